From an optimization exercise on the open Yosys and OpenROAD flow, aimed at small area; shortcuts taken in it are not production practice.
RTL that was checked went through simulation tests only; none was proved equivalent to the original.
Order is by start time. A run may have started before the one above it ended, and the first run may already hold edits.
Some runs may be left out. An edit can pass the tests and still lose a function that they never use.
Only the layout flow was run in runs 5 and 6; the RTL was not checked for function there.

**design.v**
```verilog
`default_nettype none
package l2_gan_pkg;
    localparam int WIDTH       = 16;
    localparam int TOTAL_WORDS = 73;
    localparam int L1_W_BASE = 0;   localparam int L1_W_LEN = 16;
    localparam int L1_B_BASE = 16;  localparam int L1_B_LEN = 4;
    localparam int L2_W_BASE = 20;  localparam int L2_W_LEN = 8;
    localparam int L2_B_BASE = 28;  localparam int L2_B_LEN = 2;
    localparam int L3_W_BASE = 30;  localparam int L3_W_LEN = 2;
    localparam int L3_B_BASE = 32;  localparam int L3_B_LEN = 1;
    localparam int L4_W_BASE = 33;  localparam int L4_W_LEN = 1;
    localparam int L4_B_BASE = 34;  localparam int L4_B_LEN = 1;
    localparam int L5_W_BASE = 35;  localparam int L5_W_LEN = 1;
    localparam int L5_B_BASE = 36;  localparam int L5_B_LEN = 1;
    localparam int L6_W_BASE = 37;  localparam int L6_W_LEN = 2;
    localparam int L6_B_BASE = 39;  localparam int L6_B_LEN = 2;
    localparam int L7_W_BASE = 41;  localparam int L7_W_LEN = 8;
    localparam int L7_B_BASE = 49;  localparam int L7_B_LEN = 4;
    localparam int L8_W_BASE = 53;  localparam int L8_W_LEN = 16;
    localparam int L8_B_BASE = 69;  localparam int L8_B_LEN = 4;
    typedef enum logic [1:0] {
        ST_IDLE = 2'd0,
        ST_LOAD = 2'd1,
        ST_DONE = 2'd2
    } state_t;
endpackage : l2_gan_pkg
`default_nettype wire
`default_nettype none
import l2_gan_pkg::*;
module l2_gan_param_loader (
    input  logic                 clk,
    input  logic                 rst,
    input  logic                 start,
    input  logic [WIDTH-1:0]     in_data,
    input  logic                 in_valid,
    output logic                 in_ready,
    output logic                 busy,
    output logic                 params_valid,
    output logic [6:0]           word_cnt,
    output logic                 cksum_err,
    output logic [255:0]         L1_w,
    output logic [63:0]          L1_b,
    output logic [127:0]         L2_w,
    output logic [31:0]          L2_b,
    output logic [31:0]          L3_w,
    output logic [15:0]          L3_b,
    output logic [15:0]          L4_w,
    output logic [15:0]          L4_b,
    output logic [15:0]          L5_w,
    output logic [15:0]          L5_b,
    output logic [31:0]          L6_w,
    output logic [31:0]          L6_b,
    output logic [127:0]         L7_w,
    output logic [63:0]          L7_b,
    output logic [255:0]         L8_w,
    output logic [63:0]          L8_b
);
    localparam int LOAD_WORDS = TOTAL_WORDS + 1;
    logic [1:0]                    state_q, state_d;   
    logic [6:0]                    cnt_q, cnt_d;
    logic [WIDTH-1:0]              bank_q [TOTAL_WORDS];
    logic [WIDTH*TOTAL_WORDS-1:0]  bank_flat;
    logic                          accept;
    assign accept = (state_q == ST_LOAD) && in_valid && !start;
    always_ff @(posedge clk or posedge rst) begin
        if (rst) begin
            state_q <= ST_IDLE;
            cnt_q   <= '0;
        end else begin
            state_q <= state_d;
            cnt_q   <= cnt_d;
        end
    end
    always_comb begin
        state_d = state_q;
        cnt_d   = cnt_q;
        case (state_q)
            ST_IDLE: begin
                if (start) begin
                    state_d = ST_LOAD;
                    cnt_d   = '0;
                end
            end
            ST_LOAD: begin
                if (start) begin
                    cnt_d = '0;
                end else if (in_valid) begin
                    cnt_d = cnt_q + 7'd1;
                    if (cnt_q == 7'(LOAD_WORDS - 1)) state_d = ST_DONE;
                end
            end
            ST_DONE: begin
                if (start) begin
                    state_d = ST_LOAD;
                    cnt_d   = '0;
                end
            end
            default: begin
                state_d = ST_IDLE;
                cnt_d   = '0;
            end
        endcase
    end
    for (genvar i = 0; i < TOTAL_WORDS; i++) begin : g_bank
        always_ff @(posedge clk or posedge rst) begin
            if (rst) begin
                bank_q[i] <= '0;
            end else if (accept && (cnt_q == 7'(i))) begin
                bank_q[i] <= in_data;
            end
        end
        assign bank_flat[i*WIDTH +: WIDTH] = bank_q[i];
    end
    logic [WIDTH-1:0] sum_q, sum_d;
    logic             err_q, err_d;
    always_comb begin
        sum_d = sum_q;
        err_d = err_q;
        if (start && (state_q != ST_LOAD || state_q == ST_LOAD)) begin
            sum_d = '0;
            err_d = 1'b0;
        end else if (accept) begin
            if (cnt_q < 7'(TOTAL_WORDS)) sum_d = sum_q + in_data;
            else                         err_d = ((sum_q + in_data) != '0);
        end
    end
    always_ff @(posedge clk or posedge rst) begin
        if (rst) begin
            sum_q <= '0;
            err_q <= 1'b0;
        end else begin
            sum_q <= sum_d;
            err_q <= err_d;
        end
    end
    assign cksum_err    = err_q;
    assign params_valid = (state_q == ST_DONE) && !err_q;
    assign in_ready = (state_q == ST_LOAD);
    assign busy     = (state_q == ST_LOAD);
    assign word_cnt = cnt_q;
    assign L1_w = bank_flat[L1_W_BASE*WIDTH +: L1_W_LEN*WIDTH];
    assign L1_b = bank_flat[L1_B_BASE*WIDTH +: L1_B_LEN*WIDTH];
    assign L2_w = bank_flat[L2_W_BASE*WIDTH +: L2_W_LEN*WIDTH];
    assign L2_b = bank_flat[L2_B_BASE*WIDTH +: L2_B_LEN*WIDTH];
    assign L3_w = bank_flat[L3_W_BASE*WIDTH +: L3_W_LEN*WIDTH];
    assign L3_b = bank_flat[L3_B_BASE*WIDTH +: L3_B_LEN*WIDTH];
    assign L4_w = bank_flat[L4_W_BASE*WIDTH +: L4_W_LEN*WIDTH];
    assign L4_b = bank_flat[L4_B_BASE*WIDTH +: L4_B_LEN*WIDTH];
    assign L5_w = bank_flat[L5_W_BASE*WIDTH +: L5_W_LEN*WIDTH];
    assign L5_b = bank_flat[L5_B_BASE*WIDTH +: L5_B_LEN*WIDTH];
    assign L6_w = bank_flat[L6_W_BASE*WIDTH +: L6_W_LEN*WIDTH];
    assign L6_b = bank_flat[L6_B_BASE*WIDTH +: L6_B_LEN*WIDTH];
    assign L7_w = bank_flat[L7_W_BASE*WIDTH +: L7_W_LEN*WIDTH];
    assign L7_b = bank_flat[L7_B_BASE*WIDTH +: L7_B_LEN*WIDTH];
    assign L8_w = bank_flat[L8_W_BASE*WIDTH +: L8_W_LEN*WIDTH];
    assign L8_b = bank_flat[L8_B_BASE*WIDTH +: L8_B_LEN*WIDTH];
endmodule
`default_nettype wire
```
**constraint.sdc**
```tcl
create_clock -name core_clock -period 5.0 [get_ports {clk}]
set_input_delay 1.0000 -clock core_clock [delete_from_list [all_inputs] [get_ports {clk}]]
set_output_delay 1.0000 -clock core_clock [all_outputs]
set_load 0.01 [all_outputs]
```
**run.sh**
```bash
#!/bin/bash
# synth_recipe.tcl (not shown) runs the flow's synth.tcl, then flattens the netlist and writes it again
# the make line also repeats each setting of config.mk as NAME=value (left out here)
make -C /OpenROAD-flow-scripts/flow DESIGN_CONFIG=/design/flow/config.mk WORK_HOME=/design/flow/orfs CLKGATE_MAP_FILE= SYNTH_SCRIPT=/design/flow/synth_recipe.tcl finish
```
**config.mk**
```make
export PLATFORM = sky130hd
export DESIGN_NAME = l2_gan_param_loader
export DESIGN_NICKNAME = l2_gan_param_loader
export VERILOG_FILES = /design/flow/design.v
export SDC_FILE = /design/flow/constraint.sdc
export NUM_CORES = 4
export LEC_CHECK = 0
export CAP_MARGIN = 20
export CORE_AREA = 5 5 445 445
export DIE_AREA = 0 0 450 450
export SLEW_MARGIN = 20
```
==> flow_summary.yaml, run 1 <==
run_status:
  status: "finished clean"
synth:
  synth_warnings: 2
  ys_types: 61
  syn_inst: 2883
  synthArstFlopShare: 1.00
  yosysTopAreaCell: "dfrtp_1"
  ys_seq_elements: 1194
  synth_fp_nets: 2923
  yosys-top-cells-area: "dfrtp_1 (64%), mux2_2 (28%), clkbuf_1 (0.98%), nor2_8 (0.90%), buf_4 (0.58%)"
  syn_area_per_cell_um2: 16.2
  synth.yosys.seq_area_share: 0.641
  syn_area_mm2: 0.0466
  synth_commonest_cells: "dfrtp_1 (1194), mux2_2 (1166), clkbuf_1 (122)"
  synth_top_cell_area_share: 0.641
  synth_edf_count: 0
  synthFlopType: "dfrtp_1"
  yosysMostFrequentCell: "dfrtp_1"
clock_tree:
  clkLatencyLatePin_ns: 0.79
  cts_inserted_buffers: 136
  cts_sinks: 1194
  postCtsHoldBufs: 0
  clk_pin_slew_worst_paths_ns: 0.06
  htree_levels: 4
  cts_tree: "done"
  cts.path.max_buffers: 3
  clockRootBuffer: "clkbuf_16"
  cts_resized: 0
  post_cts_buffers: 0
grt:
  grt_pass1_wl_um: 263000
  grt_pass1_vias: 31900
  grtUsageTotal: 0.183
  grt-ovfl-total: 0
  grt_antenna_before_repair: 20
  grt_max_degree: 155
floorplan:
  num_rows: 161
  io_pins: 1199
  coreArea_mm2: 0.193
  die_h_um: 450
  dieArea_mm2: 0.203
  initial_core_util: 0.242
  die_w_um: 450
routing:
  wl_um: 190000
  drt_iter0_drc: 1731
  via_count: 29900
  drc_errors: 0
  drt.antenna.violating_nets: 0
  via_per_inst: 4.44
  drt_first_pass_iters: 5
  wl_per_cell_um: 28.2
timing:
  finClkSkew_ns: 0.0338
  fin_tns_setup_ns: 0
  tightest_slew_ns: 1.00
  hold_viol: 0
  whs_ns: 0.485
  drv_slew: 0
  finalSetupViolCount: 0
  max-slew-margin-rel: 0.332
  finalCriticalPeriod_ns: 3.34
  rsz0062_at_grt: "false"
  worst_slack_ns: 1.66
  post-route-period-util: 0.667
  fmax_mhz: 300
finish:
  instances_no_fill: 6726
  drive_gt1_frac: 0.371
  fill_cells: 18700
  syn2layout_area_growth_pct: 41.5
  ff_latch_area_mm2: 0.0299
  layout.nets: 4131
  multi_input_area_mm2: 0.0155
worst_setup_path:
  path_max_fanout: 16
  arrival_ns: 4.01
  cp.required_ns: 5.67
  worstSetupEndpointType: "flop"
  start_kind: "flop"
  crit_type: "flop to flop"
flow_run:
  max-cap-violations: 0
placement:
  place_ws_ns: 0.907
  dp.cells: 6478
  placement.io_buffers: 1198
  place_hpwl_um: 133000
  gp_congestion: 0.805
worst_hold_path:
  hp-class: "flop to flop"
## logic make-up after synthesis
logic type               after synthesis  share of synthesized area
multiplexers                        1168                      0.282
adder cells (fa/ha/maj)               20                    0.00553
XOR/XNOR                               9                    0.00169
flip-flops                          1194                      0.641
buffers and inverters                231                     0.0263
AO/OA/AOI/OAI                         93                     0.0140
AND/OR/NAND/NOR                      168                     0.0286
## through the flow
stage / utilization / cell area, µm²
global placement: 0.318 / 61300
detailed placement: 0.318 / 61300
global route: 0.342 / 65900
CTS: 0.342 / 65800
floorplan: - / 46600
finish: 0.342 / 65900
## area by class of cell
type / instances / area share
antenna: 8 / 0.000304
clock buffer: 191 / 0.0589
clock inverter: 48 / 0.00984
inverter: 10 / 0.000627
multi-input combinational: 1458 / 0.235
sequential: 1194 / 0.453
tap: 2526 / 0.0480
timing repair buffer: 1291 / 0.194
## sequential cells by signal, summed over array words and instances, names as in the netlist
register  cells
cnt_q         7
bank_q     1168
state_q       2
sum_q        16
err_q         1
## path summary, 6_finish.rpt
path,cells past startpoint,start,slack [ns],endpoint
worst max-delay path,8,state_q[1]$_DFFE_PP0P_,1.66,bank_q[14][9]$_DFFE_PP0P_
worst min-delay path,2,sum_q[10]$_DFFE_PP0P_,0.48,sum_q[10]$_DFFE_PP0P_
worst max register to register,8,state_q[1]$_DFFE_PP0P_,1.66,bank_q[14][9]$_DFFE_PP0P_
worst min register to register,2,sum_q[10]$_DFFE_PP0P_,0.48,sum_q[10]$_DFFE_PP0P_
max in group asynchronous,4,rst,2.93,bank_q[53][0]$_DFFE_PP0P_
min in group asynchronous,3,rst,0.94,bank_q[35][9]$_DFFE_PP0P_
## worst max-delay path, stage by stage, from the launching register on
cell,delay [ns]
dfrtp_1,0.40
and2b_1,0.42
nand2_2,0.16
or2_1,0.43
nor2_8,0.22
nand2_2,0.06
buf_4,0.33
nor2_4,0.74
mux2_2,0.41
## per-layer routing
layer  vias to the layer above  track usage  part of all wire
met1                     16000        0.212              0.38
met2                      1048        0.320              0.50
met5                         -            0          0.000068
li1                      12600            -                 -
met4                         2       0.0709             0.042
met3                       263       0.0516             0.070
## cells in the final DEF, fill, tap and decap left out, drive strengths merged, types with 6 or more instances in the layout
master / instances
a21o: 9
a21oi: 13
a22o: 8
buf: 109
bufinv: 9
clkbuf: 191
clkdlybuf4s50: 1182
clkinv: 28
dfrtp: 1194
diode: 8
ha: 19
inv: 16
mux2: 1168
nand2: 33
nand3: 15
nor2: 84
o21ai: 22
o31ai: 6
xnor2: 6
Power of run 1 is not shown: the default activity estimate is doubtful for this run.
==> run 2: changes to the inputs <==
==> design.v (replaced) <==
`default_nettype none
package l2_gan_pkg;
    localparam int WIDTH       = 16;
    localparam int TOTAL_WORDS = 73;
    localparam int L1_W_BASE = 0;   localparam int L1_W_LEN = 16;
    localparam int L1_B_BASE = 16;  localparam int L1_B_LEN = 4;
    localparam int L2_W_BASE = 20;  localparam int L2_W_LEN = 8;
    localparam int L2_B_BASE = 28;  localparam int L2_B_LEN = 2;
    localparam int L3_W_BASE = 30;  localparam int L3_W_LEN = 2;
    localparam int L3_B_BASE = 32;  localparam int L3_B_LEN = 1;
    localparam int L4_W_BASE = 33;  localparam int L4_W_LEN = 1;
    localparam int L4_B_BASE = 34;  localparam int L4_B_LEN = 1;
    localparam int L5_W_BASE = 35;  localparam int L5_W_LEN = 1;
    localparam int L5_B_BASE = 36;  localparam int L5_B_LEN = 1;
    localparam int L6_W_BASE = 37;  localparam int L6_W_LEN = 2;
    localparam int L6_B_BASE = 39;  localparam int L6_B_LEN = 2;
    localparam int L7_W_BASE = 41;  localparam int L7_W_LEN = 8;
    localparam int L7_B_BASE = 49;  localparam int L7_B_LEN = 4;
    localparam int L8_W_BASE = 53;  localparam int L8_W_LEN = 16;
    localparam int L8_B_BASE = 69;  localparam int L8_B_LEN = 4;
    typedef enum logic [1:0] {
        ST_IDLE = 2'd0,
        ST_LOAD = 2'd1,
        ST_DONE = 2'd2
    } state_t;
endpackage : l2_gan_pkg
`default_nettype wire
`default_nettype none
import l2_gan_pkg::*;
module l2_gan_param_loader (
    input  logic                 clk,
    input  logic                 rst,
    input  logic                 start,
    input  logic [WIDTH-1:0]     in_data,
    input  logic                 in_valid,
    output logic                 in_ready,
    output logic                 busy,
    output logic                 params_valid,
    output logic [6:0]           word_cnt,
    output logic                 cksum_err,
    output logic [255:0]         L1_w,
    output logic [63:0]          L1_b,
    output logic [127:0]         L2_w,
    output logic [31:0]          L2_b,
    output logic [31:0]          L3_w,
    output logic [15:0]          L3_b,
    output logic [15:0]          L4_w,
    output logic [15:0]          L4_b,
    output logic [15:0]          L5_w,
    output logic [15:0]          L5_b,
    output logic [31:0]          L6_w,
    output logic [31:0]          L6_b,
    output logic [127:0]         L7_w,
    output logic [63:0]          L7_b,
    output logic [255:0]         L8_w,
    output logic [63:0]          L8_b
);
    logic                          busy_q;
    logic [6:0]                    cnt_q;
    logic [WIDTH*TOTAL_WORDS-1:0]  bank_q;
    logic                          accept;
    logic                          last;      
    logic                          store;
    assign last   = cnt_q[6] & cnt_q[3] & cnt_q[0];
    assign accept = busy_q & in_valid & ~start;
    assign store  = accept & ~last;
    always_ff @(posedge clk or posedge rst) begin
        if (rst) begin
            busy_q <= 1'b0;
            cnt_q  <= '0;
        end else if (start) begin
            busy_q <= 1'b1;
            cnt_q  <= '0;
        end else if (accept) begin
            busy_q <= ~last;
            cnt_q  <= cnt_q + 7'd1;
        end
    end
    always_ff @(posedge clk) begin
        if (store) bank_q <= {in_data, bank_q[WIDTH*TOTAL_WORDS-1:WIDTH]};
    end
    logic [WIDTH-1:0] sum_q, sum_nx;
    logic             err_q;
    assign sum_nx = sum_q + in_data;
    always_ff @(posedge clk) begin
        if (start)      sum_q <= '0;
        else if (store) sum_q <= sum_nx;
    end
    always_ff @(posedge clk or posedge rst) begin
        if (rst)                 err_q <= 1'b0;
        else if (start)          err_q <= 1'b0;
        else if (accept && last) err_q <= (sum_nx != '0);
    end
    assign cksum_err    = err_q;
    assign params_valid = ~busy_q & cnt_q[1] & ~err_q;
    assign in_ready = busy_q;
    assign busy     = busy_q;
    assign word_cnt = cnt_q;
    assign L1_w = bank_q[L1_W_BASE*WIDTH +: L1_W_LEN*WIDTH];
    assign L1_b = bank_q[L1_B_BASE*WIDTH +: L1_B_LEN*WIDTH];
    assign L2_w = bank_q[L2_W_BASE*WIDTH +: L2_W_LEN*WIDTH];
    assign L2_b = bank_q[L2_B_BASE*WIDTH +: L2_B_LEN*WIDTH];
    assign L3_w = bank_q[L3_W_BASE*WIDTH +: L3_W_LEN*WIDTH];
    assign L3_b = bank_q[L3_B_BASE*WIDTH +: L3_B_LEN*WIDTH];
    assign L4_w = bank_q[L4_W_BASE*WIDTH +: L4_W_LEN*WIDTH];
    assign L4_b = bank_q[L4_B_BASE*WIDTH +: L4_B_LEN*WIDTH];
    assign L5_w = bank_q[L5_W_BASE*WIDTH +: L5_W_LEN*WIDTH];
    assign L5_b = bank_q[L5_B_BASE*WIDTH +: L5_B_LEN*WIDTH];
    assign L6_w = bank_q[L6_W_BASE*WIDTH +: L6_W_LEN*WIDTH];
    assign L6_b = bank_q[L6_B_BASE*WIDTH +: L6_B_LEN*WIDTH];
    assign L7_w = bank_q[L7_W_BASE*WIDTH +: L7_W_LEN*WIDTH];
    assign L7_b = bank_q[L7_B_BASE*WIDTH +: L7_B_LEN*WIDTH];
    assign L8_w = bank_q[L8_W_BASE*WIDTH +: L8_W_LEN*WIDTH];
    assign L8_b = bank_q[L8_B_BASE*WIDTH +: L8_B_LEN*WIDTH];
endmodule
`default_nettype wire
==> flow_summary.yaml, run 2 <==
placement:
  placement.io_buffers: 1198
  dp.cells: 5158
  place_hpwl_um: 98800
  dpl_cell_area_mm2: 0.0527
  gp_congestion: 0.910
synth:
  yosysMostFrequentCell: "edfxtp_1"
  synth_commonest_cells: "edfxtp_1 (1168), nand2_1 (22), dfxtp_1 (16), ha_1 (16), inv_1 (14)"
  yosys-top-cells-area: "edfxtp_1 (95%), dfxtp_1 (0.87%), dfrtp_1 (0.61%), ha_1 (0.54%), nand3b_1 (0.26%)"
  synthArstFlopShare: 0.00754
  syn_area_mm2: 0.0370
  ys_types: 57
  yosysTopAreaCell: "edfxtp_1"
  syn_inst: 1393
  synth_top_cell_area_share: 0.948
  syn_area_per_cell_um2: 26.6
  synthFlopType: "edfxtp_1"
  synth.yosys.seq_area_share: 0.963
  synth_fp_nets: 1430
  ys_seq_elements: 1193
  synth_edf_count: 1168
  synth_warnings: 1
timing:
  max-slew-margin-rel: 0.493
  post-route-period-util: 0.620
  drv_slew: 0
  finalSetupViolCount: 0
  finalCriticalPeriod_ns: 3.10
  finClkSkew_ns: 0.0404
  fin_tns_setup_ns: 0
  fmax_mhz: 322
  hold_viol: 0
  rsz0062_at_grt: "false"
  tightest_slew_ns: 0.761
flow_run:
  max-cap-violations: 0
routing:
  via_per_inst: 3.65
  drt_first_pass_iters: 7
  drt.antenna.violating_nets: 0
  wl_um: 127000
  wl_per_cell_um: 23.5
  drt_iter0_drc: 1643
  via_count: 19700
  drc_errors: 0
finish:
  top_register: "bank_q"
  syn2layout_area_growth_pct: 54.3
  instances_no_fill: 5397
  largest_reg_flops: 1168
  reg.largest.list: "bank_q x1168, sum_q x16, cnt_q x7"
  most-common-layout-cells: "clkdlybuf4s50_1 (1198), edfxtp_1 (1168), clkbuf_16 (131), buf_4 (34), nand2_1 (22)"
  layout.nets: 2801
  drive_gt1_frac: 0.0920
  mostFrequentLayoutCell: "clkdlybuf4s50_1"
  fill_cells: 18800
  fin_area_mm2: 0.0571
worst_setup_path:
  cp.required_ns: 5.67
  path_buf_inv: 2
  path_cells: "clkdlybuf4s50_1 -> ha_1 -> inv_1 -> fa_1 -> nor2b_1 -> o21ai_0 -> a2111oi_0 -> nor4_1 -> o2111ai_1 -> nor4_2 -> a21oi_1"
  cp-startpoint: "in_data[0]"
  timing.rr.start: "busy_q$_DFFE_PP0P_"
  crit_family: "compound AO/OA/AOI/OAI gates"
  crit_type: "input pin to flop"
  worstSetupEndpoint: "err_q$_DFFE_PP0P_"
  regToRegSetupSlack_ns: 2.18
  rr_endpoint: "bank_q[841]$_DFFE_PP_"
  start_kind: "input pin"
  rr_worst_depth: 5
  slowest_delay_ns: 0.67
  worstSetupEndpointType: "flop"
  slowest_stage: "a2111oi_0"
  path_max_fanout: 4
  arrival_ns: 3.77
  cp.depth: 11
clock_tree:
  clkLatencyLatePin_ns: 0.75
  clk_pin_slew_worst_paths_ns: 0.06
  cts_resized: 0
  cts.path.max_buffers: 3
  cts_inserted_buffers: 130
  postCtsHoldBufs: 0
  post_cts_buffers: 0
  clockRootBuffer: "clkbuf_16"
  cts_tree: "done"
  htree_levels: 4
  cts_sinks: 1193
floorplan:
  initial_core_util: 0.192
  die_h_um: 450
  num_rows: 161
  dieArea_mm2: 0.203
  io_pins: 1199
  coreArea_mm2: 0.193
  die_w_um: 450
grt:
  grtUsageTotal: 0.119
  grt_pass1_vias: 20500
  grt-ovfl-total: 0
  grt_pass1_wl_um: 170000
  grt_antenna_before_repair: 1
  grt_max_degree: 90
run_status:
  status: "finished clean"
worst_hold_path:
  hp-class: "flop to flop"
run 2: cell types whose count changed after synthesis, moves of 23 or more:
cell	delta
dfrtp_1	-1185
edfxtp_1	+1168
mux2_2	-1166
clkbuf_1	-117
buf_4	-34
buf_2	-23
nor2_2	-23
run 2: routing by layer:
layer / vias up / share of wire / GRT usage
met5: - / 0 / 0
met1: 10100 / 0.33 / 0.115
met3: 180 / 0.089 / 0.0474
met2: 1072 / 0.55 / 0.225
met4: 0 / 0.034 / 0.0431
li1: 8414 / - / -
run 2: cells by family after synthesis:
family	synth area share
simple gates	0.0121
fa+ha+maj	0.00595
flops	0.963
xor+xnor	0.00284
compound gates	0.0136
buf+inv	0.00277
run 2: worst min path at each step:
stage	to	startpoint	cells past startpoint
global placement	bank_q[532]$_DFFE_PP_	bank_q[548]$_DFFE_PP_	0
finish	bank_q[625]$_DFFE_PP_	bank_q[641]$_DFFE_PP_	0
CTS	bank_q[469]$_DFFE_PP_	bank_q[485]$_DFFE_PP_	0
detailed placement	bank_q[696]$_DFFE_PP_	bank_q[712]$_DFFE_PP_	0
floorplan	sum_q[0]$_SDFFE_PP0P_	sum_q[0]$_SDFFE_PP0P_	2
global route	bank_q[594]$_DFFE_PP_	bank_q[610]$_DFFE_PP_	0
run 2: area by class of cell:
cell class	instances	area [µm²]	share of cell area
clock buffer	151	3350	0.0587
clock inverter	87	1060	0.0185
antenna	1	2.50	0.0000438
timing repair buffer	1248	12600	0.220
tap	2526	3160	0.0554
sequential	1193	35600	0.624
inverter	14	60.1	0.00105
multi-input combinational	177	1280	0.0224
run 2: through the flow:
step	utilization	setup slack [ns]	hold slack [ns]
2_1_floorplan	-	0.0441	0.450
3_5_place_dp	0.274	1.12	0.431
6_report	0.296	1.90	0.430
4_1_cts	0.296	1.71	0.427
3_3_place_gp	0.274	1.15	0.427
5_1_grt	0.296	1.65	0.436
run 2: worst reg2reg max path, stage by stage, from the launching register on:
cell and delay, ns:
dfrtp_1 0.50, nand2_1 0.16, or3_1 0.70, inv_8 0.46
buf_12 0.32, buf_12 0.32
Power of run 2 is not shown: the default activity estimate is doubtful for this run.
==> run 3: changes to the inputs <==
==> flow/run.sh (new file) <==
#!/bin/bash
# Standard layout, except that the port buffers are the smallest buffer cell.
set -e
cp standard.sh standard_copy.sh.txt
export BUFFER_PORTS_ARGS="-buffer_cell sky130_fd_sc_hd__buf_1"
bash standard.sh > standard.log 2>&1
==> standard.sh (new file) <==
#!/bin/bash
# synth_recipe.tcl (not shown) runs the flow's synth.tcl, then flattens the netlist and writes it again
# the make line also repeats each setting of config.mk as NAME=value (left out here)
make -C /OpenROAD-flow-scripts/flow DESIGN_CONFIG=/design/flow/config.mk WORK_HOME=/design/flow/orfs CLKGATE_MAP_FILE= SYNTH_SCRIPT=/design/flow/synth_recipe.tcl "${@:-finish}"
removed: run.sh
==> flow_summary.yaml, run 3 <==
run_status:
  status: "finished clean"
finish:
  ff_latch_area_mm2: 0.0356
  drive_gt1_frac: 0.0793
  layout.nets: 2775
  syn2layout_area_growth_pct: 32.3
  most-common-layout-cells: "buf_1 (1198), edfxtp_1 (1168), clkbuf_16 (121), clkinv_1 (27), nand2_1 (22)"
  mostFrequentLayoutCell: "buf_1"
  largest_reg_flops: 1168
  fill_cells: 19600
  top_register: "bank_q"
  reg.largest.list: "bank_q x1168, sum_q x16, cnt_q x7"
  multi_input_area_mm2: 0.00128
grt:
  grt_antenna_before_repair: 4
  grt_max_degree: 100
  grt_pass1_wl_um: 161000
  grt_pass1_vias: 19800
  use_met2: 0.210
  grtUsageTotal: 0.111
  busiest_layer: "met2"
  gr-usage-met1: 0.110
  use_met3: 0.0374
  grt-ovfl-total: 0
routing:
  drc_errors: 0
  drt_first_pass_iters: 7
  drt_iter0_drc: 1663
  via_per_inst: 3.70
  drt.antenna.violating_nets: 0
  via_count: 19900
  wl_um: 119000
  wl_per_cell_um: 22.2
worst_setup_path:
  crit_type: "flop to flop"
  path_max_fanout: 52
  cp.required_ns: 5.40
  arrival_ns: 3.41
  timing.rr.start: "busy_q$_DFFE_PP0P_"
  rr_worst_depth: 5
  regToRegSetupSlack_ns: 1.99
  rr_endpoint: "bank_q[403]$_DFFE_PP_"
  start_kind: "flop"
  worstSetupEndpointType: "flop"
floorplan:
  die_w_um: 450
  dieArea_mm2: 0.203
  initial_core_util: 0.192
  coreArea_mm2: 0.193
  io_pins: 1199
  num_rows: 161
  die_h_um: 450
timing:
  tightest_slew_ns: 0.849
  rsz0062_at_grt: "false"
  finalSetupViolCount: 0
  fmax_mhz: 333
  hold_viol: 0
  post-route-period-util: 0.601
  worst_slack_ns: 1.99
  drv_slew: 0
  max-slew-margin-rel: 0.434
  finClkSkew_ns: 0.0315
  fin_tns_setup_ns: 0
  finalCriticalPeriod_ns: 3.01
synth:
  synth_warnings: 1
  synth_fp_nets: 1430
  syn_inst: 1393
  ys_seq_elements: 1193
  ys_types: 57
  yosysMostFrequentCell: "edfxtp_1"
  synthFlopType: "edfxtp_1"
  synthArstFlopShare: 0.00754
  synth.yosys.seq_area_share: 0.963
  synth_commonest_cells: "edfxtp_1 (1168), nand2_1 (22), dfxtp_1 (16), ha_1 (16), inv_1 (14)"
  synth_top_cell_area_share: 0.948
  syn_area_per_cell_um2: 26.6
  synth_edf_count: 1168
  yosysTopAreaCell: "edfxtp_1"
  yosys-top-cells-area: "edfxtp_1 (95%), dfxtp_1 (0.87%), dfrtp_1 (0.61%), ha_1 (0.54%), nand3b_1 (0.26%)"
  syn_area_mm2: 0.0370
clock_tree:
  clockRootBuffer: "clkbuf_16"
  cts_tree: "done"
  clk_pin_slew_worst_paths_ns: 0.06
  postCtsHoldBufs: 0
  htree_levels: 3
  cts_resized: 0
  cts_sinks: 1193
  clkLatencyLatePin_ns: 0.74
  cts_inserted_buffers: 120
  cts.path.max_buffers: 3
  post_cts_buffers: 0
placement:
  place_hpwl_um: 93200
  place_ws_ns: 1.29
  gp_congestion: 0.929
  placement.io_buffers: 1198
worst_hold_path:
  hp-class: "input pin to asynchronous set/reset pin"
flow_run:
  max-cap-violations: 0
-- run 3: worst max path at each step --
stage | from | end | slack, ns | cells past startpoint
after floorplan | in_valid | bank_q[0]$_DFFE_PP_ | 0.04 | 4
after global placement | start | bank_q[426]$_DFFE_PP_ | 1.32 | 6
after detailed placement | start | bank_q[360]$_DFFE_PP_ | 1.29 | 6
after CTS | busy_q$_DFFE_PP0P_ | bank_q[341]$_DFFE_PP_ | 1.98 | 5
after global routing | busy_q$_DFFE_PP0P_ | bank_q[341]$_DFFE_PP_ | 1.81 | 5
final | busy_q$_DFFE_PP0P_ | bank_q[403]$_DFFE_PP_ | 1.99 | 5
-- run 3: worst max-delay path, cell delays in order, from the launching register on --
cell and delay, ns:
dfrtp_1 0.47, nand2_1 0.15, or3_1 0.73, inv_8 0.58
buf_12 0.30, buf_12 0.29
-- run 3: cell families after synthesis --
logic type	synth area share
buf+inv	0.00277
fa+ha+maj	0.00595
compound gates	0.0136
flops	0.963
simple gates	0.0121
xor+xnor	0.00284
-- run 3: layout make-up --
cell class              instances  share of cell area
clock inverters                83              0.0152
repair buffers               1232               0.102
well taps                    2526              0.0646
clock buffers                 138              0.0632
diodes                          4            0.000204
flip-flops and latches       1193               0.728
multi-input cells             177              0.0261
inverters                      14             0.00123
-- run 3: routing by layer --
| metal | up-vias | wire, µm |
|---|---|---|
| met5 | - | 0 |
| met4 | 0 | 4700 |
| met3 | 188 | 10700 |
| met2 | 1182 | 65200 |
| met1 | 10100 | 38800 |
| li1 | 8365 | - |
-- run 3: through the flow --
step                      hold WS, ns  utilization  instances  cell area [µm²]
final                           0.207        0.254       5367            49000
after global routing            0.145        0.254       5366            48900
after CTS                       0.104        0.254       5363            48900
after detailed placement        0.430        0.234       5142            45100
after global placement          0.428        0.234       5142            45100
after floorplan                 0.450            -       1393            37000
Power of run 3 is not shown: the default activity estimate is doubtful for this run.
==> run 4: changes to the inputs <==
==> flow/run.sh (replaced) <==
#!/bin/bash
# Standard layout, except that the port buffers are the smallest buffer cell
# and the clock tree uses small clock buffers without dummy loads.
set -e
export BUFFER_PORTS_ARGS="-buffer_cell sky130_fd_sc_hd__buf_1"
export CTS_ARGS="-sink_clustering_enable -repair_clock_nets -sink_clustering_size 24 -sink_clustering_max_diameter 50 -buf_list sky130_fd_sc_hd__clkbuf_8 -dont_use_dummy_load"
bash standard.sh > standard.log 2>&1
==> flow_summary.yaml, run 4 <==
run_status:
  status: "finished clean"
timing:
  hold_viol: 0
  tightest_slew_ns: 0.856
  finClkSkew_ns: 0.0879
  fin_tns_setup_ns: 0
  finalCriticalPeriod_ns: 3.06
  rsz0062_at_grt: "false"
  finalSetupViolCount: 0
  fmax_mhz: 326
  post-route-period-util: 0.613
  drv_slew: 0
  max-slew-margin-rel: 0.429
synth:
  yosys-top-cells-area: "edfxtp_1 (95%), dfxtp_1 (0.87%), dfrtp_1 (0.61%), ha_1 (0.54%), nand3b_1 (0.26%)"
  yosysTopAreaCell: "edfxtp_1"
  synth_edf_count: 1168
  ys_types: 57
  synth_fp_nets: 1430
  synth_warnings: 1
  syn_area_mm2: 0.0370
  synthFlopType: "edfxtp_1"
  yosysMostFrequentCell: "edfxtp_1"
  ys_seq_elements: 1193
  syn_inst: 1393
  synth_top_cell_area_share: 0.948
  synth_commonest_cells: "edfxtp_1 (1168), nand2_1 (22), dfxtp_1 (16), ha_1 (16), inv_1 (14)"
  syn_area_per_cell_um2: 26.6
  synthArstFlopShare: 0.00754
  synth.yosys.seq_area_share: 0.963
worst_setup_path:
  path_max_fanout: 52
  rr_worst_depth: 5
  cp-startpoint: "busy_q$_DFFE_PP0P_"
  start_kind: "flop"
  timing.rr.start: "busy_q$_DFFE_PP0P_"
  path_cells: "nand2_1 -> or3_1 -> inv_8 -> buf_12 -> buf_12"
  rr_endpoint: "bank_q[467]$_DFFE_PP_"
  worstSetupEndpointType: "flop"
  arrival_ns: 3.47
  cp.required_ns: 5.41
  cpMostUsedCell: "buf_12"
  slowest_stage: "or3_1"
  crit_type: "flop to flop"
  regToRegSetupSlack_ns: 1.94
  worstSetupEndpoint: "bank_q[467]$_DFFE_PP_"
  slowest_delay_ns: 0.73
placement:
  placement.io_buffers: 1198
  gp_congestion: 0.929
  place_hpwl_um: 93200
clock_tree:
  clk_pin_slew_worst_paths_ns: 0.09
  htree_levels: 3
  cts_sinks: 1193
  cts_resized: 0
  cts_inserted_buffers: 104
  cts.path.max_buffers: 3
  clkLatencyLatePin_ns: 0.81
  cts_tree: "done"
  clockRootBuffer: "clkbuf_8"
routing:
  drt_iter0_drc: 1703
  drt.antenna.violating_nets: 0
  via_count: 19400
  drt_first_pass_iters: 5
  wl_um: 118000
  drc_errors: 0
  via_per_inst: 3.70
  wl_per_cell_um: 22.5
grt:
  grt_antenna_before_repair: 3
  grt_pass1_wl_um: 159000
  grt-ovfl-total: 0
  grt_pass1_vias: 19500
  grtUsageTotal: 0.110
  grt_max_degree: 100
floorplan:
  io_pins: 1199
  die_h_um: 450
  die_w_um: 450
  dieArea_mm2: 0.203
  initial_core_util: 0.192
  num_rows: 161
  coreArea_mm2: 0.193
worst_hold_path:
  min_from: "bank_q[467]$_DFFE_PP_"
  hp-class: "flop to flop"
finish:
  reg.largest.list: "bank_q x1168, sum_q x16, cnt_q x7"
  syn2layout_area_growth_pct: 25.9
  drive_gt1_frac: 0.0559
  layout.nets: 2760
  largest_reg_flops: 1168
  ff_latch_area_mm2: 0.0356
  top_register: "bank_q"
  most-common-layout-cells: "buf_1 (1198), edfxtp_1 (1168), clkbuf_8 (104), nand2_1 (22), buf_12 (19)"
  multi_input_area_mm2: 0.00128
  fill_cells: 19800
  mostFrequentLayoutCell: "buf_1"
flow_run:
  max-cap-violations: 0
-- run 4: changes by cell type in the layout (fill, tap and decap cells not counted) --
cell	previous run	this run
bufinv_16	9	0
clkbuf_1	17	0
clkbuf_16	121	0
clkbuf_8	0	104
clkinv_1	27	0
clkinv_2	20	0
clkinv_4	9	0
clkinv_8	2	0
clkinvlp_4	7	0
diode_2	4	8
dlygate4sd3_1	0	1
inv_16	2	0
inv_6	5	0
inv_8	3	1
-- run 4: critical path: cells and delay by family, from the launching register on --
kind / cells / cell delay, ns
simple gates: 2 / 0.88
flops: 1 / 0.49
buf+inv: 3 / 1.16
-- run 4: worst min path at each step --
stage,to,slack [ns],cells after the start
floorplan,sum_q[0]$_SDFFE_PP0P_,0.45,2
global placement,bank_q[540]$_DFFE_PP_,0.43,0
detailed placement,bank_q[1101]$_DFFE_PP_,0.43,0
CTS,bank_q[1154]$_DFFE_PP_,0.24,1
global route,bank_q[1154]$_DFFE_PP_,0.28,1
finish,bank_q[451]$_DFFE_PP_,0.39,0
-- run 4: cell type report --
class / instances / share of cell area
Antenna cell: 8 / 0.000430
Clock buffer: 104 / 0.0307
Inverter: 14 / 0.00129
Multi-Input combinational cell: 177 / 0.0275
Sequential cell: 1193 / 0.765
Tap cell: 2526 / 0.0679
Timing Repair Buffer: 1233 / 0.107
-- run 4: stage by stage --
stage | cells | utilization | hold WS (ns) | cell area (µm²) | setup slack [ns]
floorplan | 1393 | - | 0.450 | 37000 | 0.0441
global placement | 5142 | 0.234 | 0.428 | 45100 | 1.32
detailed placement | 5142 | 0.234 | 0.430 | 45100 | 1.29
CTS | 5247 | 0.242 | 0.241 | 46500 | 1.86
global route | 5252 | 0.242 | 0.277 | 46600 | 1.73
finish | 5255 | 0.242 | 0.388 | 46600 | 1.94
-- run 4: cells by family after synthesis --
logic type,synth area share
AO/OA/AOI/OAI,0.0136
XOR/XNOR,0.00284
adder cells (fa/ha/maj),0.00595
buffers and inverters,0.00277
flip-flops,0.963
AND/OR/NAND/NOR,0.0121
-- run 4: what timing repair did --
| item | 4_1_cts | 5_1_grt |
|---|---|---|
| hold buffers | 1 | 0 |
| setup buffers | 0 | 0 |
| hold endpoints to repair | 9 | 0 |
-- run 4: layer usage --
layer / wire, µm / vias up / track usage / share of wire
met2: 64300 / 1070 / 0.208 / 0.54
met3: 10100 / 171 / 0.0362 / 0.085
met5: 0 / - / 0 / 0
met1: 39300 / 9982 / 0.110 / 0.33
li1: - / 8210 / - / -
met4: 4440 / 0 / 0.0419 / 0.038
Power of run 4 is not shown: the default activity estimate is doubtful for this run.
==> run 5: changes to the inputs <==
--- a/design.v
+++ b/design.v
@@ -80,18 +80,13 @@
         if (store) bank_q <= {in_data, bank_q[WIDTH*TOTAL_WORDS-1:WIDTH]};
     end
-    logic [WIDTH-1:0] sum_q, sum_nx;
-    logic             err_q;
-    assign sum_nx = sum_q + in_data;
+    logic [WIDTH-1:0] sum_q;
+    logic             done;
     always_ff @(posedge clk) begin
-        if (start)      sum_q <= '0;
-        else if (store) sum_q <= sum_nx;
+        if (start)       sum_q <= '0;
+        else if (accept) sum_q <= sum_q + in_data;
     end
-    always_ff @(posedge clk or posedge rst) begin
-        if (rst)                 err_q <= 1'b0;
-        else if (start)          err_q <= 1'b0;
-        else if (accept && last) err_q <= (sum_nx != '0);
-    end
-    assign cksum_err    = err_q;
-    assign params_valid = ~busy_q & cnt_q[1] & ~err_q;
+    assign done         = ~busy_q & cnt_q[1];
+    assign cksum_err    = done & (|sum_q);
+    assign params_valid = done & ~(|sum_q);
     assign in_ready = busy_q;
     assign busy     = busy_q;
==> flow/run.sh (replaced) <==
#!/bin/bash
# Standard layout, except that the port buffers are the smallest buffer cell
# and the clock tree uses small clock buffers without dummy loads.
set -e
export BUFFER_PORTS_ARGS="-buffer_cell sky130_fd_sc_hd__buf_1"
export CTS_ARGS="-sink_clustering_enable -repair_clock_nets -sink_clustering_size 14 -sink_clustering_max_diameter 40 -buf_list sky130_fd_sc_hd__clkbuf_4 -dont_use_dummy_load"
bash standard.sh > standard.log 2>&1
--- a/config.mk
+++ b/config.mk
@@ -7,5 +7,5 @@
 export LEC_CHECK = 0
 export CAP_MARGIN = 20
-export CORE_AREA = 5 5 445 445
-export DIE_AREA = 0 0 450 450
+export CORE_AREA = 5 5 295 295
+export DIE_AREA = 0 0 300 300
 export SLEW_MARGIN = 20
==> flow_summary.yaml, run 5 <==
run_status:
  status: "aborted with a tool error"
  tool.error: "[ERROR PPL-0024] Number of IO pins (1199) exceeds maximum number of available positions (1082). Increase the die perimeter from 1200.00um to 1630.64um."
  failed_stage: "I/O pin placement"
synth:
  synth_edf_count: 1168
  ys_seq_elements: 1192
  yosys-top-cells-area: "edfxtp_1 (95%), dfxtp_1 (0.87%), dfrtp_1 (0.54%), ha_1 (0.54%), nand2_1 (0.31%)"
  synthFlopType: "edfxtp_1"
  synth_commonest_cells: "edfxtp_1 (1168), nand2_1 (30), a21oi_1 (19)"
  syn_area_per_cell_um2: 26.7
  synthArstFlopShare: 0.00671
  syn_inst: 1378
  synth.yosys.seq_area_share: 0.967
  synth_fp_nets: 1415
  syn_area_mm2: 0.0368
  synth_warnings: 1
  synth_top_cell_area_share: 0.953
  ys_types: 53
  yosysMostFrequentCell: "edfxtp_1"
  yosysTopAreaCell: "edfxtp_1"
floorplan:
  initial_core_util: 0.441
  num_rows: 106
  die_h_um: 300
  die_w_um: 300
## run 5: kinds of logic after synthesis
group           synth area share
xor+xnor                 0.00238
buf+inv                  0.00133
flops                      0.967
simple gates              0.0120
compound gates            0.0106
fa+ha+maj                0.00598
mux                     0.000578
==> run 6: changes to the inputs <==
--- a/config.mk
+++ b/config.mk
@@ -7,5 +7,5 @@
 export LEC_CHECK = 0
 export CAP_MARGIN = 20
-export CORE_AREA = 5 5 295 295
-export DIE_AREA = 0 0 300 300
+export CORE_AREA = 5 5 245 245
+export DIE_AREA = 0 0 250 250
 export SLEW_MARGIN = 20
==> flow_summary.yaml, run 6 <==
synth:
  yosys-top-cells-area: "edfxtp_1 (95%), dfxtp_1 (0.87%), dfrtp_1 (0.54%), ha_1 (0.54%), nand2_1 (0.31%)"
  synthArstFlopShare: 0.00671
  ys_types: 53
  synth_warnings: 1
  syn_area_mm2: 0.0368
  syn_inst: 1378
  synth_commonest_cells: "edfxtp_1 (1168), nand2_1 (30), a21oi_1 (19)"
  yosysTopAreaCell: "edfxtp_1"
  synth_fp_nets: 1415
  synthFlopType: "edfxtp_1"
  synth_edf_count: 1168
  ys_seq_elements: 1192
  synth_top_cell_area_share: 0.953
  syn_area_per_cell_um2: 26.7
  yosysMostFrequentCell: "edfxtp_1"
  synth.yosys.seq_area_share: 0.967
run_status:
  failed_stage: "I/O pin placement"
  tool.error: "[ERROR PPL-0024] Number of IO pins (1199) exceeds maximum number of available positions (900). Increase the die perimeter from 1000.00um to 1630.64um."
  status: "aborted with a tool error"
floorplan:
  num_rows: 88
  die_w_um: 250
  die_h_um: 250
  initial_core_util: 0.642
## run 6: cell counts after synthesis
No cell type changed its count.
## run 6: kinds of logic after synthesis
| group | count (synthesis) | share of synthesized area |
|---|---|---|
| multiplexers | 2 | 0.000578 |
| flip-flops | 1192 | 0.967 |
| buffers and inverters | 12 | 0.00133 |
| AO/OA/AOI/OAI | 56 | 0.0106 |
| XOR/XNOR | 10 | 0.00238 |
| AND/OR/NAND/NOR | 89 | 0.0120 |
| adder cells (fa/ha/maj) | 17 | 0.00598 |
==> run 7: changes to the inputs <==
--- a/design.v
+++ b/design.v
@@ -83,6 +83,5 @@
     logic             done;
     always_ff @(posedge clk) begin
-        if (start)       sum_q <= '0;
-        else if (accept) sum_q <= sum_q + in_data;
+        sum_q <= (sum_q & {WIDTH{~start}}) + (in_data & {WIDTH{accept}});
     end
     assign done         = ~busy_q & cnt_q[1];
==> flow/run.sh (replaced) <==
#!/bin/bash
# Standard layout, except: the port buffers are the smallest buffer cell, the
# pins may sit one track apart (so a smaller die fits them), and the clock tree
# uses small leaf clock buffers under a strong root, without dummy loads.
set -e
export BUFFER_PORTS_ARGS="-buffer_cell sky130_fd_sc_hd__buf_1"
export PLACE_PINS_ARGS="-min_distance 1 -min_distance_in_tracks"
export CTS_ARGS="-sink_clustering_enable -repair_clock_nets -sink_clustering_size 10 -sink_clustering_max_diameter 35 -buf_list {sky130_fd_sc_hd__clkbuf_4 sky130_fd_sc_hd__clkbuf_8} -root_buf sky130_fd_sc_hd__clkbuf_16 -sink_clustering_buffer sky130_fd_sc_hd__clkbuf_4 -dont_use_dummy_load"
bash standard.sh > standard.log 2>&1
--- a/config.mk
+++ b/config.mk
@@ -7,5 +7,5 @@
 export LEC_CHECK = 0
 export CAP_MARGIN = 20
-export CORE_AREA = 5 5 245 245
-export DIE_AREA = 0 0 250 250
+export CORE_AREA = 5 5 255 255
+export DIE_AREA = 0 0 260 260
 export SLEW_MARGIN = 20
==> flow_summary.yaml, run 7 <==
finish:
  fill_cells: 4110
  mostFrequentLayoutCell: "buf_1"
  layout.nets: 2780
  reg.largest.list: "bank_q x1168, sum_q x16, cnt_q x7"
  ff_latch_area_mm2: 0.0356
  top_register: "bank_q"
  postLayoutCoreUtil: 0.711
  syn2layout_area_growth_pct: 19.4
  largest_reg_flops: 1168
  most-common-layout-cells: "buf_1 (1198), edfxtp_1 (1168), clkbuf_4 (142)"
  drive_gt1_frac: 0.0679
  multi_input_area_mm2: 0.00117
worst_setup_path:
  slowest_stage: "nor4_1"
  worstSetupEndpoint: "params_valid"
  crit_type: "flop to output port"
  rr_worst_depth: 11
  regToRegSetupSlack_ns: 1.97
  worstSetupEndpointType: "output port"
  rr_endpoint: "sum_q[12]$_DFF_P_"
  cp-startpoint: "sum_q[12]$_DFF_P_"
  cp.depth: 4
  cp.required_ns: 4.00
  path_max_fanout: 2
  arrival_ns: 2.18
  path_buf_inv: 1
  start_kind: "flop"
  path_cells: "nor4_1 -> nand4_1 -> nor3b_1 -> buf_1"
  timing.rr.start: "busy_q$_DFFE_PP0P_"
  slowest_delay_ns: 0.44
  crit_family: "simple AND/OR/NAND/NOR gates"
synth:
  yosys.area_share.adder: 0.00598
  synth_comb_area_leader: "simple AND/OR/NAND/NOR gates"
  yosysTopAreaCell: "edfxtp_1"
  syn_area_per_cell_um2: 26.9
  synthArstFlopShare: 0.00671
  syn_area_mm2: 0.0368
  synth_edf_count: 1168
  synth-xor-area-share: 0.00405
  syn_inst: 1370
  synth.yosys.seq_area_share: 0.967
  yosys-top-cells-area: "edfxtp_1 (95%), dfxtp_1 (0.87%), dfrtp_1 (0.54%), ha_1 (0.54%), nor2b_1 (0.27%)"
  ys_seq_elements: 1192
  synth_commonest_cells: "edfxtp_1 (1168), dfxtp_1 (16), ha_1 (16), nor2b_1 (16), and2_1 (15)"
  synthFlopType: "edfxtp_1"
  synth_compound_area_frac: 0.00833
  synth_warnings: 1
  synth_top_cell_area_share: 0.953
  synth_fp_nets: 1407
  synthMuxAreaShare: 0.000272
  yosysMostFrequentCell: "edfxtp_1"
  ys_types: 43
  synth-simple-area-share: 0.0126
timing:
  max-slew-margin-rel: 0.336
  fin_tns_setup_ns: 0
  worst_slack_ns: 1.82
  finClkSkew_ns: 0.0692
  tightest_slew_ns: 0.995
  fmax_mhz: 314
  hold_viol: 0
  finalSetupViolCount: 0
  post-route-period-util: 0.637
  drv_slew: 0
  rsz0062_at_grt: "false"
  finalCriticalPeriod_ns: 3.18
floorplan:
  initial_core_util: 0.595
  io_pins: 1199
  num_rows: 91
  die_h_um: 260
  coreArea_mm2: 0.0618
  die_w_um: 260
  dieArea_mm2: 0.0676
placement:
  place_hpwl_um: 77100
  place_ws_ns: 1.31
  gp_congestion: 0.970
  placement.io_buffers: 1198
routing:
  via_count: 19800
  via_per_inst: 5.53
  drc_errors: 0
  wl_um: 103000
  drt.antenna.violating_nets: 0
  drt_iter0_drc: 2016
  drt_first_pass_iters: 7
  wl_per_cell_um: 28.7
flow_run:
  max-cap-violations: 0
clock_tree:
  htree_levels: 4
  cts_resized: 0
  post_cts_buffers: 0
  postCtsHoldBufs: 0
  clk_pin_slew_worst_paths_ns: 0.10
  clockRootBuffer: "clkbuf_16"
  cts.path.max_buffers: 3
  cts_sinks: 1192
  cts_inserted_buffers: 159
  clkLatencyLatePin_ns: 0.65
  cts_tree: "done"
grt:
  grtUsageTotal: 0.291
  grt_max_degree: 181
  use_met3: 0.178
  grt-ovfl-total: 0
  busiest_layer: "met2"
  grt_pass1_vias: 19600
  gr-usage-met1: 0.324
  use_met2: 0.400
  grt_antenna_before_repair: 1
  grt_pass1_wl_um: 140000
worst_hold_path:
  hp-class: "input pin to asynchronous set/reset pin"
run_status:
  status: "finished clean"
-- run 7: cells by family (layout without fill, tap and decap cells) --
| family | count (synthesis) | in the layout |
|---|---|---|
| mux | 1 | 1 |
| simple gates | 87 | 87 |
| other cells | 0 | 1 |
| compound gates | 43 | 43 |
| fa+ha+maj | 17 | 17 |
| buf+inv | 13 | 1384 |
| xor+xnor | 17 | 17 |
| flops | 1192 | 1192 |
-- run 7: cell type report --
type / count / share of cell area
sequential: 1192 / 0.810
inverter: 4 / 0.000342
tap: 837 / 0.0238
timing repair buffer: 1221 / 0.109
multi-input combinational: 165 / 0.0266
clock buffer: 159 / 0.0298
antenna: 1 / 0.0000570
-- run 7: through the flow --
step	hold WS (ns)	std cells	cell area, µm²
after floorplan	0.499	1370	36900
after global placement	0.430	3419	42600
after detailed placement	0.430	3419	42600
after CTS	0.259	3578	43900
after global routing	0.301	3578	43900
final	0.300	3579	43900
-- run 7: worst min path at each step --
stage | startpoint | endpoint | cells past startpoint
2_1_floorplan | bank_q[16]$_DFFE_PP_ | bank_q[0]$_DFFE_PP_ | 0
3_5_place_dp | bank_q[204]$_DFFE_PP_ | bank_q[188]$_DFFE_PP_ | 0
5_1_grt | rst | cnt_q[2]$_DFFE_PP0P_ | 2
4_1_cts | rst | busy_q$_DFFE_PP0P_ | 2
6_report | rst | busy_q$_DFFE_PP0P_ | 2
3_3_place_gp | bank_q[36]$_DFFE_PP_ | bank_q[20]$_DFFE_PP_ | 0
-- run 7: worst reg2reg max path: stages, from the launching register on --
cell and delay (ns):
dfrtp_1 0.49, nand2_1 0.23, nor2_1 0.06, buf_4 0.17
and2_1 0.16, ha_1 0.21, fa_1 0.41, a21o_1 0.23
a311o_1 0.38, o2111a_2 0.18, o41ai_2 0.31, xnor2_1 0.16
-- run 7: per-layer routing --
metal,part of all wire,up-vias,wire (µm)
met5,0.00066,-,68
met1,0.32,9626,33000
met2,0.42,1582,43700
li1,-,8217,-
met4,0.088,2,9020
met3,0.17,374,17100
Power of run 7 is not shown: the default activity estimate is doubtful for this run.
==> run 8: changes to the inputs <==
--- a/design.v
+++ b/design.v
@@ -69,10 +69,7 @@
             busy_q <= 1'b0;
             cnt_q  <= '0;
-        end else if (start) begin
-            busy_q <= 1'b1;
-            cnt_q  <= '0;
-        end else if (accept) begin
-            busy_q <= ~last;
-            cnt_q  <= cnt_q + 7'd1;
+        end else begin
+            busy_q <= start | (busy_q & ~(in_valid & last));
+            cnt_q  <= (cnt_q & {7{~start}}) + {6'd0, accept};
         end
     end
==> flow/run.sh (replaced) <==
#!/bin/bash
# Standard layout, except: the port buffers are the smallest buffer cell, the
# pins may sit one track apart (so a smaller die fits them), and the clock tree
# uses small leaf clock buffers under a strong root, without dummy loads.
set -e
export BUFFER_PORTS_ARGS="-buffer_cell sky130_fd_sc_hd__buf_1"
export PLACE_PINS_ARGS="-min_distance 1 -min_distance_in_tracks"
export CTS_ARGS="-sink_clustering_enable -repair_clock_nets -sink_clustering_size 24 -sink_clustering_max_diameter 45 -buf_list {sky130_fd_sc_hd__clkbuf_8 sky130_fd_sc_hd__clkbuf_16} -root_buf sky130_fd_sc_hd__clkbuf_16 -sink_clustering_buffer sky130_fd_sc_hd__clkbuf_8 -dont_use_dummy_load"
bash standard.sh > standard.log 2>&1
==> flow_summary.yaml, run 8 <==
floorplan:
  num_rows: 91
  coreArea_mm2: 0.0618
  dieArea_mm2: 0.0676
  io_pins: 1199
  initial_core_util: 0.595
  die_h_um: 260
  die_w_um: 260
placement:
  placement.io_buffers: 1198
  gp_congestion: 0.971
  place_hpwl_um: 76800
  dp.cells: 3406
synth:
  ys_seq_elements: 1192
  syn_inst: 1361
  yosysTopAreaCell: "edfxtp_1"
  syn_area_mm2: 0.0368
  synth_edf_count: 1168
  synth.yosys.seq_area_share: 0.968
  synthFlopType: "edfxtp_1"
  synth_warnings: 1
  synth_top_cell_area_share: 0.953
  synth_commonest_cells: "edfxtp_1 (1168), nor2b_1 (18), ha_1 (17)"
  ys_types: 45
  syn_area_per_cell_um2: 27.0
  synthArstFlopShare: 0.00671
  yosysMostFrequentCell: "edfxtp_1"
  synth_fp_nets: 1399
  yosys-top-cells-area: "edfxtp_1 (95%), dfxtp_1 (0.87%), ha_1 (0.58%), dfrtp_1 (0.54%), nor2b_1 (0.31%)"
clock_tree:
  post_cts_buffers: 0
  postCtsHoldBufs: 0
  cts_sinks: 1192
  cts.path.max_buffers: 3
  clockRootBuffer: "clkbuf_16"
  cts_inserted_buffers: 116
  clk_pin_slew_worst_paths_ns: 0.07
  cts_tree: "done"
  cts_resized: 0
  htree_levels: 3
  clkLatencyLatePin_ns: 0.65
flow_run:
  max-cap-violations: 0
finish:
  mostFrequentLayoutCell: "buf_1"
  fill_cells: 4014
  drive_gt1_frac: 0.0544
  reg.largest.list: "bank_q x1168, sum_q x16, cnt_q x7"
  most-common-layout-cells: "buf_1 (1198), edfxtp_1 (1168), clkbuf_8 (107), nor2b_1 (18), ha_1 (17)"
  top_register: "bank_q"
  syn2layout_area_growth_pct: 20.3
  largest_reg_flops: 1168
  ff_latch_area_mm2: 0.0356
  instances_no_fill: 3524
  layout.nets: 2725
  multi_input_area_mm2: 0.00118
routing:
  drt.antenna.violating_nets: 0
  via_count: 19600
  drc_errors: 0
  drt_iter0_drc: 2108
  wl_um: 102000
  drt_first_pass_iters: 6
  wl_per_cell_um: 29.0
  via_per_inst: 5.57
timing:
  fin_tns_setup_ns: 0
  rsz0062_at_grt: "false"
  hold_viol: 0
  max-slew-margin-rel: 0.385
  post-route-period-util: 0.617
  finalCriticalPeriod_ns: 3.08
  fmax_mhz: 324
  drv_slew: 0
  tightest_slew_ns: 0.918
  finalSetupViolCount: 0
  finClkSkew_ns: 0.0784
worst_setup_path:
  worstSetupEndpointType: "flop"
  start_kind: "input pin"
  path_buf_inv: 2
  slowest_delay_ns: 0.74
  path_cells: "buf_1 -> buf_4 -> nor2_1 -> and2_1 -> ha_1 -> fa_1 -> a21o_1 -> nand3_1 -> a21oi_4 -> o31ai_2 -> xnor2_1"
  timing.rr.start: "busy_q$_DFF_PP0_"
  crit_family: "simple AND/OR/NAND/NOR gates"
  cp.required_ns: 5.46
  crit_type: "input pin to flop"
  regToRegSetupSlack_ns: 2.07
  path_max_fanout: 26
  arrival_ns: 3.55
  cp-startpoint: "start"
  slowest_stage: "nor2_1"
grt:
  grt-ovfl-total: 0
  grt_antenna_before_repair: 1
  grt_pass1_vias: 19100
  grt_max_degree: 147
  grt_pass1_wl_um: 138000
  grtUsageTotal: 0.286
run_status:
  status: "finished clean"
worst_hold_path:
  hp-class: "input pin to asynchronous set/reset pin"
[run 8: cell count changes after synthesis, sizes merged, moves of 3 or more]
| cell | delta |
|---|---|
| buf | -3 |
| o211ai | -3 |
| inv | -3 |
| o21ai | +7 |
| nand3 | -6 |
[run 8: cell type report]
type,instances,area share
clock buffer,116,0.0384
timing repair buffer,1213,0.107
multi-input combinational,163,0.0268
sequential,1192,0.804
antenna,2,0.000113
inverter,1,0.0000848
tap,837,0.0237
[run 8: path summary, 6_finish.rpt]
check,cells past startpoint,end
worst max-delay path,11,sum_q[12]$_DFF_P_
worst min-delay path,2,cnt_q[5]$_DFF_PP0_
worst max register to register,10,sum_q[12]$_DFF_P_
min in group core_clock,0,bank_q[700]$_DFFE_PP_
max in group asynchronous,2,cnt_q[3]$_DFF_PP0_
worst min register to register,0,bank_q[700]$_DFFE_PP_
[run 8: kinds of logic (layout without fill, tap and decap cells)]
kind of cell,count (synthesis),in the layout,synth area share
flops,1192,1192,0.968
simple gates,87,87,0.0133
xor+xnor,17,17,0.00405
buf+inv,6,1330,0.000748
compound gates,40,40,0.00779
fa+ha+maj,18,18,0.00633
mux,1,1,0.000272
other cells,0,2,0
[run 8: worst reg2reg max path, delay by kind of cell, from the launching register on]
| family | cells | cell delay, ns |
|---|---|---|
| simple gates | 4 | 1.28 |
| xor+xnor | 1 | 0.13 |
| flops | 1 | 0.46 |
| compound gates | 3 | 0.55 |
| fa+ha+maj | 2 | 0.41 |
[run 8: layer usage]
layer / up-vias / GRT usage / wire length, µm
met5: - / 0.00658 / 60
met4: 2 / 0.234 / 9530
met2: 1553 / 0.391 / 43200
met1: 9652 / 0.321 / 32700
li1: 8027 / - / -
met3: 378 / 0.171 / 16900
[run 8: stage by stage]
stage,util,hold WS (ns),worst slack [ns],area [µm²]
floorplan,-,0.499,-27.37,36800
global placement,0.688,0.427,1.29,42600
detailed placement,0.688,0.429,1.26,42600
CTS,0.716,0.289,1.89,44200
global route,0.716,0.338,1.67,44200
finish,0.716,0.324,1.92,44300
Power of run 8 is not shown: the default activity estimate is doubtful for this run.
==> run 9: changes to the inputs <==
==> flow/run.sh (replaced) <==
#!/bin/bash
# Standard layout, except: the port buffers are the smallest buffer cell, the
# pins may sit one track apart (so a smaller die fits them), and the clock tree
# uses small leaf clock buffers under a strong root, without dummy loads.
set -e
export BUFFER_PORTS_ARGS="-buffer_cell sky130_fd_sc_hd__buf_1"
export PLACE_PINS_ARGS="-min_distance 1 -min_distance_in_tracks"
export CTS_ARGS="-sink_clustering_enable -repair_clock_nets -sink_clustering_size 6 -sink_clustering_max_diameter 25 -buf_list {sky130_fd_sc_hd__clkbuf_4 sky130_fd_sc_hd__clkbuf_8} -root_buf sky130_fd_sc_hd__clkbuf_16 -sink_clustering_buffer sky130_fd_sc_hd__clkbuf_2 -dont_use_dummy_load"
bash standard.sh > standard.log 2>&1
==> flow_summary.yaml, run 9 <==
clock_tree:
  postCtsHoldBufs: 0
  clockRootBuffer: "clkbuf_16"
  post_cts_buffers: 0
  cts.path.max_buffers: 4
  clkLatencyLatePin_ns: 0.73
  cts_tree: "done"
  cts_resized: 0
  clk_pin_slew_worst_paths_ns: 0.11
  htree_levels: 5
  cts_inserted_buffers: 284
  cts_sinks: 1192
grt:
  grt_max_degree: 147
  grt_antenna_before_repair: 1
  grtUsageTotal: 0.295
  grt_pass1_vias: 20600
  grt_pass1_wl_um: 142000
  grt-ovfl-total: 0
worst_setup_path:
  slowest_stage: "nor4_1"
  start_kind: "flop"
  path_buf_inv: 1
  crit_family: "simple AND/OR/NAND/NOR gates"
  rr_endpoint: "sum_q[8]$_DFF_P_"
  arrival_ns: 2.02
  worstSetupEndpointType: "output port"
  path_max_fanout: 2
  cp.required_ns: 4.00
  rr_worst_depth: 10
  path_cells: "nor4_1 -> nand4_1 -> nor3b_1 -> buf_1"
  timing.rr.start: "busy_q$_DFF_PP0_"
  slowest_delay_ns: 0.35
  regToRegSetupSlack_ns: 2.03
  crit_type: "flop to output port"
timing:
  rsz0062_at_grt: "false"
  tightest_slew_ns: 0.934
  finClkSkew_ns: 0.0608
  post-route-period-util: 0.604
  drv_slew: 0
  fin_tns_setup_ns: 0
  max-slew-margin-rel: 0.375
  finalSetupViolCount: 0
  finalCriticalPeriod_ns: 3.02
  fmax_mhz: 331
  hold_viol: 0
synth:
  ys_types: 45
  synthFlopType: "edfxtp_1"
  synthArstFlopShare: 0.00671
  synth_top_cell_area_share: 0.953
  synth_warnings: 1
  yosysMostFrequentCell: "edfxtp_1"
  syn_area_per_cell_um2: 27.0
  synth_commonest_cells: "edfxtp_1 (1168), nor2b_1 (18), ha_1 (17)"
  ys_seq_elements: 1192
  syn_area_mm2: 0.0368
  yosysTopAreaCell: "edfxtp_1"
  synth.yosys.seq_area_share: 0.968
  yosys-top-cells-area: "edfxtp_1 (95%), dfxtp_1 (0.87%), ha_1 (0.58%), dfrtp_1 (0.54%), nor2b_1 (0.31%)"
  synth_fp_nets: 1399
  synth_edf_count: 1168
  syn_inst: 1361
finish:
  largest_reg_flops: 1168
  fill_cells: 4043
  multi_input_area_mm2: 0.00118
  syn2layout_area_growth_pct: 21.7
  ff_latch_area_mm2: 0.0356
  postLayoutCoreUtil: 0.724
  reg.largest.list: "bank_q x1168, sum_q x16, cnt_q x7"
  top_register: "bank_q"
  most-common-layout-cells: "buf_1 (1198), edfxtp_1 (1168), clkbuf_2 (235), clkbuf_16 (33), nor2b_1 (18)"
  drive_gt1_frac: 0.110
  mostFrequentLayoutCell: "buf_1"
  layout.nets: 2893
routing:
  wl_per_cell_um: 28.4
  wl_um: 105000
  drt_first_pass_iters: 5
  via_per_inst: 5.55
  drt.antenna.violating_nets: 0
  via_count: 20500
  drt_iter0_drc: 2037
  drc_errors: 0
placement:
  gp_congestion: 0.971
  place_hpwl_um: 76800
  placement.io_buffers: 1198
floorplan:
  die_w_um: 260
  initial_core_util: 0.595
  die_h_um: 260
  io_pins: 1199
  num_rows: 91
  dieArea_mm2: 0.0676
  coreArea_mm2: 0.0618
worst_hold_path:
  hp-class: "input pin to asynchronous set/reset pin"
run_status:
  status: "finished clean"
flow_run:
  max-cap-violations: 0
run 9: cell counts after synthesis:
Identical to the previous run, type by type.
run 9: cell families (layout without fill, tap and decap cells):
group                      count (synthesis)  after routing  synth area share
AOI/OAI and AO/OA                         40             40           0.00779
xor gates and xnor gates                  17             17           0.00405
buffers and inverters                      6           1498          0.000748
DFF                                     1192           1192             0.968
muxes                                      1              1          0.000272
adders and majority gates                 18             18           0.00633
other                                      0              1                 0
and+or+nand+nor                           87             87            0.0133
run 9: area by class of cell:
type	instances	share of cell area
Antenna cell	1	0.0000559
Tap cell	837	0.0234
Multi-Input combinational cell	163	0.0265
Clock buffer	284	0.0496
Inverter	1	0.0000838
Sequential cell	1192	0.795
Timing Repair Buffer	1213	0.105
run 9: layer usage:
layer | share of wire | track usage | vias up
met2 | 0.43 | 0.403 | 1673
met4 | 0.087 | 0.245 | 0
met5 | 0 | 0 | -
met3 | 0.16 | 0.181 | 382
li1 | - | - | 8442
met1 | 0.32 | 0.325 | 10000
run 9: stage by stage:
stage | hold slack (ns) | instances | setup WS (ns) | cell area (µm²)
6_report | 0.189 | 3691 | 1.98 | 44800
5_1_grt | 0.177 | 3690 | 1.76 | 44800
4_1_cts | 0.142 | 3690 | 1.90 | 44800
3_5_place_dp | 0.429 | 3406 | 1.26 | 42600
3_3_place_gp | 0.427 | 3406 | 1.29 | 42600
2_1_floorplan | 0.499 | 1361 | -27.37 | 36800
run 9: how the worst max path moves through the flow:
| stage | from | end | slack (ns) | depth (start not counted) |
|---|---|---|---|---|
| after floorplan | start | bank_q[0]$_DFFE_PP_ | -27.37 | 2 |
| after global placement | start | sum_q[13]$_DFF_P_ | 1.29 | 10 |
| after detailed placement | start | sum_q[8]$_DFF_P_ | 1.26 | 11 |
| after CTS | sum_q[4]$_DFF_P_ | params_valid | 1.90 | 4 |
| after global routing | busy_q$_DFF_PP0_ | sum_q[8]$_DFF_P_ | 1.76 | 10 |
| final | sum_q[4]$_DFF_P_ | params_valid | 1.98 | 4 |
Power of run 9 is not shown: the default activity estimate is doubtful for this run.
==> run 10: changes to the inputs <==
==> flow/run.sh (replaced) <==
#!/bin/bash
# Standard layout, except: the port buffers are the smallest buffer cell, the
# pins may sit one track apart (so a smaller die fits them), and the clock tree
# uses small leaf clock buffers under a strong root, without dummy loads.
set -e
export BUFFER_PORTS_ARGS="-buffer_cell sky130_fd_sc_hd__buf_1"
export PLACE_PINS_ARGS="-min_distance 1 -min_distance_in_tracks"
export CTS_ARGS="-sink_clustering_enable -repair_clock_nets -sink_clustering_size 11 -sink_clustering_max_diameter 40 -buf_list {sky130_fd_sc_hd__clkbuf_4 sky130_fd_sc_hd__clkbuf_8} -root_buf sky130_fd_sc_hd__clkbuf_16 -sink_clustering_buffer sky130_fd_sc_hd__clkbuf_4 -dont_use_dummy_load"
bash standard.sh > standard.log 2>&1
==> flow_summary.yaml, run 10 <==
timing:
  finalSetupViolCount: 0
  fmax_mhz: 322
  rsz0062_at_grt: "false"
  tightest_slew_ns: 0.920
  finalCriticalPeriod_ns: 3.11
  max-slew-margin-rel: 0.384
  fin_tns_setup_ns: 0
  post-route-period-util: 0.621
  finClkSkew_ns: 0.0709
  drv_slew: 0
  hold_viol: 0
grt:
  grt_pass1_vias: 19400
  grt_max_degree: 147
  grt-ovfl-total: 0
  grt_pass1_wl_um: 138000
  grtUsageTotal: 0.288
  grt_antenna_before_repair: 1
routing:
  drt_iter0_drc: 2237
  drc_errors: 0
  wl_um: 102000
  wl_per_cell_um: 28.8
  via_count: 19800
  drt.antenna.violating_nets: 0
  drt_first_pass_iters: 5
  via_per_inst: 5.57
floorplan:
  die_h_um: 260
  io_pins: 1199
  coreArea_mm2: 0.0618
  die_w_um: 260
  num_rows: 91
  dieArea_mm2: 0.0676
  initial_core_util: 0.595
synth:
  synth_fp_nets: 1399
  synth_warnings: 1
  syn_area_per_cell_um2: 27.0
  yosys-top-cells-area: "edfxtp_1 (95%), dfxtp_1 (0.87%), ha_1 (0.58%), dfrtp_1 (0.54%), nor2b_1 (0.31%)"
  yosysTopAreaCell: "edfxtp_1"
  synth.yosys.seq_area_share: 0.968
  synth_edf_count: 1168
  synth_commonest_cells: "edfxtp_1 (1168), nor2b_1 (18), ha_1 (17)"
  ys_types: 45
  synth_top_cell_area_share: 0.953
  synthFlopType: "edfxtp_1"
  syn_inst: 1361
  synthArstFlopShare: 0.00671
  ys_seq_elements: 1192
  yosysMostFrequentCell: "edfxtp_1"
  syn_area_mm2: 0.0368
finish:
  layout.nets: 2750
  top_register: "bank_q"
  mostFrequentLayoutCell: "buf_1"
  drive_gt1_frac: 0.0631
  most-common-layout-cells: "buf_1 (1198), edfxtp_1 (1168), clkbuf_4 (124), nor2b_1 (18), ha_1 (17)"
  fill_cells: 4098
  syn2layout_area_growth_pct: 18.9
  largest_reg_flops: 1168
  instances_no_fill: 3549
  reg.largest.list: "bank_q x1168, sum_q x16, cnt_q x7"
clock_tree:
  post_cts_buffers: 0
  cts.path.max_buffers: 3
  clockRootBuffer: "clkbuf_16"
  htree_levels: 4
  cts_resized: 0
  clk_pin_slew_worst_paths_ns: 0.11
  cts_tree: "done"
  clkLatencyLatePin_ns: 0.65
  cts_inserted_buffers: 141
  cts_sinks: 1192
  postCtsHoldBufs: 0
placement:
  dp.cells: 3406
  place_hpwl_um: 76800
  placement.io_buffers: 1198
  gp_congestion: 0.971
worst_setup_path:
  slowest_stage: "nor2_1"
  worstSetupEndpointType: "flop"
  slowest_delay_ns: 0.74
  path_cells: "buf_1 -> buf_4 -> nor2_1 -> and2_1 -> ha_1 -> fa_1 -> a21o_1 -> nand3_1 -> a21oi_4 -> o31ai_2 -> xnor2_1"
  arrival_ns: 3.57
  crit_type: "input pin to flop"
  start_kind: "input pin"
  path_max_fanout: 26
  cp.required_ns: 5.46
run_status:
  status: "finished clean"
worst_hold_path:
  hp-class: "input pin to asynchronous set/reset pin"
flow_run:
  max-cap-violations: 0
## run 10: worst paths after layout
path | from | endpoint | slack, ns | depth (start not counted)
max | start | sum_q[12]$_DFF_P_ | 1.89 | 11
min | rst | cnt_q[6]$_DFF_PP0_ | 0.26 | 2
max reg2reg | busy_q$_DFF_PP0_ | sum_q[12]$_DFF_P_ | 2.00 | 10
min reg2reg | bank_q[328]$_DFFE_PP_ | bank_q[312]$_DFFE_PP_ | 0.41 | 0
max in group asynchronous | rst | cnt_q[2]$_DFF_PP0_ | 4.45 | 2
min in group core_clock | bank_q[328]$_DFFE_PP_ | bank_q[312]$_DFFE_PP_ | 0.41 | 0
## run 10: kinds of logic (layout without fill, tap and decap cells)
kind of cell	after synthesis	after routing	synth area share
other	0	2	0
AO/OA/AOI/OAI	40	40	0.00779
XOR/XNOR	17	17	0.00405
adder cells (fa/ha/maj)	18	18	0.00633
flip-flops	1192	1192	0.968
multiplexers	1	1	0.000272
AND/OR/NAND/NOR	87	87	0.0133
buffers and inverters	6	1355	0.000748
## run 10: worst max-delay path, delay by kind of cell
family	cells	cell delay, ns
xor+xnor	1	0.13
buf+inv	2	0.30
compound gates	3	0.56
fa+ha+maj	2	0.41
simple gates	3	1.15
## run 10: layer usage
metal	wire length [µm]	GRT usage	up-vias
met3	16600	0.170	363
met5	0	0	-
met1	32700	0.324	9725
li1	-	-	8122
met2	43800	0.397	1547
met4	9050	0.231	0
## run 10: area by class of cell
class / count / area [µm²] / area share
Sequential cell: 1192 / 35600 / 0.814
Inverter: 1 / 3.75 / 0.0000858
Multi-Input combinational cell: 163 / 1180 / 0.0271
Antenna cell: 2 / 5.00 / 0.000114
Clock buffer: 141 / 1180 / 0.0269
Timing Repair Buffer: 1213 / 4720 / 0.108
Tap cell: 837 / 1050 / 0.0239
## run 10: per-stage QoR
step | worst slack (ns) | utilization | cell area [µm²] | hold WS [ns]
5_1_grt | 1.69 | 0.707 | 43700 | 0.249
3_5_place_dp | 1.26 | 0.688 | 42600 | 0.429
4_1_cts | 1.91 | 0.707 | 43700 | 0.212
2_1_floorplan | -27.37 | - | 36800 | 0.499
6_report | 1.89 | 0.707 | 43700 | 0.263
3_3_place_gp | 1.29 | 0.688 | 42600 | 0.427
Power of run 10 is not shown: the default activity estimate is doubtful for this run.
==> run 11: changes to the inputs <==
==> flow/run.sh (replaced) <==
#!/bin/bash
# Standard layout, except: the port buffers are the smallest buffer cell, the
# pins may sit one track apart (so a smaller die fits them), and the clock tree
# uses small leaf clock buffers under a strong root, without dummy loads.
set -e
export BUFFER_PORTS_ARGS="-buffer_cell sky130_fd_sc_hd__buf_1"
export PLACE_PINS_ARGS="-min_distance 1 -min_distance_in_tracks"
export CTS_ARGS="-sink_clustering_enable -repair_clock_nets -sink_clustering_size 10 -sink_clustering_max_diameter 35 -buf_list {sky130_fd_sc_hd__clkbuf_4 sky130_fd_sc_hd__clkbuf_8} -root_buf sky130_fd_sc_hd__clkbuf_16 -sink_clustering_buffer sky130_fd_sc_hd__clkbuf_4 -dont_use_dummy_load"
bash standard.sh > standard.log 2>&1
==> flow_summary.yaml, run 11 <==
worst_setup_path:
  path_max_fanout: 26
  cp.required_ns: 5.46
  worstSetupEndpointType: "flop"
  arrival_ns: 3.52
  rr_worst_depth: 10
  start_kind: "input pin"
  crit_type: "input pin to flop"
clock_tree:
  clk_pin_slew_worst_paths_ns: 0.09
  clkLatencyLatePin_ns: 0.64
  cts.path.max_buffers: 3
  htree_levels: 4
  cts_sinks: 1192
  cts_resized: 0
  postCtsHoldBufs: 0
  post_cts_buffers: 0
  cts_inserted_buffers: 160
  cts_tree: "done"
  clockRootBuffer: "clkbuf_16"
floorplan:
  initial_core_util: 0.595
  die_w_um: 260
  coreArea_mm2: 0.0618
  num_rows: 91
  die_h_um: 260
  io_pins: 1199
  dieArea_mm2: 0.0676
timing:
  max-slew-margin-rel: 0.383
  post-route-period-util: 0.613
  finalCriticalPeriod_ns: 3.06
  fin_tns_setup_ns: 0
  finalSetupViolCount: 0
  fmax_mhz: 326
  whs_ns: 0.282
  hold_viol: 0
  rsz0062_at_grt: "false"
  drv_slew: 0
  finClkSkew_ns: 0.0740
  worst_slack_ns: 1.94
  tightest_slew_ns: 0.922
placement:
  place_ws_ns: 1.26
  placement.io_buffers: 1198
  place_hpwl_um: 76800
  gp_congestion: 0.971
routing:
  drt.antenna.violating_nets: 0
  drt_iter0_drc: 2166
  drc_errors: 0
  drt_first_pass_iters: 5
  via_count: 19800
  wl_per_cell_um: 28.9
  via_per_inst: 5.56
  wl_um: 103000
finish:
  most-common-layout-cells: "buf_1 (1198), edfxtp_1 (1168), clkbuf_4 (143), nor2b_1 (18), ha_1 (17)"
  syn2layout_area_growth_pct: 19.3
  layout.nets: 2769
  largest_reg_flops: 1168
  reg.largest.list: "bank_q x1168, sum_q x16, cnt_q x7"
  fill_cells: 4088
  multi_input_area_mm2: 0.00118
  ff_latch_area_mm2: 0.0356
  top_register: "bank_q"
  drive_gt1_frac: 0.0696
  postLayoutCoreUtil: 0.710
  mostFrequentLayoutCell: "buf_1"
run_status:
  status: "finished clean"
grt:
  grt_pass1_vias: 19600
  grt-ovfl-total: 0
  grt_max_degree: 147
  grtUsageTotal: 0.291
  grt_pass1_wl_um: 139000
  grt_antenna_before_repair: 1
flow_run:
  max-cap-violations: 0
synth:
  synth_fp_nets: 1399
  syn_area_mm2: 0.0368
  synthArstFlopShare: 0.00671
  ys_types: 45
  synth_top_cell_area_share: 0.953
  yosysMostFrequentCell: "edfxtp_1"
  ys_seq_elements: 1192
  yosysTopAreaCell: "edfxtp_1"
  synth_commonest_cells: "edfxtp_1 (1168), nor2b_1 (18), ha_1 (17)"
  syn_area_per_cell_um2: 27.0
  yosys-top-cells-area: "edfxtp_1 (95%), dfxtp_1 (0.87%), ha_1 (0.58%), dfrtp_1 (0.54%), nor2b_1 (0.31%)"
  synth_edf_count: 1168
  synth.yosys.seq_area_share: 0.968
  syn_inst: 1361
  synthFlopType: "edfxtp_1"
  synth_warnings: 1
worst_hold_path:
  hp-class: "input pin to asynchronous set/reset pin"
## run 11: area by class of cell
| cell class | count | share of cell area |
|---|---|---|
| flip-flops and latches | 1192 | 0.811 |
| repair buffers | 1213 | 0.108 |
| clock buffers | 160 | 0.0301 |
| multi-input cells | 163 | 0.0270 |
| well taps | 837 | 0.0239 |
| diodes | 2 | 0.000114 |
| inverters | 1 | 0.0000856 |
## run 11: path summary, 6_finish.rpt
| path | slack, ns | endpoint | from |
|---|---|---|---|
| worst min register to register | 0.41 | bank_q[772]$_DFFE_PP_ | bank_q[788]$_DFFE_PP_ |
| worst min-delay path | 0.28 | busy_q$_DFF_PP0_ | rst |
| min in group core_clock | 0.41 | bank_q[772]$_DFFE_PP_ | bank_q[788]$_DFFE_PP_ |
| max in group asynchronous | 4.48 | cnt_q[2]$_DFF_PP0_ | rst |
| worst max register to register | 2.02 | sum_q[14]$_DFF_P_ | busy_q$_DFF_PP0_ |
| worst max-delay path | 1.94 | sum_q[14]$_DFF_P_ | start |
## run 11: metrics by stage
stage	cells	cell area (µm²)
4_1_cts	3566	43900
2_1_floorplan	1361	36800
5_1_grt	3566	43900
3_3_place_gp	3406	42600
6_report	3568	43900
3_5_place_dp	3406	42600
## run 11: critical path: stages
cell and delay (ns):
buf_1 0.08, buf_4 0.22, nor2_1 0.74, and2_1 0.24, ha_1 0.19, fa_1 0.22, a21o_1 0.15, nand3_1 0.16
a21oi_4 0.28, a221oi_2 0.10, xnor2_1 0.13
## run 11: kinds of logic after synthesis
logic type,Yosys count,synth area share
compound gates,40,0.00779
buf+inv,6,0.000748
simple gates,87,0.0133
mux,1,0.000272
flops,1192,0.968
fa+ha+maj,18,0.00633
xor+xnor,17,0.00405
## run 11: metal layers
metal  track usage  part of all wire
met5             0                 0
met1         0.331              0.32
met4         0.234             0.089
met3         0.174              0.16
met2         0.397              0.42
Power of run 11 is not shown: the default activity estimate is doubtful for this run.
==> run 12: changes to the inputs <==
--- a/design.v
+++ b/design.v
@@ -77,12 +77,32 @@
         if (store) bank_q <= {in_data, bank_q[WIDTH*TOTAL_WORDS-1:WIDTH]};
     end
+    localparam int HW = WIDTH / 2;
     logic [WIDTH-1:0] sum_q;
-    logic             done;
+    logic             cy_q;
+    logic [WIDTH-1:0] sa, sb, ss;
+    logic [WIDTH:0]   sc;
+    logic             done, sum_zero;
+    assign sa    = sum_q & {WIDTH{~start}};
+    assign sb    = in_data & {WIDTH{accept}};
+    assign sc[0] = 1'b0;
+    for (genvar i = 0; i < WIDTH; i++) begin : g_add
+        logic ci;
+        if (i == HW) begin : g_cut
+            assign ci = cy_q & ~start;
+        end else begin : g_chain
+            assign ci = sc[i];
+        end
+        assign ss[i]   = sa[i] ^ sb[i] ^ ci;
+        assign sc[i+1] = (sa[i] & sb[i]) | (ci & (sa[i] ^ sb[i]));
+    end
     always_ff @(posedge clk) begin
-        sum_q <= (sum_q & {WIDTH{~start}}) + (in_data & {WIDTH{accept}});
+        sum_q <= ss;
+        cy_q  <= sc[HW];
     end
+    assign sum_zero     = ~(|sum_q[HW-1:0]) &
+                          (cy_q ? (&sum_q[WIDTH-1:HW]) : ~(|sum_q[WIDTH-1:HW]));
     assign done         = ~busy_q & cnt_q[1];
-    assign cksum_err    = done & (|sum_q);
-    assign params_valid = done & ~(|sum_q);
+    assign cksum_err    = done & ~sum_zero;
+    assign params_valid = done & sum_zero;
     assign in_ready = busy_q;
     assign busy     = busy_q;
==> flow_summary.yaml, run 12 <==
placement:
  placement.io_buffers: 1198
  dp.cells: 3348
  gp_congestion: 0.960
  place_ws_ns: 0.182
  place_hpwl_um: 76200
clock_tree:
  clockRootBuffer: "clkbuf_16"
  clk_pin_slew_worst_paths_ns: 0.10
  cts_sinks: 1193
  clkLatencyLatePin_ns: 0.65
  cts_inserted_buffers: 157
  cts_tree: "done"
  cts.path.max_buffers: 3
  post_cts_buffers: 0
  cts_resized: 0
  htree_levels: 4
  postCtsHoldBufs: 0
worst_setup_path:
  rr_endpoint: "sum_q[15]$_DFF_P_"
  arrival_ns: 4.74
  regToRegSetupSlack_ns: 0.91
  slowest_stage: "fa_1"
  cp-startpoint: "start"
  path_cells: "buf_1 -> buf_4 -> nor2b_1 -> fa_1 -> fa_1 -> fa_1 -> fa_1 -> fa_1 -> fa_1 -> fa_1 -> xnor2_1 -> xnor2_1"
  worstSetupEndpoint: "sum_q[15]$_DFF_P_"
  worstSetupEndpointType: "flop"
  cp.required_ns: 5.53
  crit_type: "input pin to flop"
  path_max_fanout: 25
  rr_worst_depth: 11
  cpMostUsedCell: "fa_1"
  start_kind: "input pin"
  timing.rr.start: "busy_q$_DFF_PP0_"
  slowest_delay_ns: 0.45
timing:
  post-route-period-util: 0.842
  fmax_mhz: 238
  hold_viol: 0
  finClkSkew_ns: 0.0680
  worst_slack_ns: 0.791
  drv_slew: 0
  rsz0062_at_grt: "false"
  finalSetupViolCount: 0
  tightest_slew_ns: 1.00
  fin_tns_setup_ns: 0
  finalCriticalPeriod_ns: 4.21
  max-slew-margin-rel: 0.332
finish:
  instances_no_fill: 3505
  postLayoutCoreUtil: 0.704
  syn2layout_area_growth_pct: 19.4
  most-common-layout-cells: "buf_1 (1198), edfxtp_1 (1168), clkbuf_4 (140), dfxtp_1 (17), clkbuf_8 (16)"
  antenna_cells: 0
  fill_cells: 4151
  top_register: "bank_q"
  reg.largest.list: "bank_q x1168, sum_q x16, cnt_q x7"
  mostFrequentLayoutCell: "buf_1"
  drive_gt1_frac: 0.0671
  layout.nets: 2707
  largest_reg_flops: 1168
floorplan:
  io_pins: 1199
  num_rows: 91
  coreArea_mm2: 0.0618
  dieArea_mm2: 0.0676
  initial_core_util: 0.590
  die_h_um: 260
  die_w_um: 260
synth:
  syn_area_mm2: 0.0365
  syn_area_per_cell_um2: 28.0
  ys_seq_elements: 1193
  synth_warnings: 1
  synth_fp_nets: 1338
  synth.yosys.seq_area_share: 0.977
  syn_inst: 1301
  synth_commonest_cells: "edfxtp_1 (1168), dfxtp_1 (17), fa_1 (14), nor2b_1 (14), inv_1 (13)"
  synthArstFlopShare: 0.00671
  synth_top_cell_area_share: 0.962
  yosysTopAreaCell: "edfxtp_1"
  ys_types: 32
  synth_edf_count: 1168
  yosysMostFrequentCell: "edfxtp_1"
  yosys-top-cells-area: "edfxtp_1 (96%), dfxtp_1 (0.93%), fa_1 (0.77%), dfrtp_1 (0.55%), nor2b_1 (0.24%)"
  synthFlopType: "edfxtp_1"
flow_run:
  max-cap-violations: 0
routing:
  drt_iter0_drc: 2018
  drt_first_pass_iters: 8
  wl_per_cell_um: 28.9
  via_count: 19200
  wl_um: 101000
  via_per_inst: 5.46
  drc_errors: 0
  drt.antenna.violating_nets: 0
grt:
  grt-ovfl-total: 0
  grt_antenna_before_repair: 2
  grt_pass1_vias: 19100
  grtUsageTotal: 0.288
  grt_pass1_wl_um: 137000
  grt_max_degree: 191
run_status:
  status: "finished clean"
worst_hold_path:
  hp-class: "input pin to asynchronous set/reset pin"
## run 12: cell count changes in the layout (fill, tap and decap cells not counted), moves of 6 or more
cell / change
xor2_1: -6
nand2_1: -6
o21ai_1: -6
a21oi_1: -9
inv_1: +12
xnor2_1: -6
ha_1: -14
nor2_1: -6
fa_1: +13
## run 12: final cells by class
type | instances | area (µm²) | area share
flip-flops and latches | 1193 | 35600 | 0.818
well taps | 837 | 1050 | 0.0240
multi-input cells | 89 | 787 | 0.0181
repair buffers | 1215 | 4750 | 0.109
inverters | 14 | 55.1 | 0.00126
clock buffers | 157 | 1300 | 0.0298
## run 12: how the worst min path moves through the flow
stage / startpoint / endpoint / slack, ns / cells past startpoint
floorplan: bank_q[16]$_DFFE_PP_ / bank_q[0]$_DFFE_PP_ / 0.50 / 0
global placement: bank_q[43]$_DFFE_PP_ / bank_q[27]$_DFFE_PP_ / 0.43 / 0
detailed placement: bank_q[712]$_DFFE_PP_ / bank_q[696]$_DFFE_PP_ / 0.43 / 0
CTS: rst / cnt_q[0]$_DFF_PP0_ / 0.27 / 2
global route: rst / cnt_q[0]$_DFF_PP0_ / 0.29 / 2
finish: rst / cnt_q[0]$_DFF_PP0_ / 0.31 / 2
## run 12: stage by stage
| step | area (µm²) | hold WS, ns |
|---|---|---|
| CTS | 43500 | 0.271 |
| detailed placement | 42300 | 0.429 |
| finish | 43500 | 0.310 |
| global route | 43500 | 0.290 |
| global placement | 42300 | 0.428 |
| floorplan | 36500 | 0.499 |
## run 12: routing by layer
metal	routed length, µm	GRT usage	vias to the layer above
met5	110	0.0117	-
met4	8830	0.221	6
met1	32600	0.318	9313
li1	-	-	7937
met2	42100	0.391	1515
met3	17800	0.193	381
## run 12: kinds of logic after synthesis
logic type,share of synthesized area
adders and majority gates,0.00872
DFF,0.977
buffers and inverters,0.00213
xor gates and xnor gates,0.00120
and+or+nand+nor,0.00944
AOI/OAI and AO/OA,0.00182
## run 12: worst max-delay path: cells and delay by family
family                   cells  cell delay (ns)
adder cells (fa/ha/maj)      7             2.91
XOR/XNOR                     2             0.33
AND/OR/NAND/NOR              1             0.11
buffers and inverters        2             0.38
Power of run 12 is not shown: the default activity estimate is doubtful for this run.
==> run 13: changes to the inputs <==
==> flow/run.sh (replaced) <==
#!/bin/bash
# Standard layout, except: the port buffers are the smallest buffer cell, the
# pins may sit one track apart (so a smaller die fits them), and the clock tree
# uses small leaf clock buffers under a strong root, without dummy loads.
set -e
export BUFFER_PORTS_ARGS="-buffer_cell sky130_fd_sc_hd__buf_1"
export PLACE_PINS_ARGS="-min_distance 1 -min_distance_in_tracks"
export CTS_ARGS="-sink_clustering_enable -repair_clock_nets -sink_clustering_size 10 -sink_clustering_max_diameter 35 -buf_list sky130_fd_sc_hd__clkbuf_4 -root_buf sky130_fd_sc_hd__clkbuf_16 -sink_clustering_buffer sky130_fd_sc_hd__clkbuf_4 -dont_use_dummy_load"
bash standard.sh > standard.log 2>&1
==> flow_summary.yaml, run 13 <==
routing:
  wl_um: 102000
  wl_per_cell_um: 29.0
  drt_iter0_drc: 2001
  drc_errors: 0
  drt_first_pass_iters: 7
  via_count: 19200
  drt.antenna.violating_nets: 0
  via_per_inst: 5.47
synth:
  synthFlopType: "edfxtp_1"
  synth_warnings: 1
  syn_area_per_cell_um2: 28.0
  syn_inst: 1301
  yosys-top-cells-area: "edfxtp_1 (96%), dfxtp_1 (0.93%), fa_1 (0.77%), dfrtp_1 (0.55%), nor2b_1 (0.24%)"
  synth_fp_nets: 1338
  yosysTopAreaCell: "edfxtp_1"
  synthArstFlopShare: 0.00671
  yosysMostFrequentCell: "edfxtp_1"
  synth_edf_count: 1168
  syn_area_mm2: 0.0365
  ys_types: 32
  synth_top_cell_area_share: 0.962
  ys_seq_elements: 1193
  synth.yosys.seq_area_share: 0.977
  synth_commonest_cells: "edfxtp_1 (1168), dfxtp_1 (17), fa_1 (14), nor2b_1 (14), inv_1 (13)"
timing:
  post-route-period-util: 0.834
  whs_ns: 0.278
  fmax_mhz: 240
  tightest_slew_ns: 0.981
  finalSetupViolCount: 0
  finClkSkew_ns: 0.0819
  max-slew-margin-rel: 0.346
  finalCriticalPeriod_ns: 4.17
  drv_slew: 0
  rsz0062_at_grt: "false"
  fin_tns_setup_ns: 0
  hold_viol: 0
  worst_slack_ns: 0.829
clock_tree:
  post_cts_buffers: 0
  cts.path.max_buffers: 3
  clockRootBuffer: "clkbuf_16"
  clkLatencyLatePin_ns: 0.70
  htree_levels: 4
  cts_resized: 0
  cts_tree: "done"
  cts_inserted_buffers: 157
  clk_pin_slew_worst_paths_ns: 0.10
  cts_sinks: 1193
  postCtsHoldBufs: 0
flow_run:
  max-cap-violations: 0
placement:
  placement.io_buffers: 1198
  place_ws_ns: 0.182
  place_hpwl_um: 76200
  gp_congestion: 0.960
worst_setup_path:
  arrival_ns: 4.73
  cp.required_ns: 5.56
  path_max_fanout: 25
  crit_type: "input pin to flop"
  worstSetupEndpointType: "flop"
  start_kind: "input pin"
run_status:
  status: "finished clean"
grt:
  grt-ovfl-total: 0
  grtUsageTotal: 0.289
  grt_max_degree: 191
  grt_antenna_before_repair: 2
  grt_pass1_wl_um: 138000
  grt_pass1_vias: 19100
finish:
  layout.nets: 2707
  mostFrequentLayoutCell: "buf_1"
  drive_gt1_frac: 0.0671
  most-common-layout-cells: "buf_1 (1198), edfxtp_1 (1168), clkbuf_4 (156), dfxtp_1 (17)"
  reg.largest.list: "bank_q x1168, sum_q x16, cnt_q x7"
  largest_reg_flops: 1168
  top_register: "bank_q"
  syn2layout_area_growth_pct: 19.2
floorplan:
  io_pins: 1199
  die_w_um: 260
  initial_core_util: 0.590
  coreArea_mm2: 0.0618
  dieArea_mm2: 0.0676
  die_h_um: 260
  num_rows: 91
worst_hold_path:
  hp-class: "input pin to asynchronous set/reset pin"
## run 13: cell counts after synthesis
No cell type changed its count.
## run 13: cells by family after synthesis
family                   after synthesis  share of synthesized area
AND/OR/NAND/NOR                       57                    0.00944
flip-flops                          1193                      0.977
XOR/XNOR                               5                    0.00120
buffers and inverters                 19                    0.00213
adder cells (fa/ha/maj)               17                    0.00872
AO/OA/AOI/OAI                         10                    0.00182
## run 13: worst paths after layout
path | cells past startpoint | startpoint | slack, ns | end
hold reg to reg | 0 | bank_q[881]$_DFFE_PP_ | 0.39 | bank_q[865]$_DFFE_PP_
min in group core_clock | 0 | bank_q[881]$_DFFE_PP_ | 0.39 | bank_q[865]$_DFFE_PP_
hold / removal | 2 | rst | 0.28 | cnt_q[0]$_DFF_PP0_
setup reg to reg | 11 | busy_q$_DFF_PP0_ | 0.91 | sum_q[15]$_DFF_P_
setup / recovery | 12 | start | 0.83 | sum_q[15]$_DFF_P_
max in group asynchronous | 2 | rst | 4.41 | cnt_q[2]$_DFF_PP0_
## run 13: layout make-up
class,instances,area (µm²)
diodes,2,5.00
clock buffers,157,1200
fillers,4166,18400
inverters,14,55.1
multi-input cells,89,787
flip-flops and latches,1193,35600
well taps,837,1050
repair buffers,1215,4750
## run 13: metal layers
metal / vias to the layer above / part of all wire / global-route usage
met1: 9363 / 0.32 / 0.318
met5: - / 0.00095 / 0.00950
li1: 7939 / - / -
met2: 1499 / 0.42 / 0.392
met4: 4 / 0.086 / 0.224
met3: 363 / 0.17 / 0.192
## run 13: worst max-delay path, stage by stage
cell and delay (ns):
buf_1 0.11, buf_4 0.27, nor2b_1 0.11, fa_1 0.45, fa_1 0.39, fa_1 0.41
fa_1 0.41, fa_1 0.44, fa_1 0.42, fa_1 0.39, xnor2_1 0.20, xnor2_1 0.13
## run 13: through the flow
step,instance area [µm²],utilization,std cells
after floorplan,36500,-,1301
after global placement,42300,0.683,3348
after detailed placement,42300,0.683,3348
after CTS,43400,0.703,3505
after global routing,43500,0.703,3507
final,43500,0.703,3507
Power of run 13 is not shown: the default activity estimate is doubtful for this run.
==> run 14: changes to the inputs <==
==> flow/run.sh (replaced) <==
#!/bin/bash
# Standard layout, except: the port buffers are the smallest buffer cell, the
# pins may sit one track apart (so a smaller die fits them), and the clock tree
# uses small leaf clock buffers under a strong root, without dummy loads.
set -e
export BUFFER_PORTS_ARGS="-buffer_cell sky130_fd_sc_hd__buf_1"
export PLACE_PINS_ARGS="-min_distance 1 -min_distance_in_tracks"
export CTS_ARGS="-sink_clustering_enable -repair_clock_nets -sink_clustering_size 10 -sink_clustering_max_diameter 35 -buf_list {sky130_fd_sc_hd__clkbuf_4 sky130_fd_sc_hd__clkbuf_8} -root_buf sky130_fd_sc_hd__clkbuf_16 -sink_clustering_buffer sky130_fd_sc_hd__clkbuf_4 -dont_use_dummy_load"
bash standard.sh > standard.log 2>&1
--- a/config.mk
+++ b/config.mk
@@ -7,5 +7,5 @@
 export LEC_CHECK = 0
 export CAP_MARGIN = 20
-export CORE_AREA = 5 5 255 255
-export DIE_AREA = 0 0 260 260
+export CORE_AREA = 5 5 235 235
+export DIE_AREA = 0 0 240 240
 export SLEW_MARGIN = 20
==> flow_summary.yaml, run 14 <==
clock_tree:
  clkLatencyLatePin_ns: 0.65
  clk_pin_slew_worst_paths_ns: 0.09
  cts_resized: 0
  cts_tree: "done"
  cts.path.max_buffers: 3
  htree_levels: 4
  postCtsHoldBufs: 0
  post_cts_buffers: 0
  cts_inserted_buffers: 150
  cts_sinks: 1193
  clockRootBuffer: "clkbuf_16"
routing:
  drt_first_pass_iters: 5
  via_per_inst: 5.86
  wl_um: 104000
  wl_per_cell_um: 31.0
  drt.antenna.violating_nets: 0
  drc_errors: 0
  via_count: 19600
  drt_iter0_drc: 2161
synth:
  synth_commonest_cells: "edfxtp_1 (1168), dfxtp_1 (17), fa_1 (14), nor2b_1 (14), inv_1 (13)"
  syn_area_mm2: 0.0365
  synthFlopType: "edfxtp_1"
  synth_edf_count: 1168
  syn_area_per_cell_um2: 28.0
  syn_inst: 1301
  synthArstFlopShare: 0.00671
  ys_seq_elements: 1193
  synth_top_cell_area_share: 0.962
  synth.yosys.seq_area_share: 0.977
  yosysTopAreaCell: "edfxtp_1"
  yosys-top-cells-area: "edfxtp_1 (96%), dfxtp_1 (0.93%), fa_1 (0.77%), dfrtp_1 (0.55%), nor2b_1 (0.24%)"
  synth_warnings: 1
  synth_fp_nets: 1338
  yosysMostFrequentCell: "edfxtp_1"
  ys_types: 32
finish:
  reg.largest.list: "bank_q x1168, sum_q x16, cnt_q x7"
  syn2layout_area_growth_pct: 18.7
  postLayoutCoreUtil: 0.825
  multi_input_area_um2: 787
  most-common-layout-cells: "buf_1 (1198), edfxtp_1 (1168), clkbuf_4 (133), dfxtp_1 (17), clkbuf_8 (16)"
  layout.nets: 2698
  antenna_cells: 0
  fill_cells: 2620
  ff_latch_area_mm2: 0.0356
  top_register: "bank_q"
  drive_gt1_frac: 0.0639
  largest_reg_flops: 1168
  mostFrequentLayoutCell: "buf_1"
timing:
  drv_slew: 0
  hold_viol: 0
  rsz0062_at_grt: "false"
  fin_tns_setup_ns: 0
  post-route-period-util: 0.802
  finalCriticalPeriod_ns: 4.01
  finalSetupViolCount: 0
  finClkSkew_ns: 0.0513
  worst_slack_ns: 0.991
  tightest_slew_ns: 1.09
  max-slew-margin-rel: 0.270
  fmax_mhz: 249
worst_setup_path:
  start_kind: "input pin"
  path_max_fanout: 25
  arrival_ns: 4.60
  crit_family: "adder cells"
  path_buf_inv: 2
  crit_type: "input pin to flop"
  worstSetupEndpointType: "flop"
  slowest_delay_ns: 0.45
  cpMostUsedCell: "fa_1"
  path_cells: "buf_1 -> buf_4 -> nor2b_1 -> fa_1 -> fa_1 -> fa_1 -> fa_1 -> fa_1 -> fa_1 -> fa_1 -> xnor2_1 -> xnor2_1"
  cp.required_ns: 5.59
  slowest_stage: "fa_1"
grt:
  grt-ovfl-total: 0
  grt_max_degree: 203
  grt_pass1_wl_um: 138000
  grt_pass1_vias: 19100
  grtUsageTotal: 0.347
  grt_antenna_before_repair: 0
floorplan:
  num_rows: 84
  initial_core_util: 0.695
  die_w_um: 240
  coreArea_mm2: 0.0524
  dieArea_mm2: 0.0576
  io_pins: 1199
  die_h_um: 240
placement:
  placement.io_buffers: 1198
  gp_congestion: 1.01
  place_hpwl_um: 77500
  place_ws_ns: 0.327
flow_run:
  max-cap-violations: 0
run_status:
  status: "finished clean"
worst_hold_path:
  hp-class: "input pin to asynchronous set/reset pin"
==> run 14: area by class of cell <==
class                      count  share of cell area
timing repair buffer        1213               0.109
inverter                      14             0.00127
tap                          688              0.0199
multi-input combinational     89              0.0182
clock buffer                 150              0.0287
sequential                  1193               0.823
==> run 14: cell families (layout without fill, tap and decap cells) <==
kind of cell / after synthesis / after routing / share of synthesized area
AO/OA/AOI/OAI: 10 / 10 / 0.00182
AND/OR/NAND/NOR: 57 / 57 / 0.00944
flip-flops: 1193 / 1193 / 0.977
buffers and inverters: 19 / 1377 / 0.00213
adder cells (fa/ha/maj): 17 / 17 / 0.00872
XOR/XNOR: 5 / 5 / 0.00120
==> run 14: worst paths after layout <==
kind,depth (start not counted),slack (ns),start,to
setup reg to reg,11,1.03,busy_q$_DFF_PP0_,sum_q[15]$_DFF_P_
max in group asynchronous,2,4.44,rst,cnt_q[6]$_DFF_PP0_
hold / removal,2,0.27,rst,busy_q$_DFF_PP0_
min in group core_clock,0,0.41,bank_q[1058]$_DFFE_PP_,bank_q[1042]$_DFFE_PP_
hold reg to reg,0,0.41,bank_q[1058]$_DFFE_PP_,bank_q[1042]$_DFFE_PP_
setup / recovery,12,0.99,start,sum_q[15]$_DFF_P_
==> run 14: metal layers <==
layer	wire [µm]	track usage	up-vias
met5	98	0.0152	-
met4	10400	0.288	2
met3	17700	0.210	406
met2	44300	0.468	1739
met1	31100	0.394	9580
li1	-	-	7901
==> run 14: per-stage QoR <==
stage	std cells	cell area, µm²	hold WS [ns]
after floorplan	1301	36500	0.499
after global placement	3197	42000	0.429
after detailed placement	3197	42000	0.430
after CTS	3347	43300	0.245
after global routing	3347	43300	0.287
final	3347	43300	0.267
Power of run 14 is not shown: the default activity estimate is doubtful for this run.
==> run 15: changes to the inputs <==
==> flow/run.sh (replaced) <==
#!/bin/bash
# Standard layout, except: the port buffers are the smallest buffer cell, the
# pins may sit one track apart (so a smaller die fits them), and the clock tree
# uses small leaf clock buffers under a strong root, without dummy loads.
set -e
export BUFFER_PORTS_ARGS="-buffer_cell sky130_fd_sc_hd__buf_1"
export PLACE_PINS_ARGS="-min_distance 1 -min_distance_in_tracks"
export CTS_ARGS="-sink_clustering_enable -repair_clock_nets -sink_clustering_size 10 -sink_clustering_max_diameter 35 -buf_list sky130_fd_sc_hd__clkbuf_4 -root_buf sky130_fd_sc_hd__clkbuf_16 -sink_clustering_buffer sky130_fd_sc_hd__clkbuf_4 -dont_use_dummy_load"
bash standard.sh > standard.log 2>&1
--- a/config.mk
+++ b/config.mk
@@ -9,3 +9,4 @@
 export CORE_AREA = 5 5 235 235
 export DIE_AREA = 0 0 240 240
+export GPL_TIMING_DRIVEN = 0
 export SLEW_MARGIN = 20
==> flow_summary.yaml, run 15 <==
run_status:
  status: "finished clean"
worst_setup_path:
  regToRegSetupSlack_ns: 0.68
  cpMostUsedCell: "fa_1"
  crit_type: "input pin to flop"
  rr_worst_depth: 13
  path_cells: "buf_1 -> and3b_1 -> buf_6 -> buf_6 -> and2_1 -> fa_1 -> fa_1 -> fa_1 -> fa_1 -> fa_1 -> fa_1 -> fa_1 -> xnor2_1 -> xnor2_1"
  crit_family: "adder cells"
  slowest_delay_ns: 0.42
  arrival_ns: 5.05
  timing.rr.start: "busy_q$_DFF_PP0_"
  rr_endpoint: "sum_q[15]$_DFF_P_"
  worstSetupEndpointType: "flop"
  path_max_fanout: 10
  start_kind: "input pin"
  path_buf_inv: 3
  cp.required_ns: 5.60
  slowest_stage: "fa_1"
routing:
  routed.top_layer: "met5"
  drc_errors: 0
  via_count: 19800
  drt.antenna.violating_nets: 0
  wl_met1_um: 31300
  wl_per_cell_um: 30.9
  wl_met2_um: 43900
  wl_um: 105000
  drt_iter0_drc: 1939
  wl_met3_um: 18000
  via_per_inst: 5.82
  drt_first_pass_iters: 7
floorplan:
  dieArea_mm2: 0.0576
  io_pins: 1199
  num_rows: 84
  coreArea_mm2: 0.0524
  die_h_um: 240
  die_w_um: 240
  initial_core_util: 0.695
synth:
  synth-xor-area-share: 0.00120
  yosysMostFrequentCell: "edfxtp_1"
  synth_compound_area_frac: 0.00182
  ys_types: 32
  yosysTopAreaCell: "edfxtp_1"
  synth_warnings: 1
  synth_comb_area_leader: "simple AND/OR/NAND/NOR gates"
  synth_commonest_cells: "edfxtp_1 (1168), dfxtp_1 (17), fa_1 (14), nor2b_1 (14), inv_1 (13)"
  yosys.area_share.adder: 0.00872
  synthMuxAreaShare: 0
  synth_top_cell_area_share: 0.962
  syn_inst: 1301
  syn_area_mm2: 0.0365
  yosys-top-cells-area: "edfxtp_1 (96%), dfxtp_1 (0.93%), fa_1 (0.77%), dfrtp_1 (0.55%), nor2b_1 (0.24%)"
  synth_edf_count: 1168
  synth-simple-area-share: 0.00944
  synth.yosys.seq_area_share: 0.977
  synthFlopType: "edfxtp_1"
  synthArstFlopShare: 0.00671
  ys_seq_elements: 1193
  syn_area_per_cell_um2: 28.0
  synth_fp_nets: 1338
clock_tree:
  cts_inserted_buffers: 148
  clockRootBuffer: "clkbuf_16"
  post_cts_buffers: 0
  cts_tree: "done"
  htree_levels: 4
  cts_resized: 0
  cts.path.max_buffers: 3
  cts_sinks: 1193
  postCtsHoldBufs: 0
  clkLatencyLatePin_ns: 0.70
  clk_pin_slew_worst_paths_ns: 0.10
timing:
  drv_slew: 0
  finClkSkew_ns: 0.0730
  tightest_slew_ns: 0.624
  fmax_mhz: 224
  hold_viol: 0
  rsz0062_at_grt: "false"
  finalSetupViolCount: 0
  post-route-period-util: 0.891
  whs_ns: 0.218
  max-slew-margin-rel: 0.586
  finalCriticalPeriod_ns: 4.45
grt:
  grtUsageTotal: 0.354
  grt_max_degree: 28
  grt-ovfl-total: 0
  grt_pass1_wl_um: 141000
  grt_antenna_before_repair: 1
  grt_pass1_vias: 19600
finish:
  layout.nets: 2745
  mostFrequentLayoutCell: "buf_1"
  top_register: "bank_q"
  largest_reg_flops: 1168
  fill_cells: 2406
  fin_area_mm2: 0.0445
  syn2layout_area_growth_pct: 22.1
  most-common-layout-cells: "buf_1 (1198), edfxtp_1 (1168), clkbuf_4 (147), buf_16 (52), dfxtp_1 (17)"
  reg.largest.list: "bank_q x1168, sum_q x16, cnt_q x7"
  drive_gt1_frac: 0.0795
flow_run:
  max-cap-violations: 0
placement:
  dpl_cell_area_mm2: 0.0434
  place_hpwl_um: 80100
  placement.io_buffers: 1198
  gp_congestion: 0.982
worst_hold_path:
  hp-class: "input pin to asynchronous set/reset pin"
==> run 15: per-stage QoR <==
| stage | setup slack [ns] | util | cells | setup TNS (ns) |
|---|---|---|---|---|
| floorplan | -16.86 | - | 1301 | - |
| global placement | -22.28 | 0.798 | 3187 | - |
| detailed placement | -0.178 | 0.827 | 3246 | -0.178 |
| CTS | 0.555 | 0.849 | 3394 | 0 |
| global route | 0.395 | 0.849 | 3395 | 0 |
| finish | 0.546 | 0.849 | 3395 | 0 |
==> run 15: cells by family after synthesis <==
logic type	after synthesis
DFF	1193
and+or+nand+nor	57
buffers and inverters	19
adders and majority gates	17
AOI/OAI and AO/OA	10
xor gates and xnor gates	5
==> run 15: worst max path at each step <==
| stage | startpoint | end | depth (start not counted) |
|---|---|---|---|
| final | start | sum_q[15]$_DFF_P_ | 14 |
| after global routing | start | sum_q[15]$_DFF_P_ | 14 |
| after CTS | start | sum_q[15]$_DFF_P_ | 14 |
| after detailed placement | start | sum_q[15]$_DFF_P_ | 14 |
| after global placement | start | bank_q[10]$_DFFE_PP_ | 6 |
| after floorplan | start | bank_q[0]$_DFFE_PP_ | 5 |
==> run 15: per-layer routing <==
layer,vias up,GRT usage
met5,-,0.0126
met4,4,0.317
met3,423,0.224
met2,1697,0.470
met1,9607,0.391
li1,8021,-
==> run 15: layout make-up <==
type / instances / area [µm²] / share of cell area
flip-flops and latches: 1193 / 35600 / 0.800
well taps: 688 / 861 / 0.0193
clock buffers: 148 / 1130 / 0.0253
multi-input cells: 89 / 787 / 0.0177
diodes: 1 / 2.50 / 0.0000562
plain buffers: 5 / 37.5 / 0.000843
inverters: 14 / 55.1 / 0.00124
repair buffers: 1257 / 6040 / 0.136
Power of run 15 is not shown: the default activity estimate is doubtful for this run.
==> run 16: changes to the inputs <==
--- a/config.mk
+++ b/config.mk
@@ -9,4 +9,3 @@
 export CORE_AREA = 5 5 235 235
 export DIE_AREA = 0 0 240 240
-export GPL_TIMING_DRIVEN = 0
 export SLEW_MARGIN = 20
==> flow_summary.yaml, run 16 <==
run_status:
  status: "finished clean"
worst_setup_path:
  slowest_stage: "dfrtp_1"
  worstSetupEndpointType: "flop"
  path_cells: "and3b_1 -> and2_1 -> fa_1 -> fa_1 -> fa_1 -> fa_1 -> fa_1 -> fa_1 -> fa_1 -> xnor2_1 -> xnor2_1"
  timing.rr.start: "busy_q$_DFF_PP0_"
  arrival_ns: 4.62
  path_max_fanout: 6
  cp-startpoint: "busy_q$_DFF_PP0_"
  crit_type: "flop to flop"
  slowest_delay_ns: 0.44
  cpMostUsedCell: "fa_1"
  cp.required_ns: 5.63
  regToRegSetupSlack_ns: 1.02
  start_kind: "flop"
timing:
  rsz0062_at_grt: "false"
  fmax_mhz: 251
  hold_viol: 0
  finalCriticalPeriod_ns: 3.98
  finalSetupViolCount: 0
  drv_slew: 0
  post-route-period-util: 0.797
  tightest_slew_ns: 1.06
  whs_ns: 0.222
  finClkSkew_ns: 0.0654
  fin_tns_setup_ns: 0
  max-slew-margin-rel: 0.291
floorplan:
  initial_core_util: 0.695
  die_h_um: 240
  num_rows: 84
  io_pins: 1199
  coreArea_mm2: 0.0524
  dieArea_mm2: 0.0576
  die_w_um: 240
grt:
  grt_pass1_wl_um: 138000
  grt_pass1_vias: 19200
  grt-ovfl-total: 0
  grt_max_degree: 203
  grtUsageTotal: 0.346
  grt_antenna_before_repair: 1
synth:
  syn_area_per_cell_um2: 28.0
  syn_area_mm2: 0.0365
  syn_inst: 1301
  ys_seq_elements: 1193
  synth_edf_count: 1168
  synth_top_cell_area_share: 0.962
  synthFlopType: "edfxtp_1"
  yosysTopAreaCell: "edfxtp_1"
  synth.yosys.seq_area_share: 0.977
  synthArstFlopShare: 0.00671
  yosysMostFrequentCell: "edfxtp_1"
  yosys-top-cells-area: "edfxtp_1 (96%), dfxtp_1 (0.93%), fa_1 (0.77%), dfrtp_1 (0.55%), nor2b_1 (0.24%)"
  ys_types: 32
  synth_warnings: 1
  synth_fp_nets: 1338
  synth_commonest_cells: "edfxtp_1 (1168), dfxtp_1 (17), fa_1 (14), nor2b_1 (14), inv_1 (13)"
routing:
  via_per_inst: 5.87
  wl_per_cell_um: 30.9
  wl_um: 103000
  via_count: 19700
  drc_errors: 0
  drt_first_pass_iters: 5
  drt.antenna.violating_nets: 0
  drt_iter0_drc: 2059
finish:
  layout.nets: 2698
  most-common-layout-cells: "buf_1 (1198), edfxtp_1 (1168), clkbuf_4 (149), dfxtp_1 (17)"
  largest_reg_flops: 1168
  reg.largest.list: "bank_q x1168, sum_q x16, cnt_q x7"
  syn2layout_area_growth_pct: 18.5
  drive_gt1_frac: 0.0639
  top_register: "bank_q"
  mostFrequentLayoutCell: "buf_1"
placement:
  gp_congestion: 1.01
  place_hpwl_um: 77500
  placement.io_buffers: 1198
clock_tree:
  cts_tree: "done"
  postCtsHoldBufs: 0
  clk_pin_slew_worst_paths_ns: 0.09
  cts.path.max_buffers: 3
  htree_levels: 4
  cts_inserted_buffers: 150
  cts_sinks: 1193
  cts_resized: 0
  clkLatencyLatePin_ns: 0.72
  clockRootBuffer: "clkbuf_16"
  post_cts_buffers: 0
worst_hold_path:
  hp-class: "input pin to asynchronous set/reset pin"
flow_run:
  max-cap-violations: 0
## run 16: cell types whose count changed in the layout (fill, tap and decap cells not counted), sizes merged
cell,previous run,this run
buf,1260,1213
diode,1,6
## run 16: kinds of logic (layout without fill, tap and decap cells)
group	count (synthesis)	in the layout	synth area share
AO/OA/AOI/OAI	10	10	0.00182
AND/OR/NAND/NOR	57	57	0.00944
other	0	6	0
XOR/XNOR	5	5	0.00120
buffers and inverters	19	1377	0.00213
flip-flops	1193	1193	0.977
adder cells (fa/ha/maj)	17	17	0.00872
## run 16: stage by stage
stage	util	instance area (µm²)	instances	setup slack (ns)
final	0.824	43200	3353	1.02
after floorplan	-	36500	1301	-16.86
after detailed placement	0.802	42000	3197	0.327
after global placement	0.802	42000	3197	0.426
after global routing	0.824	43200	3353	0.871
after CTS	0.823	43200	3347	1.02
## run 16: area by class of cell
cell class	count	area, µm²
timing repair buffer	1213	4720
clock buffer	150	1140
tap	688	861
multi-input combinational	89	787
inverter	14	55.1
fill	2634	9250
antenna	6	15.0
sequential	1193	35600
## run 16: routing by layer
layer,up-vias,global-route usage,share of wire
met2,1746,0.464,0.42
li1,7919,-,-
met3,406,0.205,0.17
met1,9600,0.393,0.30
met4,4,0.299,0.10
met5,-,0.0177,0.0014
## run 16: critical path: cells and delay by family, from the launching register on
family	cells	cell delay, ns
fa+ha+maj	7	2.75
xor+xnor	2	0.34
simple gates	2	0.38
flops	1	0.44
## run 16: path summary, 6_finish.rpt
path,cells after the start,endpoint
max,11,sum_q[15]$_DFF_P_
min,2,busy_q$_DFF_PP0_
max reg2reg,11,sum_q[15]$_DFF_P_
min reg2reg,0,bank_q[1042]$_DFFE_PP_
max in group asynchronous,2,cnt_q[2]$_DFF_PP0_
min in group core_clock,0,bank_q[1042]$_DFFE_PP_
Power of run 16 is not shown: the default activity estimate is doubtful for this run.
==> run 17: changes to the inputs <==
--- a/config.mk
+++ b/config.mk
@@ -6,6 +6,6 @@
 export NUM_CORES = 4
 export LEC_CHECK = 0
-export CAP_MARGIN = 20
+export CAP_MARGIN = 5
 export CORE_AREA = 5 5 235 235
 export DIE_AREA = 0 0 240 240
-export SLEW_MARGIN = 20
+export SLEW_MARGIN = 5
==> flow_summary.yaml, run 17 <==
run_status:
  status: "finished clean"
synth:
  ys_types: 32
  synth_commonest_cells: "edfxtp_1 (1168), dfxtp_1 (17), fa_1 (14), nor2b_1 (14), inv_1 (13)"
  yosysMostFrequentCell: "edfxtp_1"
  synthArstFlopShare: 0.00671
  synth_warnings: 1
  synth_edf_count: 1168
  synth_top_cell_area_share: 0.962
  yosys-top-cells-area: "edfxtp_1 (96%), dfxtp_1 (0.93%), fa_1 (0.77%), dfrtp_1 (0.55%), nor2b_1 (0.24%)"
  syn_inst: 1301
  synth_fp_nets: 1338
  syn_area_per_cell_um2: 28.0
  synth.yosys.seq_area_share: 0.977
  yosysTopAreaCell: "edfxtp_1"
  ys_seq_elements: 1193
  syn_area_mm2: 0.0365
  synthFlopType: "edfxtp_1"
finish:
  drive_gt1_frac: 0.0639
  fin_area_mm2: 0.0432
  layout.nets: 2698
  mostFrequentLayoutCell: "buf_1"
  syn2layout_area_growth_pct: 18.5
  fill_cells: 2634
  reg.largest.list: "bank_q x1168, sum_q x16, cnt_q x7"
  multi_input_area_um2: 787
  most-common-layout-cells: "buf_1 (1198), edfxtp_1 (1168), clkbuf_4 (149), dfxtp_1 (17)"
  top_register: "bank_q"
  instances_no_fill: 3353
  largest_reg_flops: 1168
  ff_latch_area_mm2: 0.0356
grt:
  grt_pass1_wl_um: 138000
  grt_antenna_before_repair: 1
  grt-ovfl-total: 0
  grtUsageTotal: 0.346
  grt_max_degree: 203
  grt_pass1_vias: 19200
timing:
  hold_viol: 0
  finClkSkew_ns: 0.0654
  drv_slew: 0
  tightest_slew_ns: 1.06
  max-slew-margin-rel: 0.291
  finalCriticalPeriod_ns: 3.98
  rsz0062_at_grt: "false"
  whs_ns: 0.222
  fmax_mhz: 251
  post-route-period-util: 0.797
  finalSetupViolCount: 0
  fin_tns_setup_ns: 0
routing:
  drt.antenna.violating_nets: 0
  drc_errors: 0
  wl_per_cell_um: 30.9
  wl_um: 103000
  via_per_inst: 5.87
  drt_iter0_drc: 2059
  via_count: 19700
  drt_first_pass_iters: 5
floorplan:
  initial_core_util: 0.695
  die_h_um: 240
  die_w_um: 240
  coreArea_mm2: 0.0524
  num_rows: 84
  dieArea_mm2: 0.0576
  io_pins: 1199
worst_setup_path:
  cpMostUsedCell: "fa_1"
  worstSetupEndpointType: "flop"
  path_cells: "and3b_1 -> and2_1 -> fa_1 -> fa_1 -> fa_1 -> fa_1 -> fa_1 -> fa_1 -> fa_1 -> xnor2_1 -> xnor2_1"
  cp.required_ns: 5.63
  path_max_fanout: 6
  crit_type: "flop to flop"
  regToRegSetupSlack_ns: 1.02
  rr_worst_depth: 11
  timing.rr.start: "busy_q$_DFF_PP0_"
  arrival_ns: 4.62
  slowest_stage: "dfrtp_1"
  start_kind: "flop"
  rr_endpoint: "sum_q[15]$_DFF_P_"
  slowest_delay_ns: 0.44
clock_tree:
  post_cts_buffers: 0
  htree_levels: 4
  cts_inserted_buffers: 150
  clockRootBuffer: "clkbuf_16"
  cts_sinks: 1193
  postCtsHoldBufs: 0
  clkLatencyLatePin_ns: 0.72
  cts.path.max_buffers: 3
  cts_resized: 0
  cts_tree: "done"
  clk_pin_slew_worst_paths_ns: 0.09
flow_run:
  max-cap-violations: 0
placement:
  placement.io_buffers: 1198
  gp_congestion: 1.01
  dpl_cell_area_mm2: 0.0420
  dp.cells: 3197
  place_hpwl_um: 77500
worst_hold_path:
  hp-class: "input pin to asynchronous set/reset pin"
run 17: worst max path at each step:
stage / start / endpoint / slack, ns / cells past startpoint
3_3_place_gp: start / sum_q[15]$_DFF_P_ / 0.43 / 12
3_5_place_dp: start / sum_q[15]$_DFF_P_ / 0.33 / 12
2_1_floorplan: start / bank_q[0]$_DFFE_PP_ / -16.86 / 5
6_report: busy_q$_DFF_PP0_ / sum_q[15]$_DFF_P_ / 1.02 / 11
5_1_grt: busy_q$_DFF_PP0_ / sum_q[15]$_DFF_P_ / 0.87 / 11
4_1_cts: busy_q$_DFF_PP0_ / sum_q[15]$_DFF_P_ / 1.02 / 11
run 17: kinds of logic (layout without fill, tap and decap cells):
group | after synthesis | after routing | share of synthesized area
other cells | 0 | 6 | 0
compound gates | 10 | 10 | 0.00182
xor+xnor | 5 | 5 | 0.00120
fa+ha+maj | 17 | 17 | 0.00872
flops | 1193 | 1193 | 0.977
simple gates | 57 | 57 | 0.00944
buf+inv | 19 | 1377 | 0.00213
run 17: routing by layer:
layer	routed length [µm]	GRT usage	share of wire	vias up
met5	146	0.0177	0.0014	-
met2	43800	0.464	0.42	1746
met3	17600	0.205	0.17	406
li1	-	-	-	7919
met4	10800	0.299	0.10	4
met1	31200	0.393	0.30	9600
run 17: cell type report:
type                    count  area share
clock buffers             150      0.0265
multi-input cells          89      0.0182
flip-flops and latches   1193       0.824
inverters                  14     0.00127
well taps                 688      0.0199
diodes                      6    0.000348
repair buffers           1213       0.109
run 17: worst max-delay path, delay by kind of cell, from the launching register on:
| kind | cells | cell delay [ns] |
|---|---|---|
| fa+ha+maj | 7 | 2.75 |
| flops | 1 | 0.44 |
| simple gates | 2 | 0.38 |
| xor+xnor | 2 | 0.34 |
run 17: through the flow:
step	util	worst slack, ns
5_1_grt	0.824	0.871
4_1_cts	0.823	1.02
2_1_floorplan	-	-16.86
3_3_place_gp	0.802	0.426
6_report	0.824	1.02
3_5_place_dp	0.802	0.327
Power of run 17 is not shown: the default activity estimate is doubtful for this run.
==> run 18: changes to the inputs <==
--- a/flow/run.sh
+++ b/flow/run.sh
@@ -7,3 +7,4 @@
 export PLACE_PINS_ARGS="-min_distance 1 -min_distance_in_tracks"
 export CTS_ARGS="-sink_clustering_enable -repair_clock_nets -sink_clustering_size 10 -sink_clustering_max_diameter 35 -buf_list sky130_fd_sc_hd__clkbuf_4 -root_buf sky130_fd_sc_hd__clkbuf_16 -sink_clustering_buffer sky130_fd_sc_hd__clkbuf_4 -dont_use_dummy_load"
+export PRE_GLOBAL_PLACE_TCL="$PWD/flow/pre_gpl.tcl"
 bash standard.sh > standard.log 2>&1
==> flow/pre_gpl.tcl (new file) <==
# Timing-driven global placement buffers the high-fanout bank write enable;
# keep it to small buffers.
set_dont_use {sky130_fd_sc_hd__buf_6 sky130_fd_sc_hd__buf_8 sky130_fd_sc_hd__buf_12 sky130_fd_sc_hd__buf_16 sky130_fd_sc_hd__bufinv_8 sky130_fd_sc_hd__bufinv_16 sky130_fd_sc_hd__clkbuf_8 sky130_fd_sc_hd__clkbuf_16 sky130_fd_sc_hd__inv_6 sky130_fd_sc_hd__inv_8 sky130_fd_sc_hd__inv_12 sky130_fd_sc_hd__inv_16 sky130_fd_sc_hd__clkinv_8 sky130_fd_sc_hd__clkinv_16}
--- a/config.mk
+++ b/config.mk
@@ -6,6 +6,6 @@
 export NUM_CORES = 4
 export LEC_CHECK = 0
-export CAP_MARGIN = 5
+export CAP_MARGIN = 20
 export CORE_AREA = 5 5 235 235
 export DIE_AREA = 0 0 240 240
-export SLEW_MARGIN = 5
+export SLEW_MARGIN = 20
==> flow_summary.yaml, run 18 <==
placement:
  gp_congestion: 1.02
  placement.io_buffers: 1198
  place_hpwl_um: 77800
  dp.cells: 3200
synth:
  ys_types: 32
  yosysTopAreaCell: "edfxtp_1"
  yosysMostFrequentCell: "edfxtp_1"
  synth_edf_count: 1168
  syn_inst: 1301
  syn_area_mm2: 0.0365
  synthFlopType: "edfxtp_1"
  synth_top_cell_area_share: 0.962
  ys_seq_elements: 1193
  yosys-top-cells-area: "edfxtp_1 (96%), dfxtp_1 (0.93%), fa_1 (0.77%), dfrtp_1 (0.55%), nor2b_1 (0.24%)"
  syn_area_per_cell_um2: 28.0
  synth_commonest_cells: "edfxtp_1 (1168), dfxtp_1 (17), fa_1 (14), nor2b_1 (14), inv_1 (13)"
  synthArstFlopShare: 0.00671
  synth_fp_nets: 1338
  synth_warnings: 1
  synth.yosys.seq_area_share: 0.977
floorplan:
  num_rows: 84
  dieArea_mm2: 0.0576
  io_pins: 1199
  die_h_um: 240
  coreArea_mm2: 0.0524
  initial_core_util: 0.695
  die_w_um: 240
routing:
  drt_iter0_drc: 1900
  drt_first_pass_iters: 6
  via_per_inst: 5.82
  wl_per_cell_um: 31.0
  drt.antenna.violating_nets: 0
  wl_um: 104000
  via_count: 19500
  drc_errors: 0
finish:
  reg.largest.list: "bank_q x1168, sum_q x16, cnt_q x7"
  instances_no_fill: 3353
  fill_cells: 2550
  syn2layout_area_growth_pct: 18.9
  largest_reg_flops: 1168
  mostFrequentLayoutCell: "buf_1"
  layout.nets: 2702
  drive_gt1_frac: 0.0642
  ff_latch_area_mm2: 0.0356
  most-common-layout-cells: "buf_1 (1198), edfxtp_1 (1168), clkbuf_4 (150), dfxtp_1 (17)"
  multi_input_area_um2: 787
  top_register: "bank_q"
timing:
  finalCriticalPeriod_ns: 4.18
  fin_tns_setup_ns: 0
  hold_viol: 0
  post-route-period-util: 0.837
  max-slew-margin-rel: 0.313
  finClkSkew_ns: 0.0837
  fmax_mhz: 239
  finalSetupViolCount: 0
  drv_slew: 0
  rsz0062_at_grt: "false"
  tightest_slew_ns: 1.03
worst_setup_path:
  worstSetupEndpointType: "flop"
  crit_type: "input pin to flop"
  cp.required_ns: 5.60
  start_kind: "input pin"
  arrival_ns: 4.78
  path_max_fanout: 17
clock_tree:
  clkLatencyLatePin_ns: 0.73
  cts.path.max_buffers: 3
  clockRootBuffer: "clkbuf_16"
  postCtsHoldBufs: 0
  cts_resized: 0
  clk_pin_slew_worst_paths_ns: 0.10
  cts_tree: "done"
  cts_sinks: 1193
  htree_levels: 4
  cts_inserted_buffers: 151
  post_cts_buffers: 0
grt:
  grtUsageTotal: 0.348
  grt_pass1_vias: 19200
  grt-ovfl-total: 0
  grt_max_degree: 204
  grt_pass1_wl_um: 139000
  grt_antenna_before_repair: 2
flow_run:
  max-cap-violations: 0
worst_hold_path:
  hp-class: "input pin to asynchronous set/reset pin"
run_status:
  status: "finished clean"
-- run 18: changes by cell type in the layout (fill, tap and decap cells not counted), sizes merged --
cell           delta
clkdlybuf4s18     +1
bufbuf           +14
buf              -15
diode             -4
clkbuf            +1
dlygate4sd1       +3
-- run 18: logic make-up (layout without fill, tap and decap cells) --
family | after synthesis | in the layout | synth area share
AND/OR/NAND/NOR | 57 | 57 | 0.00944
XOR/XNOR | 5 | 5 | 0.00120
other | 0 | 2 | 0
buffers and inverters | 19 | 1381 | 0.00213
flip-flops | 1193 | 1193 | 0.977
AO/OA/AOI/OAI | 10 | 10 | 0.00182
adder cells (fa/ha/maj) | 17 | 17 | 0.00872
-- run 18: final timing paths --
check	from	slack (ns)	depth (start not counted)	end
max reg2reg	busy_q$_DFF_PP0_	0.89	11	sum_q[15]$_DFF_P_
max in group asynchronous	rst	4.47	2	cnt_q[5]$_DFF_PP0_
max	start	0.82	12	sum_q[15]$_DFF_P_
min in group core_clock	bank_q[769]$_DFFE_PP_	0.40	0	bank_q[753]$_DFFE_PP_
min	rst	0.26	2	busy_q$_DFF_PP0_
min reg2reg	bank_q[769]$_DFFE_PP_	0.40	0	bank_q[753]$_DFFE_PP_
-- run 18: worst max-delay path: stages --
cell             delay, ns
buf_1                 0.16
and3b_1               0.21
clkdlybuf4s18_2       0.37
and2_1                0.26
fa_1                  0.41
fa_1                  0.40
fa_1                  0.41
fa_1                  0.41
fa_1                  0.41
fa_1                  0.39
xnor2_1               0.20
xnor2_1               0.14
-- run 18: routing by layer --
layer / GRT usage / share of wire
met4: 0.292 / 0.10
met5: 0.00337 / 0.00033
met2: 0.480 / 0.43
met3: 0.218 / 0.18
met1: 0.379 / 0.29
-- run 18: per-stage QoR --
step / cell area [µm²] / util / setup slack, ns / hold WS [ns]
6_report: 43300 / 0.826 / 0.816 / 0.263
4_1_cts: 43300 / 0.826 / 0.872 / 0.214
3_5_place_dp: 42200 / 0.804 / 0.155 / 0.430
3_3_place_gp: 42200 / 0.804 / 0.267 / 0.429
2_1_floorplan: 36500 / - / -16.86 / 0.499
5_1_grt: 43300 / 0.826 / 0.743 / 0.264
-- run 18: layout make-up --
type / instances / share of cell area
tap: 688 / 0.0199
clock buffer: 151 / 0.0266
inverter: 14 / 0.00127
multi-input combinational: 89 / 0.0182
sequential: 1193 / 0.822
antenna: 2 / 0.000115
timing repair buffer: 1216 / 0.112
Power of run 18 is not shown: the default activity estimate is doubtful for this run.
==> run 19: changes to the inputs <==
==> flow/run.sh (replaced) <==
#!/bin/bash
# Standard layout, except: the port buffers are the smallest buffer cell, the
# pins may sit one track apart (so a smaller die fits them), and the clock tree
# uses small leaf clock buffers under a strong root, without dummy loads.
set -e
export BUFFER_PORTS_ARGS="-buffer_cell sky130_fd_sc_hd__buf_1"
export PLACE_PINS_ARGS="-min_distance 1 -min_distance_in_tracks"
export CTS_ARGS="-sink_clustering_enable -repair_clock_nets -sink_clustering_size 12 -sink_clustering_max_diameter 30 -buf_list sky130_fd_sc_hd__clkbuf_4 -root_buf sky130_fd_sc_hd__clkbuf_16 -sink_clustering_buffer sky130_fd_sc_hd__clkbuf_4 -dont_use_dummy_load"
bash standard.sh > standard.log 2>&1
removed: flow/pre_gpl.tcl
==> flow_summary.yaml, run 19 <==
run_status:
  status: "finished clean"
grt:
  grt_max_degree: 203
  grt_pass1_wl_um: 138000
  grt_antenna_before_repair: 1
  grtUsageTotal: 0.348
  grt_pass1_vias: 19200
  grt-ovfl-total: 0
routing:
  drt.antenna.violating_nets: 0
  via_count: 19700
  wl_um: 103000
  drt_iter0_drc: 1991
  wl_per_cell_um: 30.8
  drc_errors: 0
  via_per_inst: 5.87
  drt_first_pass_iters: 5
timing:
  post-route-period-util: 0.793
  fin_tns_setup_ns: 0
  rsz0062_at_grt: "false"
  fmax_mhz: 252
  tightest_slew_ns: 1.23
  hold_viol: 0
  drv_slew: 0
  finalSetupViolCount: 0
  max-slew-margin-rel: 0.177
  finClkSkew_ns: 0.0895
  finalCriticalPeriod_ns: 3.97
placement:
  placement.io_buffers: 1198
  gp_congestion: 1.01
  place_hpwl_um: 77500
clock_tree:
  htree_levels: 4
  clockRootBuffer: "clkbuf_16"
  cts.path.max_buffers: 3
  post_cts_buffers: 0
  cts_inserted_buffers: 158
  clkLatencyLatePin_ns: 0.73
  cts_sinks: 1193
  clk_pin_slew_worst_paths_ns: 0.09
  postCtsHoldBufs: 0
  cts_tree: "done"
  cts_resized: 0
worst_setup_path:
  path_buf_inv: 0
  start_kind: "flop"
  rr_worst_depth: 11
  crit_family: "adder cells"
  slowest_stage: "dfrtp_1"
  rr_endpoint: "sum_q[15]$_DFF_P_"
  cp.required_ns: 5.65
  slowest_delay_ns: 0.44
  path_cells: "and3b_1 -> and2_1 -> fa_1 -> fa_1 -> fa_1 -> fa_1 -> fa_1 -> fa_1 -> fa_1 -> xnor2_1 -> xnor2_1"
  cpMostUsedCell: "fa_1"
  cp.depth: 11
  crit_type: "flop to flop"
  arrival_ns: 4.61
  timing.rr.start: "busy_q$_DFF_PP0_"
  regToRegSetupSlack_ns: 1.03
  worstSetupEndpointType: "flop"
  path_max_fanout: 6
synth:
  yosys-top-cells-area: "edfxtp_1 (96%), dfxtp_1 (0.93%), fa_1 (0.77%), dfrtp_1 (0.55%), nor2b_1 (0.24%)"
  synth_fp_nets: 1338
  synth_warnings: 1
  synthFlopType: "edfxtp_1"
  synth_commonest_cells: "edfxtp_1 (1168), dfxtp_1 (17), fa_1 (14), nor2b_1 (14), inv_1 (13)"
  yosysTopAreaCell: "edfxtp_1"
  syn_area_per_cell_um2: 28.0
  syn_inst: 1301
  ys_seq_elements: 1193
  synth_top_cell_area_share: 0.962
  ys_types: 32
  synthArstFlopShare: 0.00671
  synth.yosys.seq_area_share: 0.977
  syn_area_mm2: 0.0365
  yosysMostFrequentCell: "edfxtp_1"
  synth_edf_count: 1168
floorplan:
  die_h_um: 240
  initial_core_util: 0.695
  io_pins: 1199
  num_rows: 84
  die_w_um: 240
  dieArea_mm2: 0.0576
  coreArea_mm2: 0.0524
finish:
  top_register: "bank_q"
  drive_gt1_frac: 0.0667
  fill_cells: 2655
  reg.largest.list: "bank_q x1168, sum_q x16, cnt_q x7"
  multi_input_area_um2: 787
  most-common-layout-cells: "buf_1 (1198), edfxtp_1 (1168), clkbuf_4 (157), dfxtp_1 (17)"
  layout.nets: 2706
  mostFrequentLayoutCell: "buf_1"
  syn2layout_area_growth_pct: 18.6
  largest_reg_flops: 1168
  ff_latch_area_mm2: 0.0356
worst_hold_path:
  hp-class: "input pin to asynchronous set/reset pin"
flow_run:
  max-cap-violations: 0
## run 19: cell counts after synthesis
No cell type changed its count.
## run 19: kinds of logic after synthesis
| group | share of synthesized area |
|---|---|
| compound gates | 0.00182 |
| xor+xnor | 0.00120 |
| fa+ha+maj | 0.00872 |
| buf+inv | 0.00213 |
| flops | 0.977 |
| simple gates | 0.00944 |
## run 19: per-layer routing
layer / track usage / vias up / routed length (µm)
met5: 0 / - / 0
met4: 0.283 / 0 / 9870
met3: 0.215 / 393 / 17600
met2: 0.473 / 1766 / 44500
met1: 0.392 / 9656 / 31300
li1: - / 7923 / -
## run 19: worst max path at each step
stage / startpoint / slack [ns] / to
6_report: busy_q$_DFF_PP0_ / 1.03 / sum_q[15]$_DFF_P_
3_5_place_dp: start / 0.33 / sum_q[15]$_DFF_P_
2_1_floorplan: start / -16.86 / bank_q[0]$_DFFE_PP_
3_3_place_gp: start / 0.43 / sum_q[15]$_DFF_P_
4_1_cts: busy_q$_DFF_PP0_ / 1.02 / sum_q[15]$_DFF_P_
5_1_grt: busy_q$_DFF_PP0_ / 0.87 / sum_q[15]$_DFF_P_
## run 19: cell type report
| type | count | share of cell area |
|---|---|---|
| antenna | 5 | 0.000289 |
| clock buffer | 158 | 0.0278 |
| inverter | 14 | 0.00127 |
| multi-input combinational | 89 | 0.0182 |
| sequential | 1193 | 0.823 |
| tap | 688 | 0.0199 |
| timing repair buffer | 1213 | 0.109 |
## run 19: metrics by stage
stage,instances,utilization,cell area [µm²],setup WS (ns),hold slack (ns)
CTS,3355,0.825,43200,1.02,0.180
finish,3360,0.825,43300,1.03,0.207
global placement,3197,0.802,42000,0.426,0.429
floorplan,1301,-,36500,-16.86,0.499
detailed placement,3197,0.802,42000,0.327,0.430
global route,3360,0.825,43300,0.869,0.204
Power of run 19 is not shown: the default activity estimate is doubtful for this run.
==> run 20: changes to the inputs <==
==> flow/run.sh (replaced) <==
#!/bin/bash
# Standard layout, except: the port buffers are the smallest buffer cell, the
# pins may sit one track apart (so a smaller die fits them), and the clock tree
# uses small leaf clock buffers under a strong root, without dummy loads.
set -e
export BUFFER_PORTS_ARGS="-buffer_cell sky130_fd_sc_hd__buf_1"
export PLACE_PINS_ARGS="-min_distance 1 -min_distance_in_tracks"
export CTS_ARGS="-sink_clustering_enable -repair_clock_nets -sink_clustering_size 16 -sink_clustering_max_diameter 25 -buf_list sky130_fd_sc_hd__clkbuf_4 -root_buf sky130_fd_sc_hd__clkbuf_16 -sink_clustering_buffer sky130_fd_sc_hd__clkbuf_4 -dont_use_dummy_load"
bash standard.sh > standard.log 2>&1
==> flow_summary.yaml, run 20 <==
grt:
  grt_pass1_vias: 19500
  grtUsageTotal: 0.349
  grt_pass1_wl_um: 139000
  grt-ovfl-total: 0
  grt_antenna_before_repair: 0
  grt_max_degree: 203
synth:
  yosys-top-cells-area: "edfxtp_1 (96%), dfxtp_1 (0.93%), fa_1 (0.77%), dfrtp_1 (0.55%), nor2b_1 (0.24%)"
  synth_commonest_cells: "edfxtp_1 (1168), dfxtp_1 (17), fa_1 (14), nor2b_1 (14), inv_1 (13)"
  syn_inst: 1301
  synth_warnings: 1
  yosysTopAreaCell: "edfxtp_1"
  synth_fp_nets: 1338
  ys_types: 32
  syn_area_mm2: 0.0365
  yosysMostFrequentCell: "edfxtp_1"
  syn_area_per_cell_um2: 28.0
  synth_edf_count: 1168
  ys_seq_elements: 1193
  synthArstFlopShare: 0.00671
  synthFlopType: "edfxtp_1"
  synth_top_cell_area_share: 0.962
  synth.yosys.seq_area_share: 0.977
floorplan:
  num_rows: 84
  die_h_um: 240
  coreArea_mm2: 0.0524
  initial_core_util: 0.695
  die_w_um: 240
  dieArea_mm2: 0.0576
  io_pins: 1199
clock_tree:
  clockRootBuffer: "clkbuf_16"
  cts_resized: 0
  cts_sinks: 1193
  cts_tree: "done"
  clkLatencyLatePin_ns: 0.75
  cts.path.max_buffers: 3
  clk_pin_slew_worst_paths_ns: 0.08
  postCtsHoldBufs: 0
  cts_inserted_buffers: 196
  post_cts_buffers: 0
  htree_levels: 4
placement:
  gp_congestion: 1.01
  place_ws_ns: 0.327
  placement.io_buffers: 1198
  place_hpwl_um: 77500
routing:
  via_count: 19700
  wl_per_cell_um: 30.7
  wl_um: 104000
  drt_iter0_drc: 2005
  drt_first_pass_iters: 7
  via_per_inst: 5.81
  drt.antenna.violating_nets: 0
  drc_errors: 0
finish:
  layout.nets: 2744
  mostFrequentLayoutCell: "buf_1"
  syn2layout_area_growth_pct: 19.4
  most-common-layout-cells: "buf_1 (1198), edfxtp_1 (1168), clkbuf_4 (195), dfxtp_1 (17)"
  largest_reg_flops: 1168
  top_register: "bank_q"
  reg.largest.list: "bank_q x1168, sum_q x16, cnt_q x7"
  drive_gt1_frac: 0.0799
worst_setup_path:
  cp.required_ns: 5.65
  path_buf_inv: 0
  path_cells: "and3b_1 -> and2_1 -> fa_1 -> fa_1 -> fa_1 -> fa_1 -> fa_1 -> fa_1 -> fa_1 -> xnor2_1 -> xnor2_1"
  path_max_fanout: 6
  slowest_stage: "dfrtp_1"
  slowest_delay_ns: 0.44
  start_kind: "flop"
  worstSetupEndpointType: "flop"
  cpMostUsedCell: "fa_1"
  arrival_ns: 4.62
  crit_type: "flop to flop"
  crit_family: "adder cells"
  regToRegSetupSlack_ns: 1.03
worst_hold_path:
  hp-class: "input pin to asynchronous set/reset pin"
timing:
  hold_viol: 0
  max-slew-margin-rel: 0.281
  finalCriticalPeriod_ns: 3.97
  drv_slew: 0
  fmax_mhz: 252
  finalSetupViolCount: 0
  tightest_slew_ns: 1.08
  fin_tns_setup_ns: 0
  rsz0062_at_grt: "false"
  worst_slack_ns: 1.03
  finClkSkew_ns: 0.0997
  post-route-period-util: 0.795
flow_run:
  max-cap-violations: 0
run_status:
  status: "finished clean"
## run 20: changes by cell type in the layout (fill, tap and decap cells not counted)
cell and change:
clkbuf_4 +38, diode_2 -4
## run 20: through the flow
stage | util | cell area (µm²) | instances | hold slack (ns)
detailed placement | 0.802 | 42000 | 3197 | 0.430
CTS | 0.830 | 43500 | 3393 | 0.171
global placement | 0.802 | 42000 | 3197 | 0.429
floorplan | - | 36500 | 1301 | 0.499
finish | 0.830 | 43500 | 3394 | 0.209
global route | 0.830 | 43500 | 3393 | 0.210
## run 20: logic make-up (layout without fill, tap and decap cells)
group                    after synthesis  after routing  synth area share
XOR/XNOR                               5              5           0.00120
AO/OA/AOI/OAI                         10             10           0.00182
flip-flops                          1193           1193             0.977
other                                  0              1                 0
adder cells (fa/ha/maj)               17             17           0.00872
buffers and inverters                 19           1423           0.00213
AND/OR/NAND/NOR                       57             57           0.00944
## run 20: worst paths after layout
path,startpoint,to,cells past startpoint
worst min-delay path,rst,busy_q$_DFF_PP0_,2
min in group core_clock,bank_q[1072]$_DFFE_PP_,bank_q[1056]$_DFFE_PP_,0
worst max-delay path,busy_q$_DFF_PP0_,sum_q[15]$_DFF_P_,11
max in group asynchronous,rst,cnt_q[6]$_DFF_PP0_,2
worst max register to register,busy_q$_DFF_PP0_,sum_q[15]$_DFF_P_,11
worst min register to register,bank_q[1072]$_DFFE_PP_,bank_q[1056]$_DFFE_PP_,0
## run 20: layout make-up
class	instances	area, µm²
Sequential cell	1193	35600
Clock buffer	196	1490
Timing Repair Buffer	1213	4720
Multi-Input combinational cell	89	787
Tap cell	688	861
Antenna cell	1	2.50
Inverter	14	55.1
Fill cell	2623	8910
## run 20: layer usage
metal	part of all wire	global-route usage	vias to the layer above
li1	-	-	8005
met4	0.10	0.293	2
met5	0.00042	0.00589	-
met1	0.30	0.391	9605
met2	0.43	0.473	1720
met3	0.17	0.214	403
Power of run 20 is not shown: the default activity estimate is doubtful for this run.

## separate check: timing with driven ports
The results above use ideal ports. As a check the final layouts listed here were re-extracted and re-timed, cells and wires unchanged.
Step 1 sets driving cells, clkbuf_16 on the clock port and buf_2 on the other inputs (assumed; they add their load-dependent delay and slew).
Step 2 moves the port delays by t, midway between the first and last clock arrival at a register: inputs arrive t later, outputs are due t later. That takes back most of the time a late clock gives input paths.
a / b / c = no drivers / after step 1 / after step 2; a / b = the first two.
| run | t (ns) | setup WS [ns] | worst register clock-pin slew, ns |
|---|---|---|---|
| run 1 | 0.843 | 1.665 / 1.622 / 0.851 | 0.08 / 0.08 |
| run 2 | 0.799 | 1.899 / 1.887 / 1.119 | 0.07 / 0.07 |
| run 3 | 0.793 | 1.995 / 1.995 / 1.295 | 0.07 / 0.07 |
| run 4 | 0.841 | 1.937 / 1.937 / 1.278 | 0.12 / 0.12 |
| run 7 | 0.679 | 1.816 / 1.754 / 1.275 | 0.11 / 0.11 |
| run 8 | 0.663 | 1.915 / 1.934 / 1.271 | 0.11 / 0.11 |
| run 9 | 0.757 | 1.978 / 1.917 / 1.248 | 0.12 / 0.12 |
| run 10 | 0.671 | 1.895 / 1.913 / 1.241 | 0.12 / 0.12 |
| run 11 | 0.675 | 1.936 / 1.955 / 1.280 | 0.11 / 0.11 |
| run 12 | 0.675 | 0.791 / 0.798 / 0.122 | 0.11 / 0.11 |
| run 13 | 0.720 | 0.829 / 0.836 / 0.117 | 0.11 / 0.11 |
| run 14 | 0.700 | 0.991 / 1.010 / 0.310 | 0.11 / 0.11 |
| run 15 | 0.729 | 0.546 / 0.545 / -0.184 | 0.11 / 0.11 |
| run 16 | 0.748 | 1.017 / 1.017 / 0.307 | 0.12 / 0.12 |
| run 17 | 0.748 | 1.017 / 1.017 / 0.307 | 0.12 / 0.12 |
| run 18 | 0.744 | 0.816 / 0.822 / 0.078 | 0.12 / 0.12 |
| run 19 | 0.739 | 1.033 / 1.033 / 0.318 | 0.12 / 0.12 |
| run 20 | 0.751 | 1.025 / 1.025 / 0.316 | 0.12 / 0.12 |
Met with ideal ports but missed after step 2: setup timing in run 15. The setup slack of run 1, which loses most, moves by -0.043 ns with the drivers and by -0.814 ns with both steps.
